Background: an optimization exercise with open tools, aiming at a short achievable clock period and few clock cycles. Do not read the settings as production practice. Only simulation tests tie the RTL to the original design; equivalence was not proved. Order is by start time. A run may have started before the one above it ended, and the first run may already hold edits. Not every run is shown, and edits may drop behaviour that the tests do not exercise. Power and IR drop assume default switching activity.

## design.v

```verilog
`default_nettype none
package rv_pkg;
  localparam logic [6:0] op_load    = 7'b0000011;
  localparam logic [6:0] op_store   = 7'b0100011;
  localparam logic [6:0] op_imm     = 7'b0010011;
  localparam logic [6:0] op_reg     = 7'b0110011;
  localparam logic [6:0] op_branch  = 7'b1100011;
  localparam logic [6:0] op_jal     = 7'b1101111;
  localparam logic [6:0] op_custom0 = 7'b0001011;
  localparam int sel_add  = 0;   
  localparam int sel_and  = 1;   
  localparam int sel_or   = 2;   
  localparam int sel_xor  = 3;   
  localparam int sel_slt  = 4;   
  localparam int sel_shr  = 5;   
  localparam int sel_shl  = 6;   
  localparam int sel_min  = 7;   
  localparam int sel_max  = 8;   
  localparam int sel_abs  = 9;
  localparam int n_sel    = 10;
endpackage
`default_nettype wire
`timescale 1ns/100ps
`default_nettype none
module rv_pipeline_top (
  input  logic        clk,
  input  logic        reset,
  input  logic [31:0] instr,
  input  logic [31:0] read_data,
  output logic [31:0] pc,
  output logic        mem_write,
  output logic [31:0] data_addr,
  output logic [31:0] write_data
);
  localparam int NS = rv_pkg::n_sel;
  logic [31:0] pc_r;
  logic        d_valid;
  logic [31:0] d_instr;
  logic [31:0] d_pc;
  logic          e_wr;        
  logic          e_load;
  logic          e_store;
  logic          e_c_eq;      
  logic          e_c_ne;      
  logic          e_c_lt;      
  logic          e_c_ge;      
  logic [4:0]    e_rd;
  logic [NS-1:0] e_sel;
  logic          e_inv_b;     
  logic          e_sgn;       
  logic          e_arith;     
  logic          e_rot;       
  logic          e_fa;        
  logic          e_fb;        
  logic          e_fs;        
  logic [31:0]   e_a;
  logic [31:0]   e_b;
  logic [31:0]   e_sd;
  logic [31:0]   e_alt;       
  logic        m_wr;
  logic        m_load;
  logic        m_store;
  logic [4:0]  m_rd;
  logic [31:0] m_res;
  logic [31:0] m_sd;
  logic        w_wr;
  logic [4:0]  w_rd;
  logic [31:0] w_val;
  logic [31:0] rf [1:31];
  logic [6:0]  d_op;
  logic [2:0]  d_f3;
  logic [4:0]  d_rs1, d_rs2, d_rd;
  logic        d_is_load, d_is_store, d_is_imm, d_is_reg, d_is_cust, d_is_br, d_is_jal;
  logic        d_use1, d_use2, d_wr;
  logic [31:0] d_imm_i, d_imm_s, d_imm_b, d_imm_j;
  logic        d_pred;
  logic [31:0] d_target, d_pc4;
  logic [31:0] d_v1, d_v2;
  logic        stall, d_redirect;
  logic [NS-1:0] d_sel;
  logic        d_inv_b, d_sgn, d_arith, d_rot;
  logic        d_c_eq, d_c_ne, d_c_lt, d_c_ge;
  assign d_op  = d_instr[6:0];
  assign d_f3  = d_instr[14:12];
  assign d_rs1 = d_instr[19:15];
  assign d_rs2 = d_instr[24:20];
  assign d_rd  = d_instr[11:7];
  assign d_is_load  = d_op == rv_pkg::op_load;
  assign d_is_store = d_op == rv_pkg::op_store;
  assign d_is_imm   = d_op == rv_pkg::op_imm;
  assign d_is_reg   = d_op == rv_pkg::op_reg;
  assign d_is_cust  = d_op == rv_pkg::op_custom0;
  assign d_is_br    = d_op == rv_pkg::op_branch;
  assign d_is_jal   = d_op == rv_pkg::op_jal;
  assign d_use1 = d_is_load | d_is_store | d_is_imm | d_is_reg | d_is_cust | d_is_br;
  assign d_use2 = d_is_store | d_is_reg | d_is_cust | d_is_br;
  assign d_wr   = (d_is_load | d_is_imm | d_is_reg | d_is_cust | d_is_jal) && d_rd != 5'd0;
  assign d_imm_i = {{20{d_instr[31]}}, d_instr[31:20]};
  assign d_imm_s = {{20{d_instr[31]}}, d_instr[31:25], d_instr[11:7]};
  assign d_imm_b = {{20{d_instr[31]}}, d_instr[7], d_instr[30:25], d_instr[11:8], 1'b0};
  assign d_imm_j = {{12{d_instr[31]}}, d_instr[19:12], d_instr[20], d_instr[30:21], 1'b0};
  assign d_pred   = d_is_jal | (d_is_br & d_instr[31] & (d_f3[2:1] != 2'b01));
  assign d_target = d_pc + (d_is_jal ? d_imm_j : d_imm_b);
  assign d_pc4    = d_pc + 32'd4;
  assign stall = d_valid && e_load &&
                 ((d_use1 && d_rs1 == e_rd) || (d_use2 && d_rs2 == e_rd));
  always_comb begin
    if (m_wr && m_rd == d_rs1)      d_v1 = m_load ? read_data : m_res;
    else if (w_wr && w_rd == d_rs1) d_v1 = w_val;
    else if (d_rs1 == 5'd0)         d_v1 = 32'd0;
    else                            d_v1 = rf[d_rs1];
    if (m_wr && m_rd == d_rs2)      d_v2 = m_load ? read_data : m_res;
    else if (w_wr && w_rd == d_rs2) d_v2 = w_val;
    else if (d_rs2 == 5'd0)         d_v2 = 32'd0;
    else                            d_v2 = rf[d_rs2];
  end
  always_comb begin
    d_sel   = '0;
    d_inv_b = 1'b0;
    d_sgn   = 1'b0;
    d_arith = 1'b0;
    d_rot   = 1'b0;
    d_c_eq  = 1'b0;
    d_c_ne  = 1'b0;
    d_c_lt  = 1'b0;
    d_c_ge  = 1'b0;
    if (d_is_imm || d_is_reg) begin
      case (d_f3)
        3'b000: begin
          d_sel[rv_pkg::sel_add] = 1'b1;
          d_inv_b = d_is_reg & d_instr[30];
        end
        3'b001: d_sel[rv_pkg::sel_shl] = 1'b1;
        3'b010: begin
          d_sel[rv_pkg::sel_slt] = 1'b1;
          d_sgn = 1'b1;
        end
        3'b011: d_sel[rv_pkg::sel_slt] = 1'b1;
        3'b100: d_sel[rv_pkg::sel_xor] = 1'b1;
        3'b101: begin
          d_sel[rv_pkg::sel_shr] = 1'b1;
          d_arith = d_instr[30];
        end
        3'b110: d_sel[rv_pkg::sel_or] = 1'b1;
        default: d_sel[rv_pkg::sel_and] = 1'b1;
      endcase
    end else if (d_is_cust) begin
      case ({d_instr[26:25], d_f3})
        5'b00_000: begin d_sel[rv_pkg::sel_and] = 1'b1; d_inv_b = 1'b1; end
        5'b00_001: begin d_sel[rv_pkg::sel_or]  = 1'b1; d_inv_b = 1'b1; end
        5'b00_010: begin d_sel[rv_pkg::sel_xor] = 1'b1; d_inv_b = 1'b1; end
        5'b01_000: begin d_sel[rv_pkg::sel_min] = 1'b1; d_sgn = 1'b1; end
        5'b01_001: begin d_sel[rv_pkg::sel_max] = 1'b1; d_sgn = 1'b1; end
        5'b01_010: d_sel[rv_pkg::sel_min] = 1'b1;
        5'b01_011: d_sel[rv_pkg::sel_max] = 1'b1;
        5'b10_000: begin d_sel[rv_pkg::sel_shl] = 1'b1; d_rot = 1'b1; end
        5'b10_001: begin d_sel[rv_pkg::sel_shr] = 1'b1; d_rot = 1'b1; end
        5'b11_000: d_sel[rv_pkg::sel_abs] = 1'b1;
        default:   d_sel[rv_pkg::sel_add] = 1'b1;
      endcase
    end else if (d_is_br) begin
      d_sgn = ~d_f3[1];
      case (d_f3)
        3'b000: if (d_pred) d_c_ne = 1'b1; else d_c_eq = 1'b1;
        3'b001: if (d_pred) d_c_eq = 1'b1; else d_c_ne = 1'b1;
        3'b100, 3'b110: if (d_pred) d_c_ge = 1'b1; else d_c_lt = 1'b1;
        3'b101, 3'b111: if (d_pred) d_c_lt = 1'b1; else d_c_ge = 1'b1;
        default: ;
      endcase
    end else begin
      d_sel[rv_pkg::sel_add] = 1'b1;
    end
  end
  logic [31:0] op_a, op_b, st_d;
  logic [31:0] b_x, sum, neg_a, shr_o, shl_o, res;
  logic [63:0] shr_w, shl_w;
  logic        lt, eq, mispredict;
  logic [4:0]  sh;
  assign op_a = e_fa ? m_res : e_a;
  assign op_b = e_fb ? m_res : e_b;
  assign st_d = e_fs ? m_res : e_sd;
  assign b_x   = op_b ^ {32{e_inv_b}};
  assign sum   = op_a + b_x + {31'd0, e_inv_b};
  assign neg_a = 32'd0 - op_a;
  assign lt    = {op_a[31] ^ e_sgn, op_a[30:0]} < {op_b[31] ^ e_sgn, op_b[30:0]};
  assign eq    = op_a == op_b;
  assign sh    = op_b[4:0];
  assign shr_w = {(e_rot ? op_a : {32{e_arith & op_a[31]}}), op_a} >> sh;
  assign shl_w = {op_a, (e_rot ? op_a : 32'd0)} << sh;
  assign shr_o = shr_w[31:0];
  assign shl_o = shl_w[63:32];
  always_comb begin
    res = '0;
    if (e_sel[rv_pkg::sel_add]) res = res | sum;
    if (e_sel[rv_pkg::sel_and]) res = res | (op_a & b_x);
    if (e_sel[rv_pkg::sel_or])  res = res | (op_a | b_x);
    if (e_sel[rv_pkg::sel_xor]) res = res | (op_a ^ b_x);
    if (e_sel[rv_pkg::sel_slt]) res = res | {31'd0, lt};
    if (e_sel[rv_pkg::sel_shr]) res = res | shr_o;
    if (e_sel[rv_pkg::sel_shl]) res = res | shl_o;
    if (e_sel[rv_pkg::sel_min]) res = res | (lt ? op_a : op_b);
    if (e_sel[rv_pkg::sel_max]) res = res | (lt ? op_b : op_a);
    if (e_sel[rv_pkg::sel_abs]) res = res | (op_a[31] ? neg_a : op_a);
  end
  assign mispredict = (e_c_eq & eq) | (e_c_ne & ~eq) | (e_c_lt & lt) | (e_c_ge & ~lt);
  assign d_redirect = d_valid & d_pred & ~stall & ~mispredict;
  assign pc         = pc_r;
  assign mem_write  = m_store;
  assign data_addr  = m_res;
  assign write_data = m_sd;
  always_ff @(posedge clk or posedge reset) begin
    if (reset) begin
      pc_r    <= '0;
      d_valid <= 1'b0;
    end else begin
      if (mispredict)      pc_r <= e_alt;
      else if (d_redirect) pc_r <= d_target;
      else if (!stall)     pc_r <= pc_r + 32'd4;
      if (mispredict || d_redirect) d_valid <= 1'b0;
      else if (!stall)              d_valid <= 1'b1;
    end
  end
  always_ff @(posedge clk) begin
    if (!stall) begin
      d_instr <= instr;
      d_pc    <= pc_r;
    end
  end
  always_ff @(posedge clk or posedge reset) begin
    if (reset) begin
      e_wr    <= 1'b0;
      e_load  <= 1'b0;
      e_store <= 1'b0;
      e_c_eq  <= 1'b0;
      e_c_ne  <= 1'b0;
      e_c_lt  <= 1'b0;
      e_c_ge  <= 1'b0;
    end else if (mispredict || stall || !d_valid) begin
      e_wr    <= 1'b0;
      e_load  <= 1'b0;
      e_store <= 1'b0;
      e_c_eq  <= 1'b0;
      e_c_ne  <= 1'b0;
      e_c_lt  <= 1'b0;
      e_c_ge  <= 1'b0;
    end else begin
      e_wr    <= d_wr;
      e_load  <= d_is_load;
      e_store <= d_is_store;
      e_c_eq  <= d_c_eq;
      e_c_ne  <= d_c_ne;
      e_c_lt  <= d_c_lt;
      e_c_ge  <= d_c_ge;
    end
  end
  always_ff @(posedge clk) begin
    e_rd    <= d_rd;
    e_sel   <= d_sel;
    e_inv_b <= d_inv_b;
    e_sgn   <= d_sgn;
    e_arith <= d_arith;
    e_rot   <= d_rot;
    e_fa    <= d_use1 && e_wr && e_rd == d_rs1;
    e_fb    <= (d_is_reg | d_is_cust | d_is_br) && e_wr && e_rd == d_rs2;
    e_fs    <= e_wr && e_rd == d_rs2;
    e_a     <= d_is_jal ? d_pc4 : d_v1;
    e_b     <= d_is_jal ? 32'd0 :
               (d_is_imm | d_is_load) ? d_imm_i :
               d_is_store ? d_imm_s : d_v2;
    e_sd    <= d_v2;
    e_alt   <= d_pred ? d_pc4 : d_target;
  end
  always_ff @(posedge clk or posedge reset) begin
    if (reset) begin
      m_wr    <= 1'b0;
      m_load  <= 1'b0;
      m_store <= 1'b0;
    end else begin
      m_wr    <= e_wr;
      m_load  <= e_load;
      m_store <= e_store;
    end
  end
  always_ff @(posedge clk) begin
    m_rd  <= e_rd;
    m_res <= res;
    m_sd  <= st_d;
  end
  always_ff @(posedge clk or posedge reset) begin
    if (reset) begin
      w_wr <= 1'b0;
    end else begin
      w_wr <= m_wr;
    end
  end
  always_ff @(posedge clk) begin
    w_rd  <= m_rd;
    w_val <= m_load ? read_data : m_res;
  end
  always_ff @(posedge clk or posedge reset) begin
    if (reset) begin
      for (int i = 1; i < 32; i++) rf[i] <= '0;
    end else if (w_wr) begin
      rf[w_rd] <= w_val;
    end
  end
endmodule
`default_nettype wire
```

## config.mk

```make
export PLATFORM = sky130hd
export DESIGN_NAME = rv_pipeline_top
export DESIGN_NICKNAME = rv_pipeline_top
export VERILOG_FILES = /design/flow/design.v
export SDC_FILE = /design/flow/constraint.sdc
export NUM_CORES = 4
export LEC_CHECK = 0
export ABC_CLOCK_PERIOD_IN_PS = 3000
export CAP_MARGIN = 20
export CORE_MARGIN = 2
export CORE_UTILIZATION = 30
export PLACE_DENSITY = 0.38
export SETUP_SLACK_MARGIN = 5
export SLEW_MARGIN = 20
```

## run.sh

```bash
#!/bin/bash
# synth_recipe.tcl (not shown) runs the flow's synth.tcl, then flattens the netlist and writes it again
# the make line also repeats each setting of config.mk as NAME=value (left out here)
make -C /OpenROAD-flow-scripts/flow DESIGN_CONFIG=/design/flow/config.mk WORK_HOME=/design/flow/orfs CLKGATE_MAP_FILE= SYNTH_SCRIPT=/design/flow/synth_recipe.tcl finish
```

## constraint.sdc

```tcl
create_clock -name core_clock -period 10.0 [get_ports {clk}]
set_input_delay 2.0000 -clock core_clock [delete_from_list [all_inputs] [get_ports {clk}]]
set_output_delay 2.0000 -clock core_clock [all_outputs]
set_load 0.01 [all_outputs]
```

==> run notes, run 1 <==
Status: finished clean
Worst-Skew Late Latency: 0.85 ns
Layout area overhead: 16.6%
PD cells: 170 nW/um2
Synth top area share: 34.6%
Crit-path max FO: 15
Kind of critical path: reg -> reg
Nets: 7,254
Share of layout cells above drive strength 1: 25.3%
Syn nets: 7,279
Num CTS Buffers: 167
Root buf cell: clkbuf_16
CP Data Required Time: 10.76 ns
Synth area leader: dfrtp_1
Synthesized netlist cell count: 7,082
Top_reg_cell synth: dfrtp_1
Ys async rst share: 75.7%
Grt ovf: 0
Port-buffer cells: 162
Post-Syn Area per Cell: 10.6 um2
DRC marker count from the first detailed-route iteration: 8,565
CTS HTree Levels: 4
CP Capture Type: flop
Critical Path Start Type: flop
Worst Slack Setup Final: 4.89 ns
DP HPWL: 274,000 um
Final hold violations: 0
Starting Density: 30.1%
First-pass GRT wire length: 579,000 um
Die Span Y: 503 um
Synthesis-stage register bit count: 1,368
RSZ-0062 raised after global routing: no
Setup-failing EPs final: 0
Pleak: 37.9 nW
Gpl congestion: 0.947
Max rail drop VDD: 0.178 mV
Slowest cell on the critical path: edfxtp_1
# IOs: 163
Worst stage delay on the critical path: 0.99 ns
Sequential cell area fraction in the yosys report: 44.4%
Remaining antenna violation count: 0
Distinct cell type count after synthesis: 86
Post-route DRC: 0
Most frequent cells after synthesis: 1,069 x mux2_2, 1,036 x dfrtp_1, 508 x clkbuf_1
Final Max Tran Viols: 0
Count leader, synth: mux2_2
Measured slew at the worst slew-check pin: 1.32 ns
Post-synth design cell area: 74,800 um2
Crit path cell chain: nand3b_1 -> nor2_4 -> buf_4 -> buf_4 -> a221oi_1 -> nand4_1 -> nor3_1 -> nor2_1 -> a211oi_1 -> a21oi_1 -> nor2_1 -> a21oi_1
F_max: 0.196 GHz
Vias in the first global route: 64,400
Max Root-Sink Buffers: 3
Via Count: 67,000
Yosys warning total: 2
Setup WS pre-CTS: 3.91 ns
Post-layout util: 35.1%
Sink Count: 1,368
Minimum clock period: 5.11 ns
Skew final: 0.0385 ns
Slew margin rel.: 11.3%
Initial antenna violation count: 18
Tcrit/Tclk final: 51.1%
Worst min path class: reg -> reg
Tot GR Track Use: 33.2%
Site Rows: 183
Number of synthesized flops with an enable pin: 64
Average wire per standard cell: 41.1 um
Clk pin slew, worst setup/hold paths: 0.06 ns
CTS tree: done
Vias per cell: 6.36
Arr. time, crit path: 5.87 ns
Final wirelength: 433,000 um
Die area: 253,000 um2
Chip width: 503 um
Area of the core: 248,000 um2
Synth top area cells: dfrtp_1 35%, mux2_2 16%, dfxtp_1 7.2%
Max-Cap Viols: 0
DRT Pass-1 Iters: 7
Post-CTS Hold Fix Bufs: 0
Largest net degree at the start of global routing: 145
==> layer usage <==
layer,up-vias,track usage [%],routed length [um]
li1,26900,-,-
met1,34900,43.4,178000
met2,4107,50.9,190000
met3,1091,7.90,39000
met4,4,16.8,26000
met5,-,0,27
==> report_power, final <==
part	internal, mW	switching [mW]
logic	0.734	1.41
clock network	3.73	2.70
registers	5.86	0.405
==> area by class of cell <==
| type | count | area [um2] |
|---|---|---|
| Multi-Input combinational cell | 4945 | 39600 |
| Tap cell | 3330 | 4170 |
| Antenna cell | 10 | 25.0 |
| Timing Repair Buffer | 441 | 4090 |
| Clock inverter | 58 | 776 |
| Sequential cell | 1368 | 33200 |
| Fill cell | 24900 | 161000 |
| Clock buffer | 245 | 4890 |
| Inverter | 134 | 513 |
==> state kept, by name, indices dropped and copies added (netlist names), 5 cells and up, named ones only <==
register,count
e_b,32
w_rd,5
e_sel,10
e_sd,32
e_alt,32
m_sd,32
pc_r,32
m_rd,5
rf,992
m_res,32
e_rd,5
d_pc,32
d_instr,32
e_a,32
w_val,32
==> cell families after synthesis <==
group	synth area share [%]
DFF	44.4
xor gates and xnor gates	2.21
AOI/OAI and AO/OA	19.6
buffers and inverters	3.97
muxes	19.3
adders and majority gates	2.21
and+or+nand+nor	8.25
==> timing repair <==
item                       in CTS  in global routing
gates cloned                    0                  2
setup endpoints to repair      74                 36
gates resized for setup        33                 30
hold endpoints to repair        0                  0
setup buffers                  11                 15
pin swaps                       4                  5
==> per-stage QoR <==
step	power, mW	hold slack (ns)	std cells	area (um2)	setup TNS, ns
final	14.8	0.372	10500	87300	0
after global routing	15.3	0.377	10500	87300	0
after CTS	14.9	0.371	10500	87000	0
after detailed placement	8.43	0.354	10200	81000	0
after global placement	8.43	0.356	10200	80900	0
after floorplan	7.39	0.331	7082	74800	-6507.93
==> final timing paths <==
kind	from	endpoint	slack (ns)	depth (start not counted)
max	d_instr[17]	e_a[15]	4.89	12
max reg2reg	d_instr[17]	e_a[15]	4.89	12
min	e_store	m_store	0.37	0
min in group asynchronous	reset	rf[16][13]	1.89	3
min reg2reg	e_store	m_store	0.37	0
max in group asynchronous	reset	rf[31][16]	6.40	4
==> cell usage in the layout, fill, tap and decap left out, drive strengths merged, types with 162 or more instances in the layout <==
cell type      count
mux2i            237
a221oi           337
nand2            378
clkdlybuf4s50    162
buf              278
dfrtp           1036
mux2            1070
nor2             369
o21ai            235
clkbuf           246
dfxtp            268
a22o             280
a22oi            326
a21oi            361
nand4            178
==> worst max-delay path: cells and delay by family, from the launching register on <==
kind / cells / cell delay (ns)
buf+inv: 2 / 1.05
flops: 1 / 0.99
compound gates: 4 / 0.72
simple gates: 6 / 2.18
Testbench counts, summed over its fixed seeds: cycles 33,735.
==> run 2, diff against run 1 <==
--- a/design.v
+++ b/design.v
@@ -39,2 +39,4 @@
   logic [31:0] d_pc;
+  logic [31:0] d_pc4;
+  logic        d_fpred;       
   logic          e_wr;        
@@ -55,2 +57,3 @@
   logic          e_fs;        
+  logic          e_fsl;       
   logic [31:0]   e_a;
@@ -63,4 +66,8 @@
   logic [4:0]  m_rd;
-  logic [31:0] m_res;
+  logic [31:0] m_res;         
   logic [31:0] m_sd;
+  logic [31:0] m_b;           
+  logic        m_lt;          
+  logic        m_min;
+  logic        m_max;
   logic        w_wr;
@@ -69,2 +76,19 @@
   logic [31:0] rf [1:31];
+  localparam int NB = 8;
+  logic [NB-1:0]  bt_v;
+  logic [31:1]    bt_pc  [NB];
+  logic [31:1]    bt_tgt [NB];
+  logic [2:0]     bt_ptr;
+  logic [NB-1:0]  bt_hit;
+  logic           f_hit;
+  logic [31:0]    f_tgt, f_pc4, pc_other, pc_next;
+  always_comb begin
+    f_tgt = '0;
+    for (int k = 0; k < NB; k++) begin
+      bt_hit[k] = bt_v[k] && bt_pc[k] == pc_r[31:1];
+      if (bt_hit[k]) f_tgt[31:1] = f_tgt[31:1] | bt_tgt[k];
+    end
+  end
+  assign f_hit = |bt_hit;
+  assign f_pc4 = pc_r + 32'd4;
   logic [6:0]  d_op;
@@ -75,6 +99,6 @@
   logic [31:0] d_imm_i, d_imm_s, d_imm_b, d_imm_j;
-  logic        d_pred;
-  logic [31:0] d_target, d_pc4;
+  logic        d_pred, d_fill;
+  logic [31:0] d_target;
   logic [31:0] d_v1, d_v2;
-  logic        stall, d_redirect;
+  logic        stall, d_redirect, e_mm;
   logic [NS-1:0] d_sel;
@@ -82,2 +106,3 @@
   logic        d_c_eq, d_c_ne, d_c_lt, d_c_ge;
+  logic [31:0] m_val;
   assign d_op  = d_instr[6:0];
@@ -102,8 +127,10 @@
   assign d_pred   = d_is_jal | (d_is_br & d_instr[31] & (d_f3[2:1] != 2'b01));
-  assign d_target = d_pc + (d_is_jal ? d_imm_j : d_imm_b);
-  assign d_pc4    = d_pc + 32'd4;
-  assign stall = d_valid && e_load &&
-                 ((d_use1 && d_rs1 == e_rd) || (d_use2 && d_rs2 == e_rd));
+  assign d_target = d_pc + (d_instr[3] ? d_imm_j : d_imm_b);
+  assign e_mm  = e_sel[rv_pkg::sel_min] | e_sel[rv_pkg::sel_max];
+  assign stall = d_valid && e_wr && (e_load || e_mm) &&
+                 ((d_use1 && d_rs1 == e_rd) ||
+                  (d_use2 && d_rs2 == e_rd && !(d_is_store && e_load)));
+  assign m_val = ((m_min & ~m_lt) | (m_max & m_lt)) ? m_b : m_res;
   always_comb begin
-    if (m_wr && m_rd == d_rs1)      d_v1 = m_load ? read_data : m_res;
+    if (m_wr && m_rd == d_rs1)      d_v1 = m_load ? read_data : m_val;
     else if (w_wr && w_rd == d_rs1) d_v1 = w_val;
@@ -111,3 +138,3 @@
     else                            d_v1 = rf[d_rs1];
-    if (m_wr && m_rd == d_rs2)      d_v2 = m_load ? read_data : m_res;
+    if (m_wr && m_rd == d_rs2)      d_v2 = m_load ? read_data : m_val;
     else if (w_wr && w_rd == d_rs2) d_v2 = w_val;
@@ -180,3 +207,3 @@
   assign op_b = e_fb ? m_res : e_b;
-  assign st_d = e_fs ? m_res : e_sd;
+  assign st_d = e_fsl ? read_data : e_fs ? m_res : e_sd;
   assign b_x   = op_b ^ {32{e_inv_b}};
@@ -200,4 +227,3 @@
     if (e_sel[rv_pkg::sel_shl]) res = res | shl_o;
-    if (e_sel[rv_pkg::sel_min]) res = res | (lt ? op_a : op_b);
-    if (e_sel[rv_pkg::sel_max]) res = res | (lt ? op_b : op_a);
+    if (e_mm)                   res = res | op_a;
     if (e_sel[rv_pkg::sel_abs]) res = res | (op_a[31] ? neg_a : op_a);
@@ -205,3 +231,7 @@
   assign mispredict = (e_c_eq & eq) | (e_c_ne & ~eq) | (e_c_lt & lt) | (e_c_ge & ~lt);
-  assign d_redirect = d_valid & d_pred & ~stall & ~mispredict;
+  assign d_redirect = d_valid & (d_pred ^ d_fpred) & ~stall;
+  assign d_fill     = d_valid & d_pred & ~d_fpred & ~stall;
+  assign pc_other = d_redirect ? (d_pred ? d_target : d_pc4) :
+                    stall ? pc_r : f_hit ? f_tgt : f_pc4;
+  assign pc_next  = mispredict ? e_alt : pc_other;
   assign pc         = pc_r;
@@ -215,5 +245,3 @@
     end else begin
-      if (mispredict)      pc_r <= e_alt;
-      else if (d_redirect) pc_r <= d_target;
-      else if (!stall)     pc_r <= pc_r + 32'd4;
+      pc_r <= pc_next;
       if (mispredict || d_redirect) d_valid <= 1'b0;
@@ -226,2 +254,19 @@
       d_pc    <= pc_r;
+      d_pc4   <= f_pc4;
+      d_fpred <= f_hit;
+    end
+  end
+  always_ff @(posedge clk or posedge reset) begin
+    if (reset) begin
+      bt_v   <= '0;
+      bt_ptr <= '0;
+    end else if (d_fill) begin
+      bt_v[bt_ptr] <= 1'b1;
+      bt_ptr       <= bt_ptr + 3'd1;
+    end
+  end
+  always_ff @(posedge clk) begin
+    if (d_fill) begin
+      bt_pc[bt_ptr]  <= d_pc[31:1];
+      bt_tgt[bt_ptr] <= d_target[31:1];
     end
@@ -265,2 +310,3 @@
     e_fs    <= e_wr && e_rd == d_rs2;
+    e_fsl   <= e_load && e_wr && e_rd == d_rs2;
     e_a     <= d_is_jal ? d_pc4 : d_v1;
@@ -287,2 +333,6 @@
     m_sd  <= st_d;
+    m_b   <= op_b;
+    m_lt  <= lt;
+    m_min <= e_sel[rv_pkg::sel_min];
+    m_max <= e_sel[rv_pkg::sel_max];
   end
@@ -297,3 +347,3 @@
     w_rd  <= m_rd;
-    w_val <= m_load ? read_data : m_res;
+    w_val <= m_load ? read_data : m_val;
   end
==> flow/run.sh (new file) <==
#!/bin/bash
set -euo pipefail
bash standard.sh SETUP_SLACK_MARGIN=7 "BUFFER_PORTS_ARGS=-buffer_cell sky130_fd_sc_hd__buf_6" finish > standard_flow.log 2>&1
==> standard.sh (new file) <==
#!/bin/bash
# synth_recipe.tcl (not shown) runs the flow's synth.tcl, then flattens the netlist and writes it again
# the make line also repeats each setting of config.mk as NAME=value (left out here)
make -C /OpenROAD-flow-scripts/flow DESIGN_CONFIG=/design/flow/config.mk WORK_HOME=/design/flow/orfs CLKGATE_MAP_FILE= SYNTH_SCRIPT=/design/flow/synth_recipe.tcl "${@:-finish}"
--- a/config.mk
+++ b/config.mk
@@ -7,7 +7,7 @@
 export LEC_CHECK = 0
-export ABC_CLOCK_PERIOD_IN_PS = 3000
+export ABC_CLOCK_PERIOD_IN_PS = 2500
 export CAP_MARGIN = 20
 export CORE_MARGIN = 2
-export CORE_UTILIZATION = 30
-export PLACE_DENSITY = 0.38
+export CORE_UTILIZATION = 35
+export PLACE_DENSITY = 0.45
 export SETUP_SLACK_MARGIN = 5
removed: run.sh
==> run 2 against run 1 <==
Compared with the run above: maximum frequency increased by 31%; clock-buffer cell count rose by 79; utilization increased by 14 points; sequential power up 46%; highest routed layer unchanged; critical endpoint is now pc_r[19]; cell count grew 27%; clock power grew 32%; total power increased by 49%; clock skew grew 0.037 ns.
==> run notes, run 2 <==
Worst-Skew Late Latency: 0.95 ns (+0.10 ns)
Largest net degree at the start of global routing: 140 (-3.4%)
Worst min path class: reg -> reg
Clk pin slew, worst setup/hold paths: 0.07 ns (about the same)
Site Rows: 192 (+4.9%)
Number of flip-flops in the largest register: 992 (unchanged)
Synth top area cells: dfrtp_1 27%, edfxtp_1 18%, mux2_2 12%
Final Max Tran Viols: 0 (unchanged)
Yosys warning total: 2 (unchanged)
Vias per cell: 6.59 (+3.6%)
R2R Path End: pc_r[19]
CTS HTree Levels: 4 (unchanged)
Crit-path max FO: 8 (-7)
Most common cell after layout, fill and taps aside: dfrtp_1
Final hold violations: 0 (unchanged)
Distinct cell type count after synthesis: 104 (+21%)
Most frequent cells after synthesis: 1,047 x dfrtp_1, 1,031 x mux2_2, 728 x a22oi_1
Ys async rst share: 53.9% (-22 points)
Tcrit/Tclk final: 38.9% (-12 points)
Starting Density: 35.2% (+5.1 points)
P_int: 15.4 mW (+50%)
Reg-to-reg critical path startpoint: e_fb
Post-synth design cell area: 96,500 um2 (+29%)
Pwr Total: 22.1 mW (+49%)
Syn nets: 8,641 (+19%)
Initial antenna violation count: 40 (+22)
Combinational Power Share: 19.9% (+5.4 points)
Worst Reg-to-Reg Cells: 16 (+4)
Switching power: 6.65 mW (+47%)
Area of the core: 274,000 um2 (+10%)
Critical Path Start Type: flop
Via Count: 88,000 (+31%)
Chip width: 529 um (+5.1%)
Count leader, synth: dfrtp_1
Max Root-Sink Buffers: 4 (+1)
Met3 usage: 10.6% (+2.7 points)
Root buf cell: clkbuf_16
Met1 usage: 48.6% (+5.1 points)
Die area: 280,000 um2 (+10%)
Most frequent cells in the layout: 1,038 x dfrtp_1, 1,014 x mux2_2, 693 x buf_4, 673 x a22oi_1, 591 x edfxtp_1
Kind of critical path: reg -> reg
Number of fill cells: 24,200 (-2.7%)
Most used routing layer: met2
Final wirelength: 546,000 um (+26%)
Top_reg_cell synth: dfrtp_1
Worst stage delay on the critical path: 0.37 ns (-0.62 ns)
Met2 Usage GRT: 54.1% (+3.2 points)
Pleak: 56.0 nW (+48%)
Num CTS Buffers: 220 (+32%)
Largest registers: rf: 992 flops, bt_pc: 248 flops, bt_tgt: 248 flops
Share of layout cells above drive strength 1: 42.0% (+17 points)
Net Sw Frac: 30.1% (-0.32 points)
Max-Cap Viols: 0 (unchanged)
Die Span Y: 529 um (+5.1%)
Worst path bufs/invs: 6 (+4)
First-pass GRT wire length: 723,000 um (+25%)
Sequential cell area fraction in the yosys report: 51.9% (+7.5 points)
Nets: 9,751 (+34%)
Arr. time, crit path: 4.66 ns (-1.21 ns)
Synth top area share: 27.2% (-7.5 points)
Flop pwr share: 41.5% (-0.7 points)
Minimum clock period: 3.89 ns (-1.21 ns)
Tot GR Track Use: 37.3% (+4.1 points)
Synth area leader: dfrtp_1
DRT Pass-1 Iters: 8 (+1)
Largest register by flop count: rf
Post-route DRC: 0 (unchanged)
Slowest cell on the critical path: dfxtp_4
RSZ-0062 raised after global routing: yes
Hold Slack: 0.365 ns (-0.00675 ns)
CP top delay family: compound AO/OA/AOI/OAI gates
CP Capture Type: flop
Synthesized netlist cell count: 8,441 (+19%)
Skew final: 0.0754 ns (+0.0369 ns)
Sink Count: 1,942 (+42%)
Setup-failing EPs final: 0 (unchanged)
Max rail drop VDD: 0.173 mV (-2.7%)
Vias in the first global route: 82,700 (+28%)
Worst Setup EP: pc_r[19]
Clock power share: 38.5% (-4.9 points)
CP startpoint: e_fb
Cell Count, Final, Fillers Out: 13,300 (+27%)
Gpl congestion: 0.921 (-2.7%)
Remaining antenna violation count: 0 (unchanged)
Crit path cell chain: buf_12 -> buf_16 -> buf_16 -> mux2i_4 -> ha_4 -> a21o_1 -> a211oi_2 -> o21a_1 -> o21ai_4 -> o22ai_4 -> mux2i_4 -> buf_12 -> nand2_8 -> buf_12 -> buf_16 -> a221o_1
DRC marker count from the first detailed-route iteration: 14,300 (+67%)
Synthesis-stage register bit count: 1,942 (+42%)
DP HPWL: 290,000 um (+6.2%)
Placed Cells: 11,800 (+16%)
F_max: 0.257 GHz (+31%)
Setup_tns: 0 ns (unchanged)
Layout area overhead: 38.3%
PD cells: 166 nW/um2 (-2.6%)
Grt ovf: 0 (unchanged)
# IOs: 163 (unchanged)
Number of synthesized flops with an enable pin: 591 (+820%)
Slew margin rel.: 12.3% (+1.0 points)
CP Data Required Time: 10.76 ns (about the same)
CTS tree: done
Post-Syn Area per Cell: 11.4 um2 (+8.1%)
Status: finished clean
Average wire per standard cell: 40.9 um (-0.58%)
Port-buffer cells: 162 (unchanged)
Post-CTS Hold Fix Bufs: 0 (unchanged)
R2r setup slk: 6.11 ns (+1.21 ns)
Measured slew at the worst slew-check pin: 1.32 ns (-0.00541 ns)
Crit path depth: 16 (+4)
[run 2: how the worst min path moves through the flow]
stage,slack [ns],from,to,cells after the start
after global placement,0.34,e_store,m_store,0
after floorplan,0.33,e_store,m_store,0
after detailed placement,0.34,e_store,m_store,0
final,0.36,e_store,m_store,0
after global routing,0.38,e_store,m_store,0
after CTS,0.37,e_store,m_store,0
[run 2: power groups by stage]
stage                     sequential (mW)  combinational, mW  clock, mW
after floorplan                      9.13               1.48          0
after global placement               9.42               2.80          0
after global routing                 9.19               4.51       8.88
final                                9.17               4.41       8.51
after detailed placement             9.42               2.82          0
after CTS                            9.15               4.02       8.56
[run 2: metal layers]
metal / part of all wire [%] / up-vias
met1: 38 / 44900
met4: 8.2 / 22
met5: 0.028 / -
met2: 42 / 6805
met3: 12 / 1967
li1: - / 34300
[run 2: area by class of cell]
cell class / count / area, um2 / area share [%]
Antenna cell: 19 / 47.5 / 0.0356
Clock buffer: 324 / 6440 / 4.83
Tap cell: 3589 / 4490 / 3.37
Sequential cell: 1942 / 50200 / 37.6
Timing Repair Buffer: 1584 / 20500 / 15.4
Multi-Input combinational cell: 5650 / 50100 / 37.5
Clock inverter: 88 / 997 / 0.748
Inverter: 149 / 611 / 0.458
Timing Repair inverter: 4 / 38.8 / 0.0291
[run 2: kinds of logic after synthesis]
| kind of cell | synth area share [%] |
|---|---|
| AO/OA/AOI/OAI | 15.2 |
| AND/OR/NAND/NOR | 8.13 |
| buffers and inverters | 3.56 |
| adder cells (fa/ha/maj) | 1.75 |
| flip-flops | 51.9 |
| XOR/XNOR | 4.01 |
| multiplexers | 15.5 |
[run 2: stage by stage]
step / area, um2 / util, % / setup slack (ns)
final: 133000 / 48.7 / 6.11
after global routing: 133000 / 48.7 / 6.07
after CTS: 128000 / 46.8 / 6.20
after detailed placement: 103000 / 37.7 / 3.17
after global placement: 103000 / 37.6 / 3.21
after floorplan: 96500 / - / -6.44
[run 2: timing repair]
| action | CTS | global route |
|---|---|---|
| pin swaps | 426 | 421 |
| resized for setup | 1724 | 575 |
| setup buffers | 762 | 241 |
| endpoints found under the setup margin | 1844 | 1514 |
| endpoints found under the hold margin | 0 | 0 |
| cloned | 105 | 32 |
Testbench counts for the RTL of run 2, summed over its fixed seeds: cycles 32,650.
==> run 3, diff against run 2 <==
--- a/design.v
+++ b/design.v
@@ -54,8 +54,5 @@
   logic          e_rot;       
-  logic          e_fa;        
-  logic          e_fb;        
-  logic          e_fs;        
   logic          e_fsl;       
   logic [31:0]   e_a;
-  logic [31:0]   e_b;
+  logic [31:0]   e_b;         
   logic [31:0]   e_sd;
@@ -106,2 +103,4 @@
   logic        d_c_eq, d_c_ne, d_c_lt, d_c_ge;
+  logic        d_fa, d_fb, d_fs;
+  logic [31:0] d_a, d_b;
   logic [31:0] m_val;
@@ -132,2 +131,9 @@
                   (d_use2 && d_rs2 == e_rd && !(d_is_store && e_load)));
+  assign d_fa = d_use1 && e_wr && e_rd == d_rs1;
+  assign d_fb = (d_is_reg | d_is_cust | d_is_br) && e_wr && e_rd == d_rs2;
+  assign d_fs = e_wr && e_rd == d_rs2;
+  assign d_a  = d_is_jal ? d_pc4 : d_v1;
+  assign d_b  = d_is_jal ? 32'd0 :
+                (d_is_imm | d_is_load) ? d_imm_i :
+                d_is_store ? d_imm_s : d_v2;
   assign m_val = ((m_min & ~m_lt) | (m_max & m_lt)) ? m_b : m_res;
@@ -201,3 +207,3 @@
   logic [31:0] op_a, op_b, st_d;
-  logic [31:0] b_x, sum, neg_a, shr_o, shl_o, res;
+  logic [31:0] sum, neg_a, shr_o, shl_o, res;
   logic [63:0] shr_w, shl_w;
@@ -205,7 +211,6 @@
   logic [4:0]  sh;
-  assign op_a = e_fa ? m_res : e_a;
-  assign op_b = e_fb ? m_res : e_b;
-  assign st_d = e_fsl ? read_data : e_fs ? m_res : e_sd;
-  assign b_x   = op_b ^ {32{e_inv_b}};
-  assign sum   = op_a + b_x + {31'd0, e_inv_b};
+  assign op_a = e_a;
+  assign op_b = e_b;
+  assign st_d = e_fsl ? read_data : e_sd;
+  assign sum   = op_a + op_b + {31'd0, e_inv_b};
   assign neg_a = 32'd0 - op_a;
@@ -221,5 +226,5 @@
     if (e_sel[rv_pkg::sel_add]) res = res | sum;
-    if (e_sel[rv_pkg::sel_and]) res = res | (op_a & b_x);
-    if (e_sel[rv_pkg::sel_or])  res = res | (op_a | b_x);
-    if (e_sel[rv_pkg::sel_xor]) res = res | (op_a ^ b_x);
+    if (e_sel[rv_pkg::sel_and]) res = res | (op_a & op_b);
+    if (e_sel[rv_pkg::sel_or])  res = res | (op_a | op_b);
+    if (e_sel[rv_pkg::sel_xor]) res = res | (op_a ^ op_b);
     if (e_sel[rv_pkg::sel_slt]) res = res | {31'd0, lt};
@@ -307,11 +312,6 @@
     e_rot   <= d_rot;
-    e_fa    <= d_use1 && e_wr && e_rd == d_rs1;
-    e_fb    <= (d_is_reg | d_is_cust | d_is_br) && e_wr && e_rd == d_rs2;
-    e_fs    <= e_wr && e_rd == d_rs2;
     e_fsl   <= e_load && e_wr && e_rd == d_rs2;
-    e_a     <= d_is_jal ? d_pc4 : d_v1;
-    e_b     <= d_is_jal ? 32'd0 :
-               (d_is_imm | d_is_load) ? d_imm_i :
-               d_is_store ? d_imm_s : d_v2;
-    e_sd    <= d_v2;
+    e_a     <= d_fa ? res : d_a;
+    e_b     <= d_fb ? res ^ {32{d_inv_b}} : d_b ^ {32{d_inv_b}};
+    e_sd    <= d_fs ? res : d_v2;
     e_alt   <= d_pred ? d_pc4 : d_target;
==> run 3 against run 2 <==
Compared with the run above: critical path depth shrank 1; synthesized cell count up 4.6%; synthesized area rose by 2.1%; sequential share of layout area fell by 0.69 points; die area up 2.1%; cell count rose by 3.1%; maximum frequency increased by 1.3%; global-route usage increased by 1.2 points; via count up 5.8%; largest cell class is now multi-input combinational cells; highest routed layer unchanged.
==> run notes, run 3 <==
Vias in the first global route: 86,700 (+4.9%)
Most common cell after layout, fill and taps aside: mux2_2
Max Root-Sink Buffers: 4 (unchanged)
Starting Density: 35.2% (about the same)
Die Span Y: 535 um (+1.1%)
Skew final: 0.113 ns (+0.0378 ns)
CP Capture Type: flop
DRT Pass-1 Iters: 11 (+3)
Layout area overhead: 38.0%
Sink Count: 1,939 (-0.15%)
Area of the core: 280,000 um2 (+2.1%)
CTS tree: done
Number of flip-flops in the largest register: 992 (unchanged)
P_int: 17.0 mW (+9.9%)
PD cells: 186 nW/um2 (+12%)
Minimum clock period: 3.84 ns (-0.0507 ns)
Root buf cell: clkbuf_16
Final wirelength: 579,000 um (+6.0%)
Post-CTS Hold Fix Bufs: 0 (unchanged)
Initial antenna violation count: 41 (+2.5%)
Measured slew at the worst slew-check pin: 1.29 ns (-0.0276 ns)
Vias per cell: 6.76 (+2.6%)
DRC marker count from the first detailed-route iteration: 14,700 (+2.9%)
Via Count: 93,100 (+5.8%)
Final Max Tran Viols: 0 (unchanged)
Final hold violations: 0 (unchanged)
Synth top area share: 26.6% (-0.57 points)
Tcrit/Tclk final: 38.4% (-0.51 points)
Die area: 286,000 um2 (+2.1%)
Remaining antenna violation count: 0 (unchanged)
Share of layout cells above drive strength 1: 42.2% (+0.24 points)
Combinational Power Share: 26.7% (+6.8 points)
Hold Slack: 0.323 ns (-0.0420 ns)
Yosys warning total: 2 (unchanged)
Synth top area cells: dfrtp_1 27%, edfxtp_1 18%, mux2_2 12%
Average wire per standard cell: 42.0 um (+2.8%)
Crit-path max FO: 5 (-3)
CTS HTree Levels: 4 (unchanged)
Site Rows: 194 (+1.0%)
CP Data Required Time: 10.75 ns (about the same)
Area after DPL: 105,000 um2 (+1.9%)
F_max: 0.260 GHz (+1.3%)
Flop pwr share: 38.9% (-2.6 points)
Post-Syn Area per Cell: 11.2 um2 (-2.4%)
Setup_tns: 0 ns (unchanged)
Pleak: 57.4 nW (+2.5%)
Num CTS Buffers: 221 (+0.45%)
Nets: 10,000 (+2.9%)
Most frequent cells after synthesis: 1,065 x mux2_2, 1,047 x dfrtp_1, 669 x clkbuf_1
Synthesis-stage register bit count: 1,939 (-0.15%)
Synthesized netlist cell count: 8,830 (+4.6%)
Gpl congestion: 0.980 (+6.4%)
Grt ovf: 0 (unchanged)
Post-synth design cell area: 98,500 um2 (+2.1%)
Largest register by flop count: rf
Count leader, synth: mux2_2
Post-route DRC: 0 (unchanged)
Status: finished clean
Slew margin rel.: 11.9% (-0.38 points)
Max rail drop VDD: 0.163 mV (-5.6%)
Port-buffer cells: 162 (unchanged)
Max-Cap Viols: 0 (unchanged)
Distinct cell type count after synthesis: 96 (-7.7%)
Syn nets: 9,030 (+4.5%)
Largest net degree at the start of global routing: 170 (+21%)
Arr. time, crit path: 4.59 ns (-0.07 ns)
Ys async rst share: 54.0% (+0.083 points)
Chip width: 535 um (+1.1%)
Critical Path Start Type: flop
Setup-failing EPs final: 0 (unchanged)
Kind of critical path: reg -> reg
Net Sw Frac: 32.9% (+2.8 points)
Worst min path class: reg -> reg
Sequential cell area fraction in the yosys report: 50.7% (-1.1 points)
Worst-Skew Late Latency: 0.98 ns (+0.03 ns)
Clock power share: 34.4% (-4.1 points)
Fin area: 136,000 um2 (+1.9%)
First-pass GRT wire length: 765,000 um (+5.9%)
DP HPWL: 322,000 um (+11%)
Most frequent cells in the layout: 1,056 x mux2_2, 1,036 x dfrtp_1, 660 x buf_4, 591 x edfxtp_1, 547 x a22oi_1
Clk pin slew, worst setup/hold paths: 0.06 ns (about the same)
Synth area leader: dfrtp_1
Top_reg_cell synth: dfrtp_1
Tot GR Track Use: 38.5% (+1.2 points)
Number of synthesized flops with an enable pin: 591 (unchanged)
Switching power: 8.32 mW (+25%)
Largest registers: rf: 992 flops, bt_pc: 248 flops, bt_tgt: 248 flops
RSZ-0062 raised after global routing: yes
# IOs: 163 (unchanged)
-- run 3: cell types whose count changed after synthesis, sizes merged, moves of 92 or more --
cell    previous run  this run
nand2            577       484
and3              31       232
nand3            151       441
clkbuf           536       669
mux2i            308       108
xor2             176        84
-- run 3: path summary, 6_finish.rpt --
check	start	endpoint	slack (ns)	cells after the start
max in group asynchronous	reset	rf[1][18]	7.16	4
hold reg to reg	e_rd[4]	m_rd[4]	0.32	0
min in group asynchronous	reset	rf[12][5]	1.24	2
setup reg to reg	d_instr[23]	e_b[15]	6.16	15
setup / recovery	d_instr[23]	e_b[15]	6.16	15
hold / removal	e_rd[4]	m_rd[4]	0.32	0
-- run 3: power by group through the flow --
| stage | registers [mW] | clock network, mW | logic (mW) |
|---|---|---|---|
| finish | 9.84 | 8.69 | 6.75 |
| global route | 9.83 | 9.06 | 6.93 |
| CTS | 9.79 | 8.74 | 5.86 |
| detailed placement | 9.99 | 0 | 3.94 |
| global placement | 9.99 | 0 | 3.89 |
| floorplan | 9.51 | 0 | 2.25 |
-- run 3: metal layers --
layer,vias up,track usage [%],wire [um],share of wire (%)
met5,-,0.233,721,0.12
met4,32,24.7,49200,8.5
met3,2348,12.2,72600,13
met2,7704,55.8,239000,41
met1,47400,49.5,217000,38
li1,35600,-,-,-
-- run 3: cell type report --
cell class              count  area [um2]
diodes                     19        47.5
clock buffers             300        6330
clock inverters           112        1330
fillers                 24900      144000
inverters                 143         599
multi-input cells        5944       52100
flip-flops and latches   1939       50200
well taps                3724        4660
repair buffers           1584       20600
repair inverters            2        13.8
-- run 3: worst max-delay path, cell delays in order (launching register included) --
cell and delay, ns:
edfxtp_1 0.41, buf_12 0.17, buf_6 0.12, and3b_2 0.23, buf_12 0.15, buf_16 0.15, and2_4 0.19, buf_12 0.13
a222oi_1 0.31, nor4bb_4 0.83, a211oi_2 0.23, a211oi_2 0.20, buf_4 0.17, o31ai_4 0.06, a21oi_2 0.17, xnor2_1 0.07
-- run 3: timing repair --
action	in CTS	in global routing
resized for setup	1905	610
endpoints found under the setup margin	1991	1349
pin swaps	429	372
cloned	116	48
setup buffers	697	243
-- run 3: cells by family (layout without fill, tap and decap cells) --
kind of cell / after synthesis / in the layout / synth area share (%)
AOI/OAI and AO/OA: 1932 / 1933 / 14.1
adders and majority gates: 134 / 134 / 1.72
other: 0 / 19 / 0
DFF: 1939 / 1939 / 50.7
muxes: 1237 / 1237 / 14.7
buffers and inverters: 960 / 2141 / 3.72
and+or+nand+nor: 2248 / 2259 / 11.6
xor gates and xnor gates: 380 / 381 / 3.38
-- run 3: stage by stage --
stage | util [%] | cells | setup slack (ns) | power (mW)
2_1_floorplan | - | 8830 | -6.44 | 11.8
3_3_place_gp | 37.6 | 12200 | 4.60 | 13.9
3_5_place_dp | 37.6 | 12200 | 4.51 | 13.9
4_1_cts | 46.5 | 13500 | 6.26 | 24.4
5_1_grt | 48.6 | 13800 | 6.19 | 25.8
6_report | 48.6 | 13800 | 6.16 | 25.3
Testbench counts for the RTL of run 3, summed over its fixed seeds: cycles 32,650.
==> run 4, diff against run 3 <==
--- a/design.v
+++ b/design.v
@@ -36,2 +36,3 @@
   logic [31:0] pc_r;
+  logic        sq;
   logic        d_valid;
@@ -41,2 +42,4 @@
   logic        d_fpred;       
+  logic [31:0] d_rs1_oh;      
+  logic [31:0] d_rs2_oh;
   logic          e_wr;        
@@ -73,2 +76,12 @@
   logic [31:0] rf [1:31];
+  logic [31:1] rf_w;
+  logic [31:0] rf_r1, rf_r2;  
+  always_comb begin
+    rf_r1 = '0;
+    rf_r2 = '0;
+    for (int k = 1; k < 32; k++) begin
+      rf_r1 = rf_r1 | ({32{d_rs1_oh[k] & rf_w[k]}} & rf[k]);
+      rf_r2 = rf_r2 | ({32{d_rs2_oh[k] & rf_w[k]}} & rf[k]);
+    end
+  end
   localparam int NB = 8;
@@ -97,3 +110,4 @@
   logic        d_pred, d_fill;
-  logic [31:0] d_target;
+  logic [31:0] d_target, d_tgt_j, d_tgt_b;
+  logic        dv, ew, el, es;
   logic [31:0] d_v1, d_v2;
@@ -126,10 +140,16 @@
   assign d_pred   = d_is_jal | (d_is_br & d_instr[31] & (d_f3[2:1] != 2'b01));
-  assign d_target = d_pc + (d_instr[3] ? d_imm_j : d_imm_b);
+  assign d_tgt_j  = d_pc + d_imm_j;
+  assign d_tgt_b  = d_pc + d_imm_b;
+  assign d_target = ({32{d_instr[3]}} & d_tgt_j) | ({32{~d_instr[3]}} & d_tgt_b);
+  assign dv = d_valid & ~sq;
+  assign ew = e_wr & ~sq;
+  assign el = e_load & ~sq;
+  assign es = e_store & ~sq;
   assign e_mm  = e_sel[rv_pkg::sel_min] | e_sel[rv_pkg::sel_max];
-  assign stall = d_valid && e_wr && (e_load || e_mm) &&
+  assign stall = dv && ew && (el || e_mm) &&
                  ((d_use1 && d_rs1 == e_rd) ||
-                  (d_use2 && d_rs2 == e_rd && !(d_is_store && e_load)));
-  assign d_fa = d_use1 && e_wr && e_rd == d_rs1;
-  assign d_fb = (d_is_reg | d_is_cust | d_is_br) && e_wr && e_rd == d_rs2;
-  assign d_fs = e_wr && e_rd == d_rs2;
+                  (d_use2 && d_rs2 == e_rd && !(d_is_store && el)));
+  assign d_fa = d_use1 && ew && e_rd == d_rs1;
+  assign d_fb = (d_is_reg | d_is_cust | d_is_br) && ew && e_rd == d_rs2;
+  assign d_fs = ew && e_rd == d_rs2;
   assign d_a  = d_is_jal ? d_pc4 : d_v1;
@@ -142,8 +162,6 @@
     else if (w_wr && w_rd == d_rs1) d_v1 = w_val;
-    else if (d_rs1 == 5'd0)         d_v1 = 32'd0;
-    else                            d_v1 = rf[d_rs1];
+    else                            d_v1 = rf_r1;
     if (m_wr && m_rd == d_rs2)      d_v2 = m_load ? read_data : m_val;
     else if (w_wr && w_rd == d_rs2) d_v2 = w_val;
-    else if (d_rs2 == 5'd0)         d_v2 = 32'd0;
-    else                            d_v2 = rf[d_rs2];
+    else                            d_v2 = rf_r2;
   end
@@ -207,3 +225,3 @@
   logic [31:0] op_a, op_b, st_d;
-  logic [31:0] sum, neg_a, shr_o, shl_o, res;
+  logic [31:0] sum, neg_a, shr_o, shl_o, res, res_o;
   logic [63:0] shr_w, shl_w;
@@ -224,19 +242,18 @@
   always_comb begin
-    res = '0;
-    if (e_sel[rv_pkg::sel_add]) res = res | sum;
-    if (e_sel[rv_pkg::sel_and]) res = res | (op_a & op_b);
-    if (e_sel[rv_pkg::sel_or])  res = res | (op_a | op_b);
-    if (e_sel[rv_pkg::sel_xor]) res = res | (op_a ^ op_b);
-    if (e_sel[rv_pkg::sel_slt]) res = res | {31'd0, lt};
-    if (e_sel[rv_pkg::sel_shr]) res = res | shr_o;
-    if (e_sel[rv_pkg::sel_shl]) res = res | shl_o;
-    if (e_mm)                   res = res | op_a;
-    if (e_sel[rv_pkg::sel_abs]) res = res | (op_a[31] ? neg_a : op_a);
-  end
-  assign mispredict = (e_c_eq & eq) | (e_c_ne & ~eq) | (e_c_lt & lt) | (e_c_ge & ~lt);
-  assign d_redirect = d_valid & (d_pred ^ d_fpred) & ~stall;
-  assign d_fill     = d_valid & d_pred & ~d_fpred & ~stall;
-  assign pc_other = d_redirect ? (d_pred ? d_target : d_pc4) :
-                    stall ? pc_r : f_hit ? f_tgt : f_pc4;
-  assign pc_next  = mispredict ? e_alt : pc_other;
+    res_o = '0;
+    if (e_sel[rv_pkg::sel_and]) res_o = res_o | (op_a & op_b);
+    if (e_sel[rv_pkg::sel_or])  res_o = res_o | (op_a | op_b);
+    if (e_sel[rv_pkg::sel_xor]) res_o = res_o | (op_a ^ op_b);
+    if (e_sel[rv_pkg::sel_slt]) res_o = res_o | {31'd0, lt};
+    if (e_sel[rv_pkg::sel_shr]) res_o = res_o | shr_o;
+    if (e_sel[rv_pkg::sel_shl]) res_o = res_o | shl_o;
+    if (e_mm)                   res_o = res_o | op_a;
+    if (e_sel[rv_pkg::sel_abs]) res_o = res_o | (op_a[31] ? neg_a : op_a);
+  end
+  assign res = e_sel[rv_pkg::sel_add] ? sum : res_o;
+  assign mispredict = ~sq & ((e_c_eq & eq) | (e_c_ne & ~eq) | (e_c_lt & lt) | (e_c_ge & ~lt));
+  assign d_redirect = dv & (d_pred ^ d_fpred) & ~stall;
+  assign d_fill     = dv & d_pred & ~d_fpred & ~stall;
+  assign pc_other = d_redirect ? d_pc4 : stall ? pc_r : f_hit ? f_tgt : f_pc4;
+  assign pc_next  = mispredict ? e_alt : (d_redirect & d_pred) ? d_target : pc_other;
   assign pc         = pc_r;
@@ -249,6 +266,8 @@
       d_valid <= 1'b0;
+      sq      <= 1'b0;
     end else begin
+      sq      <= mispredict;
       pc_r <= pc_next;
-      if (mispredict || d_redirect) d_valid <= 1'b0;
-      else if (!stall)              d_valid <= 1'b1;
+      if (d_redirect)  d_valid <= 1'b0;
+      else if (!stall) d_valid <= 1'b1;
     end
@@ -261,2 +280,4 @@
       d_fpred <= f_hit;
+      d_rs1_oh <= 32'd1 << instr[19:15];
+      d_rs2_oh <= 32'd1 << instr[24:20];
     end
@@ -287,3 +308,3 @@
       e_c_ge  <= 1'b0;
-    end else if (mispredict || stall || !d_valid) begin
+    end else if (stall || !dv) begin
       e_wr    <= 1'b0;
@@ -312,6 +333,9 @@
     e_rot   <= d_rot;
-    e_fsl   <= e_load && e_wr && e_rd == d_rs2;
-    e_a     <= d_fa ? res : d_a;
-    e_b     <= d_fb ? res ^ {32{d_inv_b}} : d_b ^ {32{d_inv_b}};
-    e_sd    <= d_fs ? res : d_v2;
+    e_fsl   <= el && ew && e_rd == d_rs2;
+    e_a     <= (d_fa & e_sel[rv_pkg::sel_add]) ? sum :
+               d_fa ? res_o : d_a;
+    e_b     <= (d_fb & e_sel[rv_pkg::sel_add]) ? sum ^ {32{d_inv_b}} :
+               d_fb ? res_o ^ {32{d_inv_b}} : d_b ^ {32{d_inv_b}};
+    e_sd    <= (d_fs & e_sel[rv_pkg::sel_add]) ? sum :
+               d_fs ? res_o : d_v2;
     e_alt   <= d_pred ? d_pc4 : d_target;
@@ -324,5 +348,5 @@
     end else begin
-      m_wr    <= e_wr;
-      m_load  <= e_load;
-      m_store <= e_store;
+      m_wr    <= ew;
+      m_load  <= el;
+      m_store <= es;
     end
@@ -351,7 +375,10 @@
     if (reset) begin
-      for (int i = 1; i < 32; i++) rf[i] <= '0;
-    end else if (w_wr) begin
-      rf[w_rd] <= w_val;
+      rf_w <= '0;
+    end else begin
+      for (int k = 1; k < 32; k++) if (w_wr && w_rd == 5'(k)) rf_w[k] <= 1'b1;
     end
   end
+  always_ff @(posedge clk) begin
+    for (int k = 1; k < 32; k++) if (w_wr && w_rd == 5'(k)) rf[k] <= w_val;
+  end
 endmodule
--- a/config.mk
+++ b/config.mk
@@ -14 +14,2 @@
 export SLEW_MARGIN = 20
+export TNS_END_PERCENT = 10
==> run 4 against run 3 <==
Compared with the run above: largest power group unchanged; critical endpoint is now pc_r[0]; synthesized area down 5.9%; combinational power down 22%; cell count down 16%; clock-buffer cell count up 2; sequential power up 9%; via count down 19%; highest routed layer unchanged; sequential cell count up 94; first-iteration DRC count down 6.8%; sequential share of layout area up 13 points; total power down 2.8%; worst hold slack better by 0.039 ns.
==> run notes, run 4 <==
Synth top area share: 53.3% (+27 points)
DRC marker count from the first detailed-route iteration: 13,700 (-6.8%)
Pleak: 40.6 nW (-29%)
R2R Path End: pc_r[0]
DRT Pass-1 Iters: 10 (-1)
Placed Cells: 10,700 (-13%)
Measured slew at the worst slew-check pin: 1.22 ns (-0.0672 ns)
Via Count: 75,700 (-19%)
Most frequent CP cell: buf_12
Skew final: 0.0782 ns (-0.0349 ns)
Synth top area cells: edfxtp_1 53%, dfxtp_1 6.5%, a22oi_1 3.3%
Number of synthesized flops with an enable pin: 1,645 (+180%)
Reg-to-reg critical path startpoint: e_b[9]
Nets: 8,000 (-20%)
Distinct cell type count after synthesis: 105 (+9.4%)
CTS HTree Levels: 4 (unchanged)
Initial antenna violation count: 23 (-44%)
Max rail drop VDD: 0.159 mV (-2.7%)
F_max: 0.271 GHz (+4.2%)
Grt ovf: 0 (unchanged)
Critical Path Start Type: flop
Max-Cap Viols: 0 (unchanged)
Slowest cell on the critical path: dfxtp_1
CP top delay family: simple AND/OR/NAND/NOR gates
Die Span Y: 519 um (-3.0%)
# IOs: 163 (unchanged)
Ys async rst share: 4.28% (-50 points)
Post-route DRC: 0 (unchanged)
Site Rows: 188 (-3.1%)
Clk pin slew, worst setup/hold paths: 0.06 ns (about the same)
Crit-path max FO: 11 (+6)
Tcrit/Tclk final: 36.9% (-1.6 points)
Yosys warning total: 2 (unchanged)
Post-layout util: 43.9% (-4.7 points)
Syn nets: 7,533 (-17%)
Post-synth design cell area: 92,700 um2 (-5.9%)
Endpoint, Worst Hold: m_max
Final hold violations: 0 (unchanged)
Arr. time, crit path: 4.45 ns (-0.14 ns)
Layout area overhead: 24.4%
CTS tree: done
PD cells: 213 nW/um2 (+15%)
Worst stage delay on the critical path: 0.55 ns (-0.28 ns)
First-pass GRT wire length: 628,000 um (-18%)
Kind of critical path: reg -> reg
Cell Count, Final, Fillers Out: 11,500 (-16%)
Largest net degree at the start of global routing: 64 (-62%)
Most common cell after layout, fill and taps aside: edfxtp_1
Tot GR Track Use: 33.7% (-4.8 points)
CP Data Required Time: 10.76 ns (about the same)
Synthesized netlist cell count: 7,319 (-17%)
Setup_tns: 0 ns (unchanged)
Num CTS Buffers: 228 (+3.2%)
R2r setup slk: 6.31 ns (+0.16 ns)
Count leader, synth: edfxtp_1
Sequential cell area fraction in the yosys report: 62.2% (+11 points)
Vias per cell: 6.59 (-2.6%)
Post-Syn Area per Cell: 12.7 um2 (+13%)
RSZ-0062 raised after global routing: yes
Final wirelength: 477,000 um (-18%)
Sink Count: 2,033 (+4.8%)
Root buf cell: clkbuf_16
Worst path bufs/invs: 6 (unchanged)
Number of flip-flops in the largest register: 992 (unchanged)
Die area: 269,000 um2 (-5.9%)
Starting Density: 35.3% (about the same)
Worst min path class: reg -> reg
Gpl congestion: 0.934 (-4.6%)
Share of layout cells above drive strength 1: 24.1% (-18 points)
Worst Reg-to-Reg Cells: 14 (-1)
Max Root-Sink Buffers: 4 (unchanged)
Port-buffer cells: 162 (unchanged)
Chip width: 519 um (-3.0%)
Status: finished clean
Hold Path Depth: 0 (unchanged)
Remaining antenna violation count: 0 (unchanged)
Vias in the first global route: 71,500 (-18%)
Slew margin rel.: 18.6% (+6.7 points)
Synthesis-stage register bit count: 2,033 (+4.8%)
Average wire per standard cell: 41.5 um (-1.3%)
CP Capture Type: flop
Synth area leader: edfxtp_1
Minimum clock period: 3.69 ns (-0.156 ns)
Largest registers: rf: 992 flops, bt_pc: 248 flops, bt_tgt: 248 flops
Worst-Skew Late Latency: 0.95 ns (-0.03 ns)
Final Max Tran Viols: 0 (unchanged)
Area of the core: 263,000 um2 (-6.0%)
Top_reg_cell synth: edfxtp_1
Crit path cell chain: inv_1 -> ha_1 -> nor4_2 -> nand2_2 -> nor4_4 -> mux2_4 -> a31o_4 -> o21ai_4 -> buf_12 -> buf_6 -> buf_12 -> buf_12 -> inv_8 -> a221o_1
Largest register by flop count: rf
Hold path start: e_sel[8]
DP HPWL: 274,000 um (-15%)
Post-CTS Hold Fix Bufs: 0 (unchanged)
Most frequent cells after synthesis: 1,645 x edfxtp_1, 434 x nand2_1, 422 x nor2_1
Setup-failing EPs final: 0 (unchanged)
Most frequent cells in the layout: 1,645 x edfxtp_1, 415 x nand2_1, 404 x a22oi_1, 382 x buf_4, 371 x nor2_1
run 4: changes by cell type after synthesis, moves of 83 or more:
cell / previous run / this run
and3_1: 232 / 32
clkbuf_1: 669 / 418
a221oi_1: 36 / 334
nand3_1: 441 / 162
a22oi_1: 656 / 410
mux2_2: 1065 / 60
dfrtp_1: 1047 / 87
xnor2_1: 296 / 213
edfxtp_1: 591 / 1645
xor2_1: 84 / 199
a22o_1: 24 / 295
run 4: final cells by class:
type	instances	area, um2
Tap cell	3515	4400
Timing Repair inverter	1	11.3
Clock inverter	120	1260
Clock buffer	302	6270
Timing Repair Buffer	778	8720
Multi-Input combinational cell	4609	36300
Sequential cell	2033	57800
Antenna cell	4	10.0
Inverter	135	606
Fill cell	24000	147000
run 4: timing repair:
action | in CTS | in global routing
pin swaps | 70 | 138
cloned | 28 | 13
setup buffers | 157 | 191
resized for setup | 471 | 599
setup endpoints to repair | 1158 | 1075
run 4: metrics by stage:
stage / setup WS [ns] / cell area [um2] / hold slack, ns / power (mW)
3_5_place_dp: 4.34 / 99200 / 0.354 / 14.8
6_report: 6.31 / 115000 / 0.362 / 24.6
4_1_cts: 6.32 / 111000 / 0.362 / 24.0
5_1_grt: 6.26 / 115000 / 0.372 / 25.2
3_3_place_gp: 4.36 / 99100 / 0.353 / 14.8
2_1_floorplan: 6.09 / 92800 / 0.345 / 12.6
run 4: worst max path at each step:
| stage | cells after the start | slack [ns] | to | start |
|---|---|---|---|---|
| after global routing | 16 | 6.26 | pc_r[22] | e_a[30] |
| after global placement | 11 | 4.36 | pc_r[22] | e_a[13] |
| after detailed placement | 11 | 4.34 | pc_r[21] | e_b[1] |
| after floorplan | 10 | 6.09 | bt_pc[5][0] | d_instr[4] |
| after CTS | 1 | 6.32 | pc[4] | pc_r[4] |
| final | 14 | 6.31 | pc_r[0] | e_b[9] |
run 4: report_power, final:
group	internal [mW]	total, mW	switching [mW]
Combinational	2.00	5.25	3.24
Sequential	10.0	10.7	0.655
Clock	5.00	8.65	3.65
Total	17.0	24.6	7.55
run 4: cell families (layout without fill, tap and decap cells):
| kind of cell | after synthesis | after routing | share of synthesized area, % |
|---|---|---|---|
| xor+xnor | 412 | 412 | 3.89 |
| flops | 2033 | 2033 | 62.2 |
| mux | 230 | 230 | 3.34 |
| fa+ha+maj | 148 | 148 | 2.03 |
| compound gates | 2067 | 2070 | 16.5 |
| buf+inv | 688 | 1336 | 2.93 |
| simple gates | 1741 | 1749 | 9.18 |
| other cells | 0 | 4 | 0 |
run 4: metal layers:
layer | global-route usage (%) | share of wire, % | up-vias
met5 | 0.462 | 0.068 | -
met4 | 16.8 | 6.3 | 20
met3 | 8.59 | 12 | 1381
met2 | 50.3 | 43 | 5918
met1 | 45.3 | 39 | 38600
li1 | - | - | 29800
Testbench counts for the RTL of run 4, summed over its fixed seeds: cycles 32,650.
==> run 5, diff against run 4 <==
--- a/design.v
+++ b/design.v
@@ -42,4 +42,5 @@
   logic        d_fpred;       
-  logic [31:0] d_rs1_oh;      
-  logic [31:0] d_rs2_oh;
+  logic [31:1] d_oh1, d_oh2;
+  logic        d_bm1, d_bm2;    
+  logic        d_bw1, d_bw2;    
   logic          e_wr;        
@@ -60,2 +61,3 @@
   logic [31:0]   e_b;         
+  logic [4:0]    e_sh;        
   logic [31:0]   e_sd;
@@ -82,7 +84,7 @@
     for (int k = 1; k < 32; k++) begin
-      rf_r1 = rf_r1 | ({32{d_rs1_oh[k] & rf_w[k]}} & rf[k]);
-      rf_r2 = rf_r2 | ({32{d_rs2_oh[k] & rf_w[k]}} & rf[k]);
+      rf_r1 = rf_r1 | ({32{d_oh1[k]}} & rf[k]);
+      rf_r2 = rf_r2 | ({32{d_oh2[k]}} & rf[k]);
     end
   end
-  localparam int NB = 8;
+  localparam int NB = 4;
   logic [NB-1:0]  bt_v;
@@ -90,3 +92,5 @@
   logic [31:1]    bt_tgt [NB];
-  logic [2:0]     bt_ptr;
+  logic [1:0]     bt_ptr;
+  logic           bf_v;       
+  logic [31:1]    bf_pc, bf_tgt;
   logic [NB-1:0]  bt_hit;
@@ -160,8 +164,25 @@
   always_comb begin
-    if (m_wr && m_rd == d_rs1)      d_v1 = m_load ? read_data : m_val;
-    else if (w_wr && w_rd == d_rs1) d_v1 = w_val;
-    else                            d_v1 = rf_r1;
-    if (m_wr && m_rd == d_rs2)      d_v2 = m_load ? read_data : m_val;
-    else if (w_wr && w_rd == d_rs2) d_v2 = w_val;
-    else                            d_v2 = rf_r2;
+    if (d_bm1)      d_v1 = m_load ? read_data : m_val;
+    else if (d_bw1) d_v1 = w_val;
+    else            d_v1 = rf_r1;
+    if (d_bm2)      d_v2 = m_load ? read_data : m_val;
+    else if (d_bw2) d_v2 = w_val;
+    else            d_v2 = rf_r2;
+  end
+  logic [4:0]  f_rs1, f_rs2;
+  logic [31:1] rf_w_next;
+  always_comb begin
+    f_rs1 = stall ? d_rs1 : instr[19:15];
+    f_rs2 = stall ? d_rs2 : instr[24:20];
+    for (int k = 1; k < 32; k++) rf_w_next[k] = rf_w[k] | (w_wr && w_rd == 5'(k));
+  end
+  always_ff @(posedge clk) begin
+    for (int k = 1; k < 32; k++) begin
+      d_oh1[k] <= f_rs1 == 5'(k) && rf_w_next[k];
+      d_oh2[k] <= f_rs2 == 5'(k) && rf_w_next[k];
+    end
+    d_bm1 <= ew && e_rd == f_rs1;
+    d_bm2 <= ew && e_rd == f_rs2;
+    d_bw1 <= m_wr && m_rd == f_rs1;
+    d_bw2 <= m_wr && m_rd == f_rs2;
   end
@@ -236,3 +257,3 @@
   assign eq    = op_a == op_b;
-  assign sh    = op_b[4:0];
+  assign sh    = e_sh;
   assign shr_w = {(e_rot ? op_a : {32{e_arith & op_a[31]}}), op_a} >> sh;
@@ -280,4 +301,2 @@
       d_fpred <= f_hit;
-      d_rs1_oh <= 32'd1 << instr[19:15];
-      d_rs2_oh <= 32'd1 << instr[24:20];
     end
@@ -286,7 +305,11 @@
     if (reset) begin
+      bf_v   <= 1'b0;
       bt_v   <= '0;
       bt_ptr <= '0;
-    end else if (d_fill) begin
-      bt_v[bt_ptr] <= 1'b1;
-      bt_ptr       <= bt_ptr + 3'd1;
+    end else begin
+      bf_v <= d_fill;
+      if (bf_v) begin
+        bt_v[bt_ptr] <= 1'b1;
+        bt_ptr       <= bt_ptr + 2'd1;
+      end
     end
@@ -294,5 +317,7 @@
   always_ff @(posedge clk) begin
-    if (d_fill) begin
-      bt_pc[bt_ptr]  <= d_pc[31:1];
-      bt_tgt[bt_ptr] <= d_target[31:1];
+    bf_pc  <= d_pc[31:1];
+    bf_tgt <= d_target[31:1];
+    if (bf_v) begin
+      bt_pc[bt_ptr]  <= bf_pc;
+      bt_tgt[bt_ptr] <= bf_tgt;
     end
@@ -338,2 +363,4 @@
                d_fb ? res_o ^ {32{d_inv_b}} : d_b ^ {32{d_inv_b}};
+    e_sh    <= (d_fb & e_sel[rv_pkg::sel_add]) ? sum[4:0] :
+               d_fb ? res_o[4:0] : d_b[4:0];
     e_sd    <= (d_fs & e_sel[rv_pkg::sel_add]) ? sum :
==> run 5 against run 4 <==
Compared with the run above: clock skew increased by 0.0085 ns; clock-buffer cell count fell by 37; clock power is 7.7% lower.
==> run notes, run 5 <==
Slew margin rel.: 15.9% (-2.7 points)
Sink Count: 1,852 (-8.9%)
Synth top area cells: edfxtp_1 47%, dfxtp_1 10%, a221oi_1 3.9%
CTS HTree Levels: 4 (unchanged)
Layout area overhead: 22.7%
CTS tree: done
Synth area leader: edfxtp_1
Initial antenna violation count: 26 (+13%)
Final wirelength: 448,000 um (-6.0%)
PD cells: 208 nW/um2 (-2.6%)
Tot GR Track Use: 35.0% (+1.3 points)
Post-Syn Area per Cell: 12.1 um2 (-4.3%)
Remaining antenna violation count: 0 (unchanged)
Port-buffer cells: 162 (unchanged)
Largest net degree at the start of global routing: 86 (+34%)
DRT Pass-1 Iters: 8 (-2)
Post-route DRC: 0 (unchanged)
Measured slew at the worst slew-check pin: 1.26 ns (+0.0406 ns)
Site Rows: 180 (-4.3%)
First-pass GRT wire length: 591,000 um (-6.0%)
DRC marker count from the first detailed-route iteration: 13,400 (-2.6%)
Distinct cell type count after synthesis: 96 (-8.6%)
Setup-failing EPs final: 0 (unchanged)
Worst Slack Setup Final: 6.26 ns (-0.0588 ns)
Grt ovf: 0 (unchanged)
Status: finished clean
Setup WS pre-CTS: 3.98 ns (-0.362 ns)
DP HPWL: 270,000 um (-1.3%)
Synthesis-stage register bit count: 1,852 (-8.9%)
Number of fill cells: 22,100 (-7.7%)
Sequential cell area fraction in the yosys report: 59.9% (-2.2 points)
Metal2 WL: 188,000 um (-8.3%)
Die Span Y: 496 um (-4.3%)
Slowest cell on the critical path: o32ai_1
Nets: 7,605 (-4.9%)
Largest registers: rf: 992 flops, bt_pc: 124 flops, bt_tgt: 124 flops
Area of the core: 241,000 um2 (-8.4%)
Worst stage delay on the critical path: 0.91 ns (+0.36 ns)
Arr. time, crit path: 4.41 ns (-0.04 ns)
Max Root-Sink Buffers: 3 (-1)
DRT met1 WL: 175,000 um (-5.8%)
Die area: 246,000 um2 (-8.4%)
Clk pin slew, worst setup/hold paths: 0.06 ns (about the same)
Final hold violations: 0 (unchanged)
Met3 wire length: 56,300 um (+0.93%)
Post-CTS Hold Fix Bufs: 0 (unchanged)
CP Data Required Time: 10.67 ns (-0.09 ns)
CP Capture Type: flop
Via Count: 72,100 (-4.9%)
Kind of critical path: reg -> reg
Max rail drop VDD: 0.183 mV (+15%)
Starting Density: 35.2% (about the same)
Pleak: 36.8 nW (-9.5%)
Crit path cell chain: buf_4 -> a22o_1 -> a221oi_1 -> nand4_1 -> o32ai_1 -> nor2_1 -> a21oi_1 -> nor2_1 -> a21oi_1 -> o21ai_0
Synthesized netlist cell count: 7,005 (-4.3%)
Largest register by flop count: rf
Root buf cell: clkbuf_16
Post-synth design cell area: 84,900 um2 (-8.4%)
Worst min path class: reg -> reg
Placed Cells: 10,100 (-5.8%)
Average wire per standard cell: 41.6 um (+0.42%)
Most frequent cells in the layout: 1,335 x edfxtp_1, 400 x buf_4, 368 x a21oi_1, 366 x nand2_1, 366 x nor2_1
Top_reg_cell synth: edfxtp_1
Most frequent cells after synthesis: 1,335 x edfxtp_1, 434 x dfxtp_1, 416 x a21oi_1
Number of synthesized flops with an enable pin: 1,335 (-19%)
Synth top area share: 47.2% (-6.1 points)
Max-Cap Viols: 0 (unchanged)
Count leader, synth: edfxtp_1
Num CTS Buffers: 202 (-11%)
Worst path bufs/invs: 1 (-5)
Yosys warning total: 2 (unchanged)
# IOs: 163 (unchanged)
Chip width: 496 um (-4.3%)
F_max: 0.267 GHz (-1.6%)
Most common cell after layout, fill and taps aside: edfxtp_1
Critical Path Start Type: flop
Syn nets: 7,223 (-4.1%)
RSZ-0062 raised after global routing: yes
Tcrit/Tclk final: 37.4% (+0.59 points)
Skew final: 0.0867 ns (+0.00853 ns)
CP top delay family: compound AO/OA/AOI/OAI gates
Final Max Tran Viols: 0 (unchanged)
Share of layout cells above drive strength 1: 22.9% (-1.2 points)
Ys async rst share: 4.48% (+0.20 points)
Crit-path max FO: 23 (+12)
Number of flip-flops in the largest register: 992 (unchanged)
Worst-Skew Late Latency: 0.90 ns (-0.05 ns)
Cell Count, Final, Fillers Out: 10,800 (-6.4%)
Max Used Layer: met5
Minimum clock period: 3.74 ns (+0.0588 ns)
Gpl congestion: 0.958 (+2.5%)
Setup_tns: 0 ns (unchanged)
Vias per cell: 6.70 (+1.7%)
Vias in the first global route: 67,300 (-5.9%)
run 5: changes by cell type in the layout (fill, tap and decap cells not counted), moves of 39 or more:
cell,before,now
a222oi_1,78,1
nand2_1,415,366
a21oi_1,269,368
o32ai_1,4,51
a22o_1,295,337
xor2_1,194,73
inv_1,111,154
edfxtp_1,1645,1335
dfxtp_1,249,314
mux2_2,50,94
dfxtp_2,17,70
buf_12,84,35
a22oi_1,404,365
a221oi_1,315,359
run 5: area by class of cell:
| class | count | area (um2) | share of cell area [%] |
|---|---|---|---|
| sequential | 1852 | 51200 | 49.2 |
| multi-input combinational | 4453 | 34100 | 32.7 |
| tap | 3185 | 3990 | 3.83 |
| inverter | 179 | 748 | 0.719 |
| clock buffer | 265 | 5470 | 5.26 |
| timing repair buffer | 696 | 7010 | 6.73 |
| timing repair inverter | 3 | 30.0 | 0.0289 |
| clock inverter | 115 | 1550 | 1.49 |
| antenna | 10 | 25.0 | 0.0240 |
run 5: power by group:
group,internal (mW),switching [mW]
registers,8.99,0.868
clock network,4.61,3.37
logic,1.54,2.23
total,15.1,6.47
run 5: path summary, 6_finish.rpt:
check | startpoint | to | slack [ns] | cells after the start
setup / recovery | d_oh1[17] | e_a[17] | 6.26 | 10
hold / removal | e_b[29] | m_b[29] | 0.34 | 0
setup reg to reg | d_oh1[17] | e_a[17] | 6.26 | 10
hold reg to reg | e_b[29] | m_b[29] | 0.34 | 0
max in group asynchronous | reset | pc_r[3] | 7.21 | 3
min in group asynchronous | reset | rf_w[18] | 1.27 | 2
run 5: timing repair:
action,CTS,global route
gates resized for setup,361,433
pin swaps,45,96
setup endpoints to repair,522,367
gates cloned,10,7
setup buffers,133,157
run 5: stage by stage:
step                      power [mW]  util (%)  hold slack, ns  area (um2)
after floorplan                 11.3         -           0.344       84900
after global placement          13.0      37.7           0.364       90800
after detailed placement        13.0      37.7           0.363       90800
after CTS                       21.3      41.8           0.336      101000
after global routing            22.2      43.2           0.347      104000
final                           21.6      43.2           0.337      104000
run 5: cells by family after synthesis:
group / after synthesis / synth area share (%)
AOI/OAI and AO/OA: 2234 / 19.0
xor gates and xnor gates: 298 / 3.08
adders and majority gates: 152 / 2.28
buffers and inverters: 701 / 3.20
DFF: 1852 / 59.9
muxes: 268 / 3.96
and+or+nand+nor: 1500 / 8.52
run 5: metal layers:
| layer | vias up | GRT usage [%] |
|---|---|---|
| met3 | 1306 | 10.2 |
| met4 | 22 | 18.7 |
| li1 | 28400 | - |
| met1 | 36400 | 47.1 |
| met5 | - | 0 |
| met2 | 5995 | 50.6 |
run 5: worst register-to-register path, stage by stage, from the launching register on:
cell and delay [ns]:
dfxtp_2 0.52, buf_4 0.49, a22o_1 0.40, a221oi_1 0.32
nand4_1 0.16, o32ai_1 0.91, nor2_1 0.20, a21oi_1 0.21
nor2_1 0.06, a21oi_1 0.14, o21ai_0 0.15
Testbench counts for the RTL of run 5, summed over its fixed seeds: cycles 32,653.
==> run 6, diff against run 5 <==
--- a/config.mk
+++ b/config.mk
@@ -10,4 +10,4 @@
 export CORE_MARGIN = 2
-export CORE_UTILIZATION = 35
-export PLACE_DENSITY = 0.45
+export CORE_UTILIZATION = 40
+export PLACE_DENSITY = 0.5
 export SETUP_SLACK_MARGIN = 5
==> run 6 against run 5 <==
Compared with the run above: sequential share of layout area fell by 0.86 points; critical endpoint is now e_alt[31]; sequential power is 0.9% lower; routed wire length decreased by 1.9%; highest routed layer unchanged.
==> run notes, run 6 <==
Status: finished clean
Sink Count: 1,852 (unchanged)
Root buf cell: clkbuf_16
Vias per cell: 7.03 (+4.9%)
Synth area leader: edfxtp_1
Critical Path Start Type: flop
Area of the core: 211,000 um2 (-12%)
DRC marker count from the first detailed-route iteration: 14,400 (+7.5%)
Starting Density: 40.1% (+4.9 points)
Most frequent cells in the layout: 1,335 x edfxtp_1, 427 x buf_4, 365 x nand2_1, 361 x nor2_1, 361 x a22oi_1
Most frequent cells after synthesis: 1,335 x edfxtp_1, 434 x dfxtp_1, 416 x a21oi_1
Slew margin rel.: 16.9% (+0.97 points)
Post-route DRC: 0 (unchanged)
Met2 Usage GRT: 54.3% (+3.7 points)
Final Max Tran Viols: 0 (unchanged)
Post-Syn Area per Cell: 12.1 um2 (unchanged)
Sequential cell area fraction in the yosys report: 59.9% (unchanged)
Site Rows: 169 (-6.1%)
Met1 usage: 52.3% (+5.2 points)
Setup-failing EPs final: 0 (unchanged)
Fin area: 106,000 um2 (+1.8%)
Synthesized netlist cell count: 7,005 (unchanged)
Number of synthesized flops with an enable pin: 1,335 (unchanged)
Post-synth design cell area: 84,900 um2 (unchanged)
Pwr Total: 21.7 mW (+0.59%)
Count leader, synth: edfxtp_1
Layout area overhead: 24.9%
Largest net degree at the start of global routing: 74 (-14%)
Setup_tns: 0 ns (unchanged)
Syn nets: 7,223 (unchanged)
Synthesis-stage register bit count: 1,852 (unchanged)
# IOs: 163 (unchanged)
RSZ-0062 raised after global routing: yes
Setup WS pre-CTS: 4.49 ns (+0.514 ns)
Pleak: 37.6 nW (+2.3%)
Most common cell after layout, fill and taps aside: edfxtp_1
Crit-path max FO: 3 (-87%)
Grt ovf: 0 (unchanged)
Worst-Skew Late Latency: 0.90 ns (about the same)
CP Data Required Time: 10.78 ns (+0.11 ns)
Average wire per standard cell: 41.8 um (+0.48%)
Worst min path class: reg -> reg
Via Count: 73,800 (+2.4%)
Minimum clock period: 3.62 ns (-0.126 ns)
Post-CTS Hold Fix Bufs: 0 (unchanged)
Ys async rst share: 4.48% (unchanged)
DRT Pass-1 Iters: 10 (+2)
Distinct cell type count after synthesis: 96 (unchanged)
Largest registers: rf: 992 flops, bt_pc: 124 flops, bt_tgt: 124 flops
Worst Slack Setup Final: 6.38 ns (+0.126 ns)
Die area: 216,000 um2 (-12%)
Measured slew at the worst slew-check pin: 1.24 ns (-0.0228 ns)
Final hold violations: 0 (unchanged)
CP Capture Type: flop
Tcrit/Tclk final: 36.2% (-1.3 points)
Remaining antenna violation count: 0 (unchanged)
Initial antenna violation count: 26 (unchanged)
Arr. time, crit path: 4.39 ns (-0.02 ns)
CTS HTree Levels: 4 (unchanged)
R2r setup slk: 6.38 ns (+0.13 ns)
Chip width: 465 um (-6.4%)
Gpl congestion: 0.993 (+3.7%)
Number of fill cells: 18,700 (-16%)
Tot GR Track Use: 38.6% (+3.6 points)
CTS tree: done
Largest register by flop count: rf
Area after DPL: 90,300 um2 (-0.62%)
First-pass GRT wire length: 578,000 um (-2.1%)
PD cells: 205 nW/um2 (-1.2%)
Die Span Y: 465 um (-6.4%)
Clk pin slew, worst setup/hold paths: 0.07 ns (about the same)
Synth top area share: 47.2% (unchanged)
Vias in the first global route: 68,300 (+1.5%)
Kind of critical path: reg -> reg
Port-buffer cells: 162 (unchanged)
Yosys warning total: 2 (unchanged)
Hold Slack: 0.369 ns (+0.0319 ns)
Share of layout cells above drive strength 1: 25.2% (+2.3 points)
Max rail drop VDD: 0.200 mV (+9.2%)
Final wirelength: 439,000 um (-1.9%)
Num CTS Buffers: 198 (-2.0%)
Number of flip-flops in the largest register: 992 (unchanged)
Met3 usage: 12.1% (+1.9 points)
Max Root-Sink Buffers: 3 (unchanged)
Top_reg_cell synth: edfxtp_1
F_max: 0.276 GHz (+3.5%)
Most used routing layer: met2
Max-Cap Viols: 0 (unchanged)
Skew final: 0.0755 ns (-0.0113 ns)
Nets: 7,702 (+1.3%)
Synth top area cells: edfxtp_1 47%, dfxtp_1 10%, a221oi_1 3.9%
DP HPWL: 259,000 um (-4.0%)
==> run 6: cells by family (layout without fill, tap and decap cells) <==
group / after synthesis / count (layout) / share of synthesized area, %
AOI/OAI and AO/OA: 2234 / 2234 / 19.0
DFF: 1852 / 1852 / 59.9
and+or+nand+nor: 1500 / 1501 / 8.52
buffers and inverters: 701 / 1357 / 3.20
xor gates and xnor gates: 298 / 298 / 3.08
muxes: 268 / 268 / 3.96
adders and majority gates: 152 / 152 / 2.28
other: 0 / 20 / 0
==> run 6: timing repair <==
item,in CTS,in global routing
gates cloned,16,23
resized for setup,621,486
pin swaps,123,73
endpoints found under the setup margin,483,427
setup buffers,259,126
==> run 6: layout make-up <==
class                      instances  area [um2]  area share [%]
clock buffer                     278        5680            5.36
tap                             2821        3530            3.33
clock inverter                   100        1190            1.13
sequential                      1852       51200            48.3
inverter                         179         744           0.703
multi-input combinational       4453       34900            32.9
timing repair inverter             6        70.1          0.0661
timing repair buffer             794        8640            8.16
antenna                           20        50.0          0.0472
==> run 6: where the power goes <==
group          internal (mW)  total (mW)  switching [mW]  leakage [nW]
Sequential              8.98        9.77           0.784          17.1
Combinational           1.75        4.16            2.42          17.2
Clock                   4.50        7.81            3.31          3.36
Total                   15.2        21.7            6.51          37.6
==> run 6: worst max-delay path, cell delays in order (launching register included) <==
cell and delay [ns]:
edfxtp_1 0.58, ha_2 0.27, inv_2 0.04, fa_2 0.35
nand2b_4 0.17, a21oi_4 0.16, a211oi_4 0.10, a211oi_2 0.25
buf_4 0.19, a21oi_4 0.07, o31a_1 0.35, o211ai_1 0.24
nand2_2 0.11, buf_4 0.15, xnor2_2 0.17, mux2_2 0.29
==> run 6: path summary, 6_finish.rpt <==
kind	startpoint	depth (start not counted)	end
min	e_b[28]	0	m_b[28]
min in group asynchronous	reset	3	rf_w[28]
max in group asynchronous	reset	4	pc_r[5]
max reg2reg	d_pc[1]	15	e_alt[31]
min reg2reg	e_b[28]	0	m_b[28]
max	d_pc[1]	15	e_alt[31]
==> run 6: stage by stage <==
step	cells	utilization, %
6_report	10500	50.1
5_1_grt	10500	50.1
4_1_cts	10300	48.4
3_5_place_dp	9679	42.7
3_3_place_gp	9678	42.7
2_1_floorplan	7005	-
==> run 6: per-layer routing <==
metal | vias to the layer above | share of wire [%]
met4 | 16 | 7.2
met2 | 6672 | 41
li1 | 28600 | -
met1 | 37000 | 38
met5 | - | 0.048
met3 | 1487 | 14
==> run 7, diff against run 6 <==
--- a/config.mk
+++ b/config.mk
@@ -10,4 +10,4 @@
 export CORE_MARGIN = 2
-export CORE_UTILIZATION = 40
-export PLACE_DENSITY = 0.5
+export CORE_UTILIZATION = 45
+export PLACE_DENSITY = 0.55
 export SETUP_SLACK_MARGIN = 5
==> run 7 against run 6 <==
Compared with the run above: global-route usage is 3.9 points higher; combinational power is 5.5% lower; via count hardly changed; clock skew is 0.013 ns lower; sequential share of layout area is 0.60 points higher; clock-buffer cell count is 25 lower; clock power is 1% lower; register-to-register slack better by 0.02 ns; utilization is 5.7 points higher; total power is 1.4% lower; worst hold slack worse by 0.0021 ns; setup slack worse by 0.021 ns; critical path type is now reg -> out; highest routed layer unchanged.
==> run notes, run 7 <==
Root buf cell: clkbuf_16
CP Data Required Time: 8.00 ns (-2.78 ns)
Worst Reg-to-Reg Cells: 9 (-6)
Most common cell after layout, fill and taps aside: edfxtp_1
CTS HTree Levels: 4 (unchanged)
Worst stage delay on the critical path: 0.62 ns (+0.04 ns)
Final Max Tran Viols: 0 (unchanged)
Fin area: 105,000 um2 (-1.2%)
Synth top area share: 47.2% (unchanged)
Most frequent cells in the layout: 1,335 x edfxtp_1, 394 x buf_4, 363 x nand2_1, 356 x a22oi_1, 349 x nor2_1
DRT Pass-1 Iters: 9 (-1)
Pleak: 37.2 nW (-1.2%)
Starting Density: 45.2% (+5.1 points)
Status: finished clean
DP HPWL: 254,000 um (-2.1%)
Hold Path Depth: 0 (unchanged)
Setup-failing EPs final: 0 (unchanged)
Flop pwr share: 45.7% (+0.8 points)
Cell Count, Final, Fillers Out: 10,100 (-3.9%)
Post-layout util: 55.8% (+5.7 points)
Largest register by flop count: rf
Net Sw Frac: 30.1% (+0.16 points)
PD cells: 205 nW/um2 (-0.20%)
CTS tree: done
Arr. time, crit path: 1.64 ns (-2.75 ns)
Most frequent cells after synthesis: 1,335 x edfxtp_1, 434 x dfxtp_1, 416 x a21oi_1
Share of synthesized cell area in full adder, half adder and majority cells: 2.28% (unchanged)
Slew margin rel.: 15.5% (-1.4 points)
Placed Cells: 9,343 (-3.5%)
Largest family of logic cells by synthesized area: compound AO/OA/AOI/OAI gates
Kind of critical path: reg -> out
Sink Count: 1,852 (unchanged)
# IOs: 163 (unchanged)
Crit path cell chain: buf_6
Hold path start: e_sel[7]
Top_reg_cell synth: edfxtp_1
Simple-gate share of the synthesized area: 8.52% (unchanged)
Slowest cell on the critical path: dfxtp_1
Layout area overhead: 23.4%
DRC marker count from the first detailed-route iteration: 15,100 (+5.0%)
Setup WS pre-CTS: 4.47 ns (-0.0160 ns)
Vias in the first global route: 68,100 (-0.31%)
R2R Path End: e_a[23]
Clock power share: 35.9% (about the same)
Max Root-Sink Buffers: 3 (unchanged)
Number of flip-flops in the largest register: 992 (unchanged)
Worst Slack Setup Final: 6.36 ns (-0.0207 ns)
Switching power: 6.45 mW (-0.89%)
Max rail drop VDD: 0.174 mV (-13%)
Synthesis-stage register bit count: 1,852 (unchanged)
CP Capture Type: output pin
First-pass GRT wire length: 564,000 um (-2.6%)
Skew final: 0.0626 ns (-0.0129 ns)
Largest registers: rf: 992 flops, bt_pc: 124 flops, bt_tgt: 124 flops
Die Span Y: 438 um (-5.7%)
Ys async rst share: 4.48% (unchanged)
Distinct cell type count after synthesis: 96 (unchanged)
Chip width: 438 um (-5.7%)
Site Rows: 159 (-5.9%)
Register area: 51,200 um2 (about the same)
R2r setup slk: 6.40 ns (+0.02 ns)
Max-Cap Viols: 0 (unchanged)
Remaining antenna violation count: 0 (unchanged)
Count leader, synth: edfxtp_1
RSZ-0062 raised after global routing: yes
Hold Slack: 0.367 ns (-0.00213 ns)
Area of the core: 188,000 um2 (-11%)
Post-route DRC: 0 (unchanged)
Synthesized netlist cell count: 7,005 (unchanged)
Syn nets: 7,223 (unchanged)
Synth top area cells: edfxtp_1 47%, dfxtp_1 10%, a221oi_1 3.9%
Nets: 7,646 (-0.73%)
Reg-to-reg critical path startpoint: e_sh[4]
Initial antenna violation count: 10 (-62%)
Area share of xor/xnor cells in the synthesized design: 3.08% (unchanged)
Largest net degree at the start of global routing: 72 (-2.7%)
Endpoint, Worst Hold: m_min
Post-synth design cell area: 84,900 um2 (unchanged)
Synth area leader: edfxtp_1
Average wire per standard cell: 42.4 um (+1.3%)
F_max: 0.275 GHz (-0.57%)
Crit-path max FO: 2 (-1)
Vias per cell: 7.32 (+4.1%)
Pwr Total: 21.4 mW (-1.4%)
Combinational Power Share: 18.4% (-0.8 points)
Compound-Gate Fraction of Synth Area: 19.0% (unchanged)
Final hold violations: 0 (unchanged)
Via Count: 73,800 (+0.073%)
Critical Path Start Type: flop
Number of fill cells: 15,600 (-16%)
P_int: 15.0 mW (-1.6%)
Clk pin slew, worst setup/hold paths: 0.06 ns (about the same)
Multiplexer share of the synthesized area: 3.96% (unchanged)
Grt ovf: 0 (unchanged)
Worst min path class: reg -> reg
Share of layout cells above drive strength 1: 25.1% (-0.10 points)
Die area: 192,000 um2 (-11%)
Worst-Skew Late Latency: 0.89 ns (about the same)
Sequential cell area fraction in the yosys report: 59.9% (unchanged)
Number of synthesized flops with an enable pin: 1,335 (unchanged)
Minimum clock period: 3.64 ns (+0.0207 ns)
Final wirelength: 428,000 um (-2.6%)
Port-buffer cells: 162 (unchanged)
Tcrit/Tclk final: 36.4% (+0.21 points)
Area of the multi-input gates: 35,000 um2 (+0.46%)
Post-Syn Area per Cell: 12.1 um2 (unchanged)
Gpl congestion: 1.01 (+2.2%)
Num CTS Buffers: 196 (-1.0%)
Yosys warning total: 2 (unchanged)
Tot GR Track Use: 42.5% (+3.9 points)
Worst path bufs/invs: 1 (-2)
Measured slew at the worst slew-check pin: 1.25 ns (+0.0162 ns)
CP top delay family: flip-flops
Setup_tns: 0 ns (unchanged)
Area after DPL: 89,800 um2 (-0.51%)
run 7: layer usage:
layer | vias up | GRT usage, % | part of all wire [%]
li1 | 28400 | - | -
met1 | 36500 | 56.3 | 36
met2 | 7172 | 57.5 | 39
met3 | 1745 | 15.6 | 16
met4 | 17 | 29.0 | 8.7
met5 | - | 0.471 | 0.077
run 7: cells by family (layout without fill, tap and decap cells):
group	count (synthesis)	in the layout
AOI/OAI and AO/OA	2234	2234
xor gates and xnor gates	298	298
adders and majority gates	152	152
buffers and inverters	701	1285
DFF	1852	1852
muxes	268	268
other	0	6
and+or+nand+nor	1500	1505
run 7: power groups by stage:
stage / registers [mW] / clock network, mW / logic [mW]
6_report: 9.80 / 7.70 / 3.93
5_1_grt: 9.82 / 7.97 / 4.11
4_1_cts: 9.77 / 7.69 / 3.62
3_5_place_dp: 10.0 / 0 / 2.89
3_3_place_gp: 10.0 / 0 / 2.89
2_1_floorplan: 9.46 / 0 / 1.83
run 7: worst max path at each step:
stage	from	to	depth (start not counted)
after floorplan	d_instr[3]	flop	9
after global placement	e_a[31]	pc_r[17]	15
after detailed placement	e_a[31]	pc_r[17]	15
after CTS	pc_r[8]	pc[8]	1
after global routing	pc_r[15]	pc[15]	2
final	m_res[5]	data_addr[5]	1
run 7: what timing repair did:
item | 4_1_cts | 5_1_grt
resized for setup | 530 | 514
endpoints found under the setup margin | 488 | 413
cloned | 20 | 12
hold buffers | 0 | 0
pin swaps | 103 | 97
setup buffers | 205 | 144
run 7: layout make-up:
type,count,area share [%]
multi-input cells,4457,33.5
repair buffers,739,7.44
inverters,179,0.715
well taps,2495,2.98
clock buffers,253,5.12
clock inverters,111,1.32
diodes,6,0.0143
flip-flops and latches,1852,48.9
repair inverters,3,0.0347

[afterwards: timing with drivers on the ports]
The flow's constraints put no driver on any port. The routed layouts listed below were extracted and timed again, unchanged, in two steps. Step 1 assumes that a clkbuf_16 drives the clock port and a buf_2 every other input. Step 2, shift: input delay + t, output delay - t, t = (earliest + latest rising clock arrival at the registers) / 2. This alone moves slack from input paths to output paths. Three values: ideal, step 1, step 2; two values: the first two.
| run | t (ns) | slack for setup (ns) | clock arrival spread, ns |
|---|---|---|---|
| run 1 | 0.931 | 4.895 / 4.895 / 4.895 | 0.047 / 0.047 |
| run 2 | 1.003 | 6.108 / 6.108 / 6.108 | 0.088 / 0.087 |
| run 3 | 1.034 | 6.159 / 6.159 / 5.804 | 0.113 / 0.113 |
| run 4 | 1.010 | 6.314 / 6.224 / 5.950 | 0.102 / 0.102 |
| run 5 | 0.958 | 6.255 / 6.248 / 5.752 | 0.087 / 0.087 |
| run 6 | 0.948 | 6.381 / 6.312 / 5.946 | 0.076 / 0.077 |
| run 7 | 0.946 | 6.360 / 6.274 / 6.067 | 0.067 / 0.067 |
After both steps setup and hold are still met in every run listed. The setup slack of run 5, which loses most, moves by -0.007 ns with the drivers and by -0.503 ns with both steps.
